This design comes from an exercise in tuning for small area, a short achievable clock period and few clock cycles per item on the open sky130 flow, not from production work.
Where RTL was checked, it was by simulation tests only, not by an equivalence proof against the original.
Runs are listed by start time; runs that overlapped did not see each other's results, and the first one shown may already differ from the original design.
The series may have gaps, and a smaller design here may also do less where the tests do not look.
For runs 2 and 3, only the layout was checked, not whether the RTL still works.

<file path="flow/design.v">
package core_pkg;
	typedef struct packed {
		logic [6-1:0] ope;
		logic [5-1:0] dd;
		logic [5-1:0] ds;
		logic [5-1:0] dt;
		logic [5-1:0] shamt;
		logic [5:0] fn;
	} reg_form_t;
	typedef struct packed {
		logic [6-1:0] ope;
		logic [5-1:0] dd;
		logic [5-1:0] ds;
		logic [15:0] imm;
	} imm_form_t;
	typedef union packed {
		reg_form_t reg_form;
		imm_form_t imm_form;
	} instr_u;
	typedef enum logic [1:0] {
		unit_none = 2'd0,
		unit_alu = 2'd1,
		unit_out = 2'd2
	} unit_e;
	typedef struct packed {
		logic valid;
		unit_e unit;
		logic [6-1:0] ope;
		logic [5:0] fn;
		logic [5-1:0] ds;
		logic [5-1:0] dt;
		logic uses_dt;
		logic [5-1:0] dd;
		logic writes_dd;
		logic [32-1:0] imm;
		logic [5-1:0] shamt;
	} dec_op_t;
	typedef struct packed {
		logic en;
		logic [5-1:0] addr;
		logic [32-1:0] data;
	} wb_t;
endpackage
`timescale 1ns/1ps
module fetch_unit (
	input logic clk,
	input logic rstn,
	input logic [2*32-1:0] i_rdata,
	input logic i_stall,
	output logic [14-2:0] o_addr,
	output core_pkg::instr_u o_word0,
	output core_pkg::instr_u o_word1,
	output logic [1:0] o_word_vld
);
	logic [14-1:0] pc;
	logic rd_vld;
	logic stall_q;
	logic [1:0] skid_vld;
	core_pkg::instr_u skid0;
	core_pkg::instr_u skid1;
	assign o_addr = pc[14-1:1];
	always_ff @(posedge clk) begin
		if (!rstn) begin
			pc <= '0;
			rd_vld <= 1'b0;
			stall_q <= 1'b0;
			skid_vld <= 2'b00;
		end else begin
			if (!i_stall) begin
				pc <= pc + 14'(2);
			end
			rd_vld <= 1'b1;
			stall_q <= i_stall;
			if (i_stall && !stall_q) begin
				skid_vld <= {2{rd_vld}};
			end
		end
	end
	always_ff @(posedge clk) begin
		if (i_stall && !stall_q) begin
			skid0 <= i_rdata[2*32-1:32];
			skid1 <= i_rdata[32-1:0];
		end
	end
	assign o_word0 = stall_q ? skid0 : i_rdata[2*32-1:32];
	assign o_word1 = stall_q ? skid1 : i_rdata[32-1:0];
	assign o_word_vld = stall_q ? skid_vld : {2{rd_vld}};
endmodule
`timescale 1ns/1ps
module instr_decode (
	input core_pkg::instr_u i_word,
	output core_pkg::dec_op_t o_op
);
	logic [15:0] imm;
	assign imm = i_word.imm_form.imm;
	always_comb begin
		o_op = '0;
		case (i_word.reg_form.ope)
			6'h01: begin
				o_op.valid = 1'b1;
				o_op.unit = core_pkg::unit_alu;
				o_op.ope = i_word.reg_form.ope;
				o_op.fn = i_word.reg_form.fn;
				o_op.ds = i_word.reg_form.ds;
				o_op.dt = i_word.reg_form.dt;
				o_op.uses_dt = 1'b1;
				o_op.dd = i_word.reg_form.dd;
				o_op.shamt = i_word.reg_form.shamt;
			end
			6'h08, 6'h0d, 6'h0f: begin
				o_op.valid = 1'b1;
				o_op.unit = core_pkg::unit_alu;
				o_op.ope = i_word.imm_form.ope;
				o_op.ds = i_word.imm_form.ds;
				o_op.dd = i_word.imm_form.dd;
				if (i_word.imm_form.ope == 6'h08) begin
					o_op.imm = {{(32-16){imm[15]}}, imm};
				end else if (i_word.imm_form.ope == 6'h0d) begin
					o_op.imm = {{(32-16){1'b0}}, imm};
				end else begin
					o_op.imm = {imm, 16'h0000};
					o_op.ds = '0;
				end
			end
			6'h10: begin
				o_op.valid = 1'b1;
				o_op.unit = core_pkg::unit_out;
				o_op.ope = i_word.imm_form.ope;
				o_op.ds = i_word.imm_form.ds;
				o_op.imm = {{(32-2){1'b0}}, imm[1:0]};
			end
			default: o_op = '0;
		endcase
		o_op.writes_dd = (o_op.dd != '0);
	end
endmodule
`timescale 1ns/1ps
module issue_window (
	input logic clk,
	input logic rstn,
	input core_pkg::dec_op_t i_op0,
	input core_pkg::dec_op_t i_op1,
	input logic i_out_busy,
	input core_pkg::wb_t i_wb,
	input logic [3:0][32-1:0] i_rdata,
	output logic o_stall,
	output core_pkg::dec_op_t o_alu_op,
	output core_pkg::dec_op_t o_out_op,
	output logic [32-1:0] o_alu_ds_val,
	output logic [32-1:0] o_alu_dt_val,
	output logic [32-1:0] o_out_ds_val,
	output logic [3:0][5-1:0] o_raddr
);
	core_pkg::dec_op_t w0;
	core_pkg::dec_op_t w1;
	core_pkg::dec_op_t w2;
	core_pkg::dec_op_t n0;
	core_pkg::dec_op_t n1;
	core_pkg::dec_op_t n2;
	logic [4:0][68:0] cand;
	logic [4:0] cand_vld;
	logic [32-1:0] board;
	logic [32-1:0] board_set;
	logic [32-1:0] board_clr;
	logic pend0;
	logic pend1;
	logic free0;
	logic free1;
	logic iss0;
	logic iss1;
	logic e1_raw;
	logic [1:0] n_valid;
	logic [1:0] n_iss;
	logic [1:0] n_rem;
	assign pend0 = board[w0.ds] || (w0.uses_dt && board[w0.dt]) || (w0.writes_dd && board[w0.dd]);
	assign pend1 = board[w1.ds] || (w1.uses_dt && board[w1.dt]) || (w1.writes_dd && board[w1.dd]);
	assign free0 = (w0.unit == core_pkg::unit_alu) || (w0.unit == core_pkg::unit_out && !i_out_busy);
	assign free1 = (w1.unit == core_pkg::unit_alu) || (w1.unit == core_pkg::unit_out && !i_out_busy);
	assign o_raddr[0] = w0.ds;
	assign o_raddr[1] = w0.dt;
	assign o_raddr[2] = w1.ds;
	assign o_raddr[3] = w1.dt;
	assign e1_raw = w0.writes_dd &&
		(w1.ds == w0.dd || (w1.uses_dt && w1.dt == w0.dd));
	assign iss0 = w0.valid && !pend0 && free0;
	assign iss1 = iss0 && w1.valid && w1.unit != w0.unit && !e1_raw && !pend1 && free1;
	assign n_valid = {1'b0, w0.valid} + {1'b0, w1.valid} + {1'b0, w2.valid};
	assign n_iss = {1'b0, iss0} + {1'b0, iss1};
	assign n_rem = n_valid - n_iss;
	assign o_stall = (n_rem >= 2'd2);
	always_comb begin
		o_alu_op = '0;
		o_out_op = '0;
		o_alu_ds_val = '0;
		o_alu_dt_val = '0;
		o_out_ds_val = '0;
		if (iss0) begin
			if (w0.unit == core_pkg::unit_alu) begin
				o_alu_op = w0;
				o_alu_ds_val = i_rdata[0];
				o_alu_dt_val = i_rdata[1];
			end else begin
				o_out_op = w0;
				o_out_ds_val = i_rdata[0];
			end
		end
		if (iss1) begin
			if (w1.unit == core_pkg::unit_alu) begin
				o_alu_op = w1;
				o_alu_ds_val = i_rdata[2];
				o_alu_dt_val = i_rdata[3];
			end else begin
				o_out_op = w1;
				o_out_ds_val = i_rdata[2];
			end
		end
	end
	assign cand[0] = w0;
	assign cand[1] = w1;
	assign cand[2] = w2;
	assign cand[3] = i_op0;
	assign cand[4] = i_op1;
	assign cand_vld[0] = w0.valid && n_iss == 2'd0;
	assign cand_vld[1] = w1.valid && n_iss <= 2'd1;
	assign cand_vld[2] = w2.valid;
	assign cand_vld[3] = i_op0.valid && !o_stall;
	assign cand_vld[4] = i_op1.valid && !o_stall;
	always_comb begin
		logic [2:0] cnt;
		cnt = '0;
		n0 = '0;
		n1 = '0;
		n2 = '0;
		for (int j = 0; j < 5; j++) begin
			if (cand_vld[j]) begin
				case (cnt)
					3'd0: n0 = cand[j];
					3'd1: n1 = cand[j];
					3'd2: n2 = cand[j];
					default: ;
				endcase
				cnt = cnt + 3'd1;
			end
		end
	end
	assign board_set = (o_alu_op.valid && o_alu_op.writes_dd) ?
		(32'(1) << o_alu_op.dd) : '0;
	assign board_clr = i_wb.en ? (32'(1) << i_wb.addr) : '0;
	always_ff @(posedge clk) begin
		if (!rstn) begin
			w0 <= '0;
			w1 <= '0;
			w2 <= '0;
			board <= '0;
		end else begin
			w0 <= n0;
			w1 <= n1;
			w2 <= n2;
			board <= (board & ~board_clr) | board_set;
		end
	end
endmodule
`timescale 1ns/1ps
module reg_file (
	input logic clk,
	input logic rstn,
	input core_pkg::wb_t i_wb,
	input logic [3:0][5-1:0] i_raddr,
	output logic [3:0][32-1:0] o_rdata
);
	logic [32-1:0] mem [32];
	always_ff @(posedge clk) begin
		if (rstn && i_wb.en && i_wb.addr != '0) begin
			mem[i_wb.addr] <= i_wb.data;
		end
	end
	always_comb begin
		for (int p = 0; p < 4; p++) begin
			o_rdata[p] = (i_raddr[p] == '0) ? '0 : mem[i_raddr[p]];
		end
	end
endmodule
`timescale 1ns/1ps
module alu_unit (
	input logic clk,
	input logic rstn,
	input core_pkg::dec_op_t i_op,
	input logic [32-1:0] i_ds_val,
	input logic [32-1:0] i_dt_val,
	output core_pkg::wb_t o_wb
);
	logic [32-1:0] result;
	logic en_q;
	logic [5-1:0] addr_q;
	logic [32-1:0] data_q;
	always_comb begin
		case (i_op.ope)
			6'h01: begin
				case (i_op.fn)
					6'h20: result = i_ds_val + i_dt_val;
					6'h22: result = i_ds_val - i_dt_val;
					6'h24: result = i_ds_val & i_dt_val;
					6'h25: result = i_ds_val | i_dt_val;
					6'h26: result = i_ds_val ^ i_dt_val;
					6'h00: result = i_ds_val << i_op.shamt;
					default: result = '0;
				endcase
			end
			6'h08: result = i_ds_val + i_op.imm;
			6'h0d: result = i_ds_val | i_op.imm;
			6'h0f: result = i_op.imm;
			default: result = '0;
		endcase
	end
	always_ff @(posedge clk) begin
		if (!rstn) begin
			en_q <= 1'b0;
		end else begin
			en_q <= i_op.valid && i_op.writes_dd;
		end
	end
	always_ff @(posedge clk) begin
		addr_q <= i_op.dd;
		data_q <= result;
	end
	assign o_wb.en = en_q;
	assign o_wb.addr = addr_q;
	assign o_wb.data = data_q;
endmodule
`timescale 1ns/1ps
module out_port_unit (
	input logic clk,
	input logic rstn,
	input core_pkg::dec_op_t i_op,
	input logic [32-1:0] i_ds_val,
	input logic i_rdy,
	output logic [7:0] o_data,
	output logic o_vld,
	output logic o_busy
);
	logic load;
	assign load = i_op.valid && i_op.unit == core_pkg::unit_out;
	always_ff @(posedge clk) begin
		if (!rstn) begin
			o_vld <= 1'b0;
		end else if (load) begin
			o_vld <= 1'b1;
		end else if (i_rdy) begin
			o_vld <= 1'b0;
		end
	end
	always_ff @(posedge clk) begin
		if (load) begin
			case (i_op.imm[1:0])
				2'd0: o_data <= i_ds_val[7:0];
				2'd1: o_data <= i_ds_val[15:8];
				2'd2: o_data <= i_ds_val[23:16];
				default: o_data <= i_ds_val[31:24];
			endcase
		end
	end
	assign o_busy = o_vld && !i_rdy;
endmodule
`timescale 1ns/1ps
module cpu_core (
	input logic clk,
	input logic rstn,
	output logic [14-2:0] o_i_addr,
	input logic [2*32-1:0] i_i_rdata,
	output logic [7:0] o_out_data,
	output logic o_out_vld,
	input logic i_out_rdy
);
	core_pkg::instr_u word0;
	core_pkg::instr_u word1;
	logic [1:0] word_vld;
	core_pkg::dec_op_t dec_op0;
	core_pkg::dec_op_t dec_op1;
	core_pkg::dec_op_t win_op0;
	core_pkg::dec_op_t win_op1;
	logic stall;
	core_pkg::dec_op_t alu_op;
	core_pkg::dec_op_t out_op;
	logic [32-1:0] alu_ds_val;
	logic [32-1:0] alu_dt_val;
	logic [32-1:0] out_ds_val;
	logic [3:0][5-1:0] raddr;
	logic [3:0][32-1:0] rdata;
	core_pkg::wb_t wb;
	logic out_busy;
	fetch_unit fetch_i (
		.clk(clk), .rstn(rstn), .i_rdata(i_i_rdata), .i_stall(stall),
		.o_addr(o_i_addr), .o_word0(word0), .o_word1(word1), .o_word_vld(word_vld)
	);
	instr_decode dec0_i (.i_word(word0), .o_op(dec_op0));
	instr_decode dec1_i (.i_word(word1), .o_op(dec_op1));
	assign win_op0 = word_vld[0] ? dec_op0 : '0;
	assign win_op1 = word_vld[1] ? dec_op1 : '0;
	issue_window win_i (
		.clk(clk), .rstn(rstn), .i_op0(win_op0), .i_op1(win_op1),
		.i_out_busy(out_busy), .i_wb(wb), .i_rdata(rdata), .o_stall(stall),
		.o_alu_op(alu_op), .o_out_op(out_op), .o_alu_ds_val(alu_ds_val),
		.o_alu_dt_val(alu_dt_val), .o_out_ds_val(out_ds_val), .o_raddr(raddr)
	);
	reg_file rf_i (.clk(clk), .rstn(rstn), .i_wb(wb), .i_raddr(raddr), .o_rdata(rdata));
	alu_unit alu_i (
		.clk(clk), .rstn(rstn), .i_op(alu_op), .i_ds_val(alu_ds_val),
		.i_dt_val(alu_dt_val), .o_wb(wb)
	);
	out_port_unit out_i (
		.clk(clk), .rstn(rstn), .i_op(out_op), .i_ds_val(out_ds_val), .i_rdy(i_out_rdy),
		.o_data(o_out_data), .o_vld(o_out_vld), .o_busy(out_busy)
	);
endmodule
</file>
<file path="flow/run.sh">
#!/bin/bash
# synth_recipe.tcl (not shown) runs the flow's synth.tcl, then flattens the netlist and writes it again
# the make line also repeats each setting of config.mk as NAME=value (left out here)
make -C /OpenROAD-flow-scripts/flow DESIGN_CONFIG=/design/flow/config.mk WORK_HOME=/design/flow/orfs CLKGATE_MAP_FILE= SYNTH_SCRIPT=/design/flow/synth_recipe.tcl finish
</file>
<file path="flow/config.mk">
export PLATFORM = sky130hd
export DESIGN_NAME = cpu_core
export DESIGN_NICKNAME = cpu_core
export VERILOG_FILES = /design/flow/design.v
export SDC_FILE = /design/flow/constraint.sdc
export NUM_CORES = 4
export LEC_CHECK = 0
export CAP_MARGIN = 20
export CORE_MARGIN = 2
export CORE_UTILIZATION = 40
export SLEW_MARGIN = 20
</file>
<file path="flow/constraint.sdc">
create_clock -name core_clock -period 10.0 [get_ports {clk}]
set_input_delay 2.0000 -clock core_clock [delete_from_list [all_inputs] [get_ports {clk}]]
set_output_delay 2.0000 -clock core_clock [all_outputs]
set_load 0.01 [all_outputs]
</file>
==> flow_summary.ini, run 1 <==
[final_layout]
final_layout_size_suffix_gt1_share_pct = 23.3
regArea_sq_um = 38900
nNetsFinal = 7586
area_growth_pct = 11.1
fill_cells = 20500
multi_input_area_sq_um = 51000

[timing]
fmax_mhz = 113
finalSetupTns_ns = 0
final.period_utilization_pct = 88.1
fin_skew_ns = 0.0607
fin_ws_ns = 1.19
slew_headroom_pct = 14.0
layout_min_cycle_time_ns = 8.81
setup_violations = 0
rsz0062_at_grt = false
finalHoldViolCount = 0
drv_slew = 0
tightest_slew_ns = 1.29

[clocking]
cts-resized-gates = 0
cts_tree = built
cts.path.max_buffers = 3
cts.clk_slew.worst_paths_ns = 0.06
clk_latency_ns = 0.88
cts-buffers-inserted = 162
htree_levels = 4
cts_setup_buffers = 0
postCtsHoldBufs = 0
cts-root-buf = clkbuf_16
clock-sinks = 1390

[die]
core-area_sq_um = 231000
die_y_microns = 486
fp.dieW_microns = 486
start_util_pct = 40.3
die-area_sq_um = 236000
io-pin-count = 89
rows = 176

[grt]
grt.total_usage_pct = 33.6
antenna_found_initial = 34
first_global_vias = 73500
grt_pass1_wl_mm = 569
grt_remaining_overflow = 0
grt_max_degree = 99

[route]
wl_per_cell_microns = 38.7
finalWirelength_mm = 407
ant_nets = 0
vias_per_cell = 7.36
drc = 0
drtPass1Iterations = 7
num_vias = 77400
drt_iter0_drc = 12700

[synth]
synth_cell_type_count = 90
synth.area.top_cells = edfxtp_1 (35%), mux4_2 (21%), dfxtp_1 (6.3%), mux2i_1 (6.2%), nor2_1 (2.3%)
synth_cells = 7473
async_flop_share_pct = 0
ys.flop_type = edfxtp_1
netlist.area_leader.share_pct = 35.4
synth_seq_cells = 1390
synth_area_sq_um = 92900
yosysWarnings = 6
syn_avg_cell_area_sq_um = 12.4
synth_area_leader_cell = edfxtp_1
synth-edff-count = 1096
seq_area_frac_synth_pct = 41.7

[setup_path]
reg2reg_to = alu_i.data_q[29]
critPathCapture = alu_i.data_q[29]
required_ns = 10.74
rr_worst_depth = 26
cp.arrival_ns = 9.55
end_kind = flop
crit_type = reg -> reg
cp-startpoint = win_i.w0[50]
cpMaxStageDelayCell = dfxtp_4
crit_fanout = 46
startpoint_type = flop
max_stage_delay_ns = 0.88
ff2ff_setup_slack_ns = 1.19
rr_startpoint = win_i.w0[50]

[run]
max_cap_viol_count = 0

[worst_hold_path]
hold_class = reg -> reg

[status]
status = finished clean

[placement]
place_ws_ns = 0.860
hpwl_mm = 260
globalplace.congestion = 1.00
port_buffers = 88
[state kept, by name (all words and copies together) (netlist names)]
signal / cells
win_i.w2: 69
rf_i.mem: 1024
fetch_i.stall_q: 1
win_i.w0: 69
alu_i.data_q: 32
out_i.o_data: 8
win_i.w1: 69
fetch_i.skid1: 32
out_i.o_vld: 1
fetch_i.skid0: 32
alu_i.addr_q: 5
fetch_i.rd_vld: 1
fetch_i.pc: 13
alu_i.en_q: 1
win_i.board: 32
fetch_i.skid_vld: 1
[routing by layer]
metal | vias to the layer above | share of wire (%) | global-route usage, %
met5 | - | 0.053 | 0
met4 | 28 | 7.5 | 21.2
met3 | 1583 | 14 | 12.2
met2 | 6555 | 43 | 49.4
met1 | 38900 | 35 | 42.0
li1 | 30400 | - | -
[how the worst min path moves through the flow]
stage,start,to,cells past startpoint
after global routing,fetch_i.rd_vld,fetch_i.skid_vld[0],2
after global placement,fetch_i.rd_vld,fetch_i.skid_vld[0],2
after detailed placement,win_i.w2[65],win_i.w2[65],2
after CTS,win_i.w2[65],win_i.w2[65],2
final,fetch_i.rd_vld,fetch_i.skid_vld[0],2
after floorplan,win_i.w2[65],win_i.w2[65],2
[cells in the mapped netlist, types with 19 or more instances]
| cell | instances |
|---|---|
| a221o_1 | 35 |
| buf_4 | 36 |
| and3_1 | 40 |
| buf_2 | 160 |
| or2_2 | 19 |
| ha_1 | 169 |
| mux2i_1 | 573 |
| a22oi_1 | 133 |
| edfxtp_1 | 1096 |
| mux2_2 | 140 |
| clkbuf_1 | 429 |
| nand2b_1 | 47 |
| a221oi_1 | 173 |
| nand2_1 | 322 |
| a31oi_1 | 38 |
| o21ai_0 | 131 |
| dfxtp_1 | 294 |
| o221ai_1 | 203 |
| mux4_2 | 883 |
| inv_1 | 155 |
| xor2_1 | 32 |
| nor2b_1 | 37 |
| a22o_1 | 82 |
| o211ai_1 | 63 |
| nor3_1 | 240 |
| a21oi_1 | 395 |
| a21o_1 | 34 |
| nand4_1 | 29 |
| or3_1 | 36 |
| o22ai_1 | 62 |
| nor2_1 | 578 |
| nand3_1 | 105 |
| a311oi_1 | 62 |
| and2_1 | 21 |
| buf_1 | 76 |
| xnor2_1 | 74 |
| nor4_1 | 24 |
| o31ai_1 | 19 |
| a211oi_1 | 170 |
[metrics by stage]
step           hold slack (ns)  utilization (%)  cell area (sq um)  cells
3_5_place_dp             0.458             42.4              97700  10200
3_3_place_gp             0.449             42.3              97600  10200
5_1_grt                  0.479             44.8             103000  10500
6_report                 0.464             44.8             103000  10500
4_1_cts                  0.468             44.7             103000  10500
2_1_floorplan            0.435                -              93100   7504
[kinds of logic (layout without fill, tap and decap cells)]
kind of cell / after synthesis / count (layout) / synth area share [%]
flops: 1390 / 1390 / 41.7
buf+inv: 876 / 852 / 4.05
other cells: 1 / 50 / 0.00403
fa+ha+maj: 172 / 172 / 2.34
mux: 1598 / 1598 / 29.3
simple gates: 1541 / 1541 / 7.60
compound gates: 1789 / 1789 / 14.0
xor+xnor: 106 / 106 / 0.999
[worst max-delay path: cells and delay by family (launching register included)]
kind	cells	cell delay, ns
compound gates	10	2.93
mux	2	1.13
buf+inv	3	0.87
fa+ha+maj	1	0.38
flops	1	0.88
simple gates	8	2.08
xor+xnor	2	0.37
[final cells by class]
cell class / count / share of cell area [%]
Multi-Input combinational cell: 5238 / 49.4
Sequential cell: 1390 / 37.6
Clock inverter: 84 / 0.917
Tap cell: 3026 / 3.67
Timing Repair Buffer: 397 / 3.40
Inverter: 158 / 0.581
Clock buffer: 213 / 4.34
Antenna cell: 18 / 0.0436
[cell usage in the layout, fill, tap and decap left out, drive strengths merged, types with 62 or more instances in the layout]
cell | netlist | routed
a211oi | 170 | 170
a21oi | 395 | 395
a221oi | 174 | 174
a22o | 82 | 82
a22oi | 134 | 134
a311oi | 62 | 62
buf | 289 | 309
clkbuf | 429 | 213
clkdlybuf4s50 | 0 | 88
dfxtp | 294 | 294
edfxtp | 1096 | 1096
ha | 169 | 169
inv | 157 | 165
mux2 | 142 | 142
mux2i | 573 | 573
mux4 | 883 | 883
nand2 | 322 | 322
nand3 | 105 | 105
nor2 | 578 | 578
nor3 | 243 | 243
o211ai | 63 | 63
o21ai | 138 | 138
o221ai | 203 | 203
o22ai | 62 | 62
xnor2 | 74 | 74
Testbench counts, summed over its fixed seeds: cycles 6,090, items 5,875.
Power of run 1 is not shown: the default activity estimate is doubtful for this run.
==> run 2: changes to the inputs <==
==> flow/design.v (replaced) <==
`timescale 1ns/1ps
`default_nettype none
module core_dec (
	input logic [31:0] i_w,
	output logic o_alu,
	output logic o_out,
	output logic o_we,
	output logic o_uses_ds,
	output logic o_uses_dt,
	output logic o_c_add,
	output logic o_c_and,
	output logic o_c_or,
	output logic o_c_xor,
	output logic o_c_sll,
	output logic o_sub,
	output logic o_a_zero,
	output logic [2:0] o_bsel
);
	logic [5:0] op;
	logic [5:0] fn;
	logic is_reg;
	logic f_add, f_sub, f_and, f_or, f_xor, f_sll;
	assign op = i_w[31:26];
	assign fn = i_w[5:0];
	assign is_reg = (op == 6'h01);
	assign f_add = (fn == 6'h20);
	assign f_sub = (fn == 6'h22);
	assign f_and = (fn == 6'h24);
	assign f_or = (fn == 6'h25);
	assign f_xor = (fn == 6'h26);
	assign f_sll = (fn == 6'h00);
	always_comb begin
		o_alu = 1'b0;
		o_out = 1'b0;
		o_uses_ds = 1'b0;
		o_uses_dt = 1'b0;
		o_c_add = 1'b0;
		o_c_and = 1'b0;
		o_c_or = 1'b0;
		o_c_xor = 1'b0;
		o_c_sll = 1'b0;
		o_sub = 1'b0;
		o_a_zero = 1'b0;
		o_bsel = 3'd0;
		case (op)
			6'h01: begin
				o_alu = 1'b1;
				o_uses_ds = f_add | f_sub | f_and | f_or | f_xor | f_sll;
				o_uses_dt = f_add | f_sub | f_and | f_or | f_xor;
				o_c_add = f_add | f_sub;
				o_sub = f_sub;
				o_c_and = f_and;
				o_c_or = f_or;
				o_c_xor = f_xor;
				o_c_sll = f_sll;
				o_bsel = f_sll ? 3'd4 : 3'd0;
			end
			6'h08: begin
				o_alu = 1'b1;
				o_uses_ds = 1'b1;
				o_c_add = 1'b1;
				o_bsel = 3'd1;
			end
			6'h0d: begin
				o_alu = 1'b1;
				o_uses_ds = 1'b1;
				o_c_or = 1'b1;
				o_bsel = 3'd2;
			end
			6'h0f: begin
				o_alu = 1'b1;
				o_c_or = 1'b1;
				o_a_zero = 1'b1;
				o_bsel = 3'd3;
			end
			6'h10: begin
				o_out = 1'b1;
				o_uses_ds = 1'b1;
			end
			default: ;
		endcase
		o_we = o_alu && (i_w[25:21] != 5'd0);
	end
endmodule
module core_rd (
	input logic [4:0] i_s,
	input logic [31:0][31:0] i_rf,
	input logic i_we_a,
	input logic [4:0] i_dd_a,
	input logic [31:0] i_res_a,
	input logic i_we_b,
	input logic [4:0] i_dd_b,
	input logic [31:0] i_res_b,
	output logic [31:0] o_v
);
	logic [31:0] sel;
	logic [31:0] rv;
	always_comb begin
		for (int r = 0; r < 32; r++) begin
			sel[r] = (r != 0) && (i_s == 5'(r));
		end
		rv = '0;
		for (int r = 1; r < 32; r++) begin
			rv = rv | ({32{sel[r]}} & i_rf[r]);
		end
		if (i_we_b && i_dd_b == i_s) begin
			o_v = i_res_b;
		end else if (i_we_a && i_dd_a == i_s) begin
			o_v = i_res_a;
		end else begin
			o_v = rv;
		end
	end
endmodule
module core_opb (
	input logic [31:0] i_w,
	input logic [31:0] i_t,
	input logic [2:0] i_bsel,
	input logic i_sub,
	output logic [31:0] o_v
);
	always_comb begin
		case (i_bsel)
			3'd0: o_v = i_sub ? ~i_t : i_t;
			3'd1: o_v = {{16{i_w[15]}}, i_w[15:0]};
			3'd2: o_v = {16'h0000, i_w[15:0]};
			3'd3: o_v = {i_w[15:0], 16'h0000};
			default: o_v = {27'd0, i_w[10:6]};
		endcase
	end
endmodule
module core_alu (
	input logic [31:0] i_a,
	input logic [31:0] i_b,
	input logic i_cin,
	input logic i_add,
	input logic i_and,
	input logic i_or,
	input logic i_xor,
	input logic i_sll,
	output logic [31:0] o_r
);
	assign o_r = ({32{i_add}} & (i_a + i_b + {31'd0, i_cin})) |
		({32{i_and}} & (i_a & i_b)) |
		({32{i_or}} & (i_a | i_b)) |
		({32{i_xor}} & (i_a ^ i_b)) |
		({32{i_sll}} & (i_a << i_b[4:0]));
endmodule
module core_udt (
	input logic [31:0] i_w,
	output logic o_udt
);
	logic [5:0] fn;
	assign fn = i_w[5:0];
	assign o_udt = (i_w[31:26] == 6'h01) &&
		(fn == 6'h20 || fn == 6'h22 || fn == 6'h24 || fn == 6'h25 || fn == 6'h26);
endmodule
module cpu_core (
	input logic clk,
	input logic rstn,
	output logic [12:0] o_i_addr,
	input logic [63:0] i_i_rdata,
	output logic [7:0] o_out_data,
	output logic o_out_vld,
	input logic i_out_rdy
);
	localparam int QC = 4;    
	localparam int OQ = 5;    
	logic [12:0] pc;
	logic arr_v;
	logic ahead;
	assign o_i_addr = pc;
	logic [31:0] q [QC];
	logic [QC-1:0] qt;        
	logic [QC-1:0] v;
	logic [QC+1:0] vx;
	logic [QC-1:0] vn;
	logic acc;
	logic [31:0] xa_a, xb_a, xa_b, xb_b;
	logic xcin_a, xcin_b;
	logic xadd_a, xand_a, xor_a, xxor_a, xsll_a;
	logic xadd_b, xand_b, xor_b, xxor_b, xsll_b;
	logic xwe_a, xwe_b;
	logic [4:0] xdd_a, xdd_b;
	logic xo_a, xo_b, xo_fwd;
	logic [1:0] xl_a, xl_b;
	logic [31:0] res_a, res_b;
	logic [31:0][31:0] rf;
	logic [31:0] wa, wb;
	logic va, vb;
	logic a_alu, a_out, a_we, a_uds, a_udt, a_add, a_and, a_or, a_xor, a_sll, a_sub, a_az;
	logic b_alu, b_out, b_we, b_uds, b_udt, b_add, b_and, b_or, b_xor, b_sll, b_sub, b_az;
	logic [2:0] a_bsel, b_bsel;
	assign wa = q[0];
	assign wb = q[1];
	assign va = v[0];
	assign vb = v[1];
	core_dec dec_a (
		.i_w(wa), .o_alu(a_alu), .o_out(a_out), .o_we(a_we), .o_uses_ds(a_uds),
		.o_uses_dt(a_udt), .o_c_add(a_add), .o_c_and(a_and), .o_c_or(a_or), .o_c_xor(a_xor),
		.o_c_sll(a_sll), .o_sub(a_sub), .o_a_zero(a_az), .o_bsel(a_bsel)
	);
	core_dec dec_b (
		.i_w(wb), .o_alu(b_alu), .o_out(b_out), .o_we(b_we), .o_uses_ds(b_uds),
		.o_uses_dt(b_udt), .o_c_add(b_add), .o_c_and(b_and), .o_c_or(b_or), .o_c_xor(b_xor),
		.o_c_sll(b_sll), .o_sub(b_sub), .o_a_zero(b_az), .o_bsel(b_bsel)
	);
	logic [7:0] oq [OQ];
	logic [2:0] ocnt;
	logic ovld;
	logic [2:0] opend;
	logic room1, room2;
	assign opend = ocnt + {2'b0, xo_a} + {2'b0, xo_b};
	assign room1 = opend <= 3'(OQ - 1);
	assign room2 = opend <= 3'(OQ - 2);
	logic iss_a, iss_b, raw_ab, fwd_ab;
	assign fwd_ab = a_we && wb[20:16] == wa[25:21];
	assign raw_ab = a_we && ((b_uds && !b_out && wb[20:16] == wa[25:21]) ||
		(b_udt && wb[15:11] == wa[25:21]));
	assign iss_a = va && (!a_out || room1);
	assign iss_b = iss_a && vb && !raw_ab && !(a_udt && b_udt) &&
		(!b_out || (a_out ? room2 : room1));
	assign vx = {2'b00, v};
	logic [31:0] qs [3][QC];
	logic [QC-1:0] qts [3];
	logic [QC-1:0] vs [3];
	logic in_t0, in_t1;
	core_udt udt0 (.i_w(i_i_rdata[63:32]), .o_udt(in_t0));
	core_udt udt1 (.i_w(i_i_rdata[31:0]), .o_udt(in_t1));
	logic [2:0] accs;
	always_comb begin
		for (int sh = 0; sh < 3; sh++) begin
			for (int i = 0; i < QC; i++) begin
				if (i + sh < QC && vx[i + sh]) begin
					qs[sh][i] = q[(i + sh) % QC];
					qts[sh][i] = qt[(i + sh) % QC];
				end else if (i == 0 || vx[i + sh - 1]) begin
					qs[sh][i] = i_i_rdata[63:32];
					qts[sh][i] = in_t0;
				end else begin
					qs[sh][i] = i_i_rdata[31:0];
					qts[sh][i] = in_t1;
				end
			end
			accs[sh] = arr_v && !vx[QC - 2 + sh];
			for (int i = 0; i < QC; i++) begin
				vs[sh][i] = vx[i + sh] || (accs[sh] && (i < 2 || vx[i + sh - 2]));
			end
		end
	end
	assign acc = iss_b ? accs[2] : (iss_a ? accs[1] : accs[0]);
	assign vn = iss_b ? vs[2] : (iss_a ? vs[1] : vs[0]);
	always_ff @(posedge clk) begin
		for (int i = 0; i < QC; i++) begin
			q[i] <= iss_b ? qs[2][i] : (iss_a ? qs[1][i] : qs[0][i]);
			qt[i] <= iss_b ? qts[2][i] : (iss_a ? qts[1][i] : qts[0][i]);
		end
	end
	logic hit;
	assign hit = (ahead == acc);
	always_ff @(posedge clk) begin
		if (!rstn) begin
			pc <= '0;
			arr_v <= 1'b0;
			ahead <= 1'b0;
			v <= '0;
		end else begin
			v <= vn;
			arr_v <= hit;
			if (hit) begin
				ahead <= !vn[QC-1];
				if (!vn[QC-1]) begin
					pc <= pc + 13'd1;
				end
			end else begin
				ahead <= 1'b0;
				pc <= ahead ? pc - 13'd1 : pc + 13'd1;
			end
		end
	end
	logic [31:0] ra_s, r_t, rb_s;
	logic [31:0] ob_a, ob_b;
	logic [4:0] t_addr;
	assign t_addr = qt[0] ? wa[15:11] : wb[15:11];
	core_rd rd0 (.i_s(wa[20:16]), .i_rf(rf), .i_we_a(xwe_a), .i_dd_a(xdd_a), .i_res_a(res_a),
		.i_we_b(xwe_b), .i_dd_b(xdd_b), .i_res_b(res_b), .o_v(ra_s));
	core_rd rd1 (.i_s(t_addr), .i_rf(rf), .i_we_a(xwe_a), .i_dd_a(xdd_a), .i_res_a(res_a),
		.i_we_b(xwe_b), .i_dd_b(xdd_b), .i_res_b(res_b), .o_v(r_t));
	core_rd rd2 (.i_s(wb[20:16]), .i_rf(rf), .i_we_a(xwe_a), .i_dd_a(xdd_a), .i_res_a(res_a),
		.i_we_b(xwe_b), .i_dd_b(xdd_b), .i_res_b(res_b), .o_v(rb_s));
	core_opb opb_a (.i_w(wa), .i_t(r_t), .i_bsel(a_bsel), .i_sub(a_sub), .o_v(ob_a));
	core_opb opb_b (.i_w(wb), .i_t(r_t), .i_bsel(b_bsel), .i_sub(b_sub), .o_v(ob_b));
	always_ff @(posedge clk) begin
		xa_a <= a_az ? 32'd0 : ra_s;
		xb_a <= ob_a;
		xcin_a <= a_sub;
		xadd_a <= a_add;
		xand_a <= a_and;
		xor_a <= a_or;
		xxor_a <= a_xor;
		xsll_a <= a_sll;
		xdd_a <= wa[25:21];
		xl_a <= wa[1:0];
		xa_b <= b_az ? 32'd0 : rb_s;
		xb_b <= ob_b;
		xcin_b <= b_sub;
		xadd_b <= b_add;
		xand_b <= b_and;
		xor_b <= b_or;
		xxor_b <= b_xor;
		xsll_b <= b_sll;
		xdd_b <= wb[25:21];
		xl_b <= wb[1:0];
		xo_fwd <= fwd_ab;
	end
	always_ff @(posedge clk) begin
		if (!rstn) begin
			xwe_a <= 1'b0;
			xwe_b <= 1'b0;
			xo_a <= 1'b0;
			xo_b <= 1'b0;
		end else begin
			xwe_a <= iss_a && a_we;
			xwe_b <= iss_b && b_we;
			xo_a <= iss_a && a_out;
			xo_b <= iss_b && b_out;
		end
	end
	core_alu alu_a (.i_a(xa_a), .i_b(xb_a), .i_cin(xcin_a), .i_add(xadd_a), .i_and(xand_a),
		.i_or(xor_a), .i_xor(xxor_a), .i_sll(xsll_a), .o_r(res_a));
	core_alu alu_b (.i_a(xa_b), .i_b(xb_b), .i_cin(xcin_b), .i_add(xadd_b), .i_and(xand_b),
		.i_or(xor_b), .i_xor(xxor_b), .i_sll(xsll_b), .o_r(res_b));
	logic [31:0] wsel_a, wsel_b, wkeep;
	always_comb begin
		for (int r = 0; r < 32; r++) begin
			wsel_b[r] = xwe_b && xdd_b == 5'(r);
			wsel_a[r] = xwe_a && xdd_a == 5'(r) && !wsel_b[r];
			wkeep[r] = !wsel_a[r] && !wsel_b[r];
		end
	end
	always_ff @(posedge clk) begin
		for (int r = 1; r < 32; r++) begin
			rf[r] <= ({32{wsel_b[r]}} & res_b) | ({32{wsel_a[r]}} & res_a) | ({32{wkeep[r]}} & rf[r]);
		end
	end
	logic [31:0] ov_b;
	logic [7:0] by_a, by_b;
	logic [7:0] p0, p1;
	logic pop;
	logic [2:0] base;
	logic [2:0] ocnt_n;
	assign ov_b = xo_fwd ? res_a : xa_b;
	always_comb begin
		case (xl_a)
			2'd0: by_a = xa_a[7:0];
			2'd1: by_a = xa_a[15:8];
			2'd2: by_a = xa_a[23:16];
			default: by_a = xa_a[31:24];
		endcase
		case (xl_b)
			2'd0: by_b = ov_b[7:0];
			2'd1: by_b = ov_b[15:8];
			2'd2: by_b = ov_b[23:16];
			default: by_b = ov_b[31:24];
		endcase
	end
	assign p0 = xo_a ? by_a : by_b;
	assign p1 = by_b;
	assign pop = ovld && i_out_rdy;
	assign base = ocnt - {2'b0, pop};
	assign ocnt_n = base + {2'b0, xo_a} + {2'b0, xo_b};
	always_ff @(posedge clk) begin
		for (int i = 0; i < OQ; i++) begin
			if (3'(i) < base) begin
				oq[i] <= pop ? oq[(i + 1) % OQ] : oq[i];
			end else if (3'(i) == base) begin
				oq[i] <= p0;
			end else if (3'(i) == base + 3'd1) begin
				oq[i] <= p1;
			end
		end
	end
	always_ff @(posedge clk) begin
		if (!rstn) begin
			ocnt <= '0;
			ovld <= 1'b0;
		end else begin
			ocnt <= ocnt_n;
			ovld <= (ocnt_n != 3'd0);
		end
	end
	assign o_out_data = oq[0];
	assign o_out_vld = ovld;
endmodule
`default_nettype wire
==> flow/flow/run.sh (new file) <==
#!/bin/bash
# The standard layout, with timing repair aimed further below the clock period.
set -euo pipefail
bash standard.sh SETUP_SLACK_MARGIN=7 finish > standard_flow.log 2>&1
==> flow/standard.sh (new file) <==
#!/bin/bash
# synth_recipe.tcl (not shown) runs the flow's synth.tcl, then flattens the netlist and writes it again
# the make line also repeats each setting of config.mk as NAME=value (left out here)
make -C /OpenROAD-flow-scripts/flow DESIGN_CONFIG=/design/flow/config.mk WORK_HOME=/design/flow/orfs CLKGATE_MAP_FILE= SYNTH_SCRIPT=/design/flow/synth_recipe.tcl "${@:-finish}"
--- a/flow/config.mk
+++ b/flow/config.mk
@@ -5,7 +5,8 @@
 export SDC_FILE = /design/flow/constraint.sdc
 export NUM_CORES = 4
 export LEC_CHECK = 0
+export ABC_CLOCK_PERIOD_IN_PS = 3000
 export CAP_MARGIN = 20
 export CORE_MARGIN = 2
-export CORE_UTILIZATION = 40
+export CORE_UTILIZATION = 50
 export SLEW_MARGIN = 20
removed: flow/run.sh
==> flow_summary.ini, run 2 <==
[status]
stop_stage = global routing (5_1_grt)
firstError = [ERROR GRT-0116] Global routing finished with congestion. Check the congestion regions in the DRC Viewer.
status = did not finish

[synth]
synth_area_leader_cell = dfxtp_1
yosysWarnings = 13
synth_commonest_cells = nand2_1 (1,798), o21ai_0 (1,249), dfxtp_1 (1,240)
synth-edff-count = 106
ys.flop_type = dfxtp_1
yosysMostFrequentCell = nand2_1
seq_area_frac_synth_pct = 32.7
synth.area.top_cells = dfxtp_1 (29%), a22oi_1 (9.9%), o211ai_1 (8.1%), nand2_1 (7.9%), o21ai_0 (7.3%)
syn_avg_cell_area_sq_um = 7.68
netlist.area_leader.share_pct = 29.0
synth_cells = 11100
synth_area_sq_um = 85500
synth_cell_type_count = 109
synth_seq_cells = 1346
async_flop_share_pct = 0

[placement]
hpwl_mm = 359
globalplace.congestion = 1.14
port_buffers = 88

[grt]
first_global_vias = 120000
grt_remaining_overflow = 253
grt.total_usage_pct = 83.3
grt_pass1_wl_mm = 1040
grt_max_degree = 83

[die]
fp.dieW_microns = 418
die_y_microns = 418
io-pin-count = 89
start_util_pct = 50.4
rows = 151

[clocking]
cts.path.max_buffers = 3
htree_levels = 4
clock-sinks = 1346
cts-buffers-inserted = 153
cts-root-buf = clkbuf_16
-- run 2: changes by cell type after synthesis, sizes merged, moves of 859 or more --
cell	before	now
o21ai	138	1378
edfxtp	1096	106
o211ai	63	922
dfxtp	294	1240
a22oi	134	1133
nand2	322	1798
-- run 2: how the worst max path moves through the flow --
stage,from,endpoint,slack [ns],cells past startpoint
4_1_cts,xa_a[25],xa_b[29],6.32,14
3_5_place_dp,q[1][27],q[0][7],4.26,11
3_3_place_gp,q[1][27],q[0][9],4.30,11
2_1_floorplan,i_out_rdy,oq[4][0],6.21,11
-- run 2: logic make-up after synthesis --
family / Yosys count / share of synthesized area [%]
compound gates: 4641 / 36.7
xor+xnor: 94 / 0.963
fa+ha+maj: 145 / 2.17
buf+inv: 1362 / 6.13
flops: 1346 / 32.7
mux: 335 / 4.96
simple gates: 3214 / 16.3
-- run 2: repair_timing --
item,in CTS
gates cloned,164
setup endpoints to repair,1408
gates resized for setup,2681
hold buffers,0
pin swaps,482
setup buffers,802
-- run 2: metrics by stage --
stage	setup slack, ns	cell area, sq um	utilization, %	hold WS [ns]	cells
after floorplan	6.21	86600	-	0.346	11100
after global placement	4.30	89600	52.8	0.374	12600
after detailed placement	4.26	89700	52.9	0.384	12600
after CTS	6.32	115000	68.0	0.397	13900
-- run 2: metal layers --
layer | global-route usage (%) | overflow
met4 | 74.9 | 121
met3 | 76.5 | 18
met2 | 91.9 | 90
met1 | 85.8 | 22
met5 | 56.2 | 2
==> run 3: changes to the inputs <==
--- a/flow/design.v
+++ b/flow/design.v
@@ -85,43 +85,40 @@
 module core_rd (
 	input logic [4:0] i_s,
 	input logic [31:0][31:0] i_rf,
-	input logic i_we_a,
-	input logic [4:0] i_dd_a,
-	input logic [31:0] i_res_a,
-	input logic i_we_b,
-	input logic [4:0] i_dd_b,
-	input logic [31:0] i_res_b,
 	output logic [31:0] o_v
 );
 	logic [31:0] sel;
-	logic [31:0] rv;
 	always_comb begin
 		for (int r = 0; r < 32; r++) begin
 			sel[r] = (r != 0) && (i_s == 5'(r));
 		end
-		rv = '0;
+		o_v = '0;
 		for (int r = 1; r < 32; r++) begin
-			rv = rv | ({32{sel[r]}} & i_rf[r]);
-		end
-		if (i_we_b && i_dd_b == i_s) begin
-			o_v = i_res_b;
-		end else if (i_we_a && i_dd_a == i_s) begin
-			o_v = i_res_a;
-		end else begin
-			o_v = rv;
+			o_v = o_v | ({32{sel[r]}} & i_rf[r]);
 		end
 	end
 endmodule
+module core_fwd (
+	input logic [4:0] i_s,
+	input logic i_use,
+	input logic i_we_a,
+	input logic [4:0] i_dd_a,
+	input logic i_we_b,
+	input logic [4:0] i_dd_b,
+	output logic [1:0] o_f
+);
+	assign o_f[1] = i_use && i_we_b && i_dd_b == i_s;
+	assign o_f[0] = i_use && i_we_a && i_dd_a == i_s && !o_f[1];
+endmodule
 module core_opb (
 	input logic [31:0] i_w,
 	input logic [31:0] i_t,
 	input logic [2:0] i_bsel,
-	input logic i_sub,
 	output logic [31:0] o_v
 );
 	always_comb begin
 		case (i_bsel)
-			3'd0: o_v = i_sub ? ~i_t : i_t;
+			3'd0: o_v = i_t;
 			3'd1: o_v = {{16{i_w[15]}}, i_w[15:0]};
 			3'd2: o_v = {16'h0000, i_w[15:0]};
 			3'd3: o_v = {i_w[15:0], 16'h0000};
@@ -132,19 +129,29 @@
 module core_alu (
 	input logic [31:0] i_a,
 	input logic [31:0] i_b,
-	input logic i_cin,
+	input logic [1:0] i_fa,
+	input logic [1:0] i_fb,
+	input logic [31:0] i_wr_a,
+	input logic [31:0] i_wr_b,
+	input logic i_sub,
 	input logic i_add,
 	input logic i_and,
 	input logic i_or,
 	input logic i_xor,
 	input logic i_sll,
+	output logic [31:0] o_a,
 	output logic [31:0] o_r
 );
-	assign o_r = ({32{i_add}} & (i_a + i_b + {31'd0, i_cin})) |
-		({32{i_and}} & (i_a & i_b)) |
-		({32{i_or}} & (i_a | i_b)) |
-		({32{i_xor}} & (i_a ^ i_b)) |
-		({32{i_sll}} & (i_a << i_b[4:0]));
+	logic [31:0] b;
+	logic [31:0] bs;
+	assign o_a = i_fa[1] ? i_wr_b : (i_fa[0] ? i_wr_a : i_a);
+	assign b = i_fb[1] ? i_wr_b : (i_fb[0] ? i_wr_a : i_b);
+	assign bs = b ^ {32{i_sub}};
+	assign o_r = ({32{i_add}} & (o_a + bs + {31'd0, i_sub})) |
+		({32{i_and}} & (o_a & b)) |
+		({32{i_or}} & (o_a | b)) |
+		({32{i_xor}} & (o_a ^ b)) |
+		({32{i_sll}} & (o_a << b[4:0]));
 endmodule
 module core_udt (
 	input logic [31:0] i_w,
@@ -165,7 +172,7 @@
 	input logic i_out_rdy
 );
 	localparam int QC = 4;    
-	localparam int OQ = 5;    
+	localparam int OQ = 6;    
 	logic [12:0] pc;
 	logic arr_v;
 	logic ahead;
@@ -177,14 +184,16 @@
 	logic [QC-1:0] vn;
 	logic acc;
 	logic [31:0] xa_a, xb_a, xa_b, xb_b;
-	logic xcin_a, xcin_b;
-	logic xadd_a, xand_a, xor_a, xxor_a, xsll_a;
-	logic xadd_b, xand_b, xor_b, xxor_b, xsll_b;
+	logic [1:0] xfa_a, xfb_a, xfa_b, xfb_b;
+	logic xsub_a, xadd_a, xand_a, xor_a, xxor_a, xsll_a;
+	logic xsub_b, xadd_b, xand_b, xor_b, xxor_b, xsll_b;
 	logic xwe_a, xwe_b;
 	logic [4:0] xdd_a, xdd_b;
 	logic xo_a, xo_b, xo_fwd;
 	logic [1:0] xl_a, xl_b;
 	logic [31:0] res_a, res_b;
+	logic [31:0] opa_a, opa_b;
+	logic [31:0] wr_a, wr_b;
 	logic [31:0][31:0] rf;
 	logic [31:0] wa, wb;
 	logic va, vb;
@@ -206,11 +215,13 @@
 		.o_c_sll(b_sll), .o_sub(b_sub), .o_a_zero(b_az), .o_bsel(b_bsel)
 	);
 	logic [7:0] oq [OQ];
+	logic wo_a, wo_b;             
+	logic [7:0] wby_a, wby_b;
 	logic [2:0] ocnt;
 	logic ovld;
 	logic [2:0] opend;
 	logic room1, room2;
-	assign opend = ocnt + {2'b0, xo_a} + {2'b0, xo_b};
+	assign opend = ocnt + {2'b0, xo_a} + {2'b0, xo_b} + {2'b0, wo_a} + {2'b0, wo_b};
 	assign room1 = opend <= 3'(OQ - 1);
 	assign room2 = opend <= 3'(OQ - 2);
 	logic iss_a, iss_b, raw_ab, fwd_ab;
@@ -224,10 +235,10 @@
 	logic [31:0] qs [3][QC];
 	logic [QC-1:0] qts [3];
 	logic [QC-1:0] vs [3];
+	logic [2:0] accs;
 	logic in_t0, in_t1;
 	core_udt udt0 (.i_w(i_i_rdata[63:32]), .o_udt(in_t0));
 	core_udt udt1 (.i_w(i_i_rdata[31:0]), .o_udt(in_t1));
-	logic [2:0] accs;
 	always_comb begin
 		for (int sh = 0; sh < 3; sh++) begin
 			for (int i = 0; i < QC; i++) begin
@@ -281,19 +292,27 @@
 	logic [31:0] ra_s, r_t, rb_s;
 	logic [31:0] ob_a, ob_b;
 	logic [4:0] t_addr;
+	logic [1:0] fa_a, fb_a, fa_b, fb_b;
 	assign t_addr = qt[0] ? wa[15:11] : wb[15:11];
-	core_rd rd0 (.i_s(wa[20:16]), .i_rf(rf), .i_we_a(xwe_a), .i_dd_a(xdd_a), .i_res_a(res_a),
-		.i_we_b(xwe_b), .i_dd_b(xdd_b), .i_res_b(res_b), .o_v(ra_s));
-	core_rd rd1 (.i_s(t_addr), .i_rf(rf), .i_we_a(xwe_a), .i_dd_a(xdd_a), .i_res_a(res_a),
-		.i_we_b(xwe_b), .i_dd_b(xdd_b), .i_res_b(res_b), .o_v(r_t));
-	core_rd rd2 (.i_s(wb[20:16]), .i_rf(rf), .i_we_a(xwe_a), .i_dd_a(xdd_a), .i_res_a(res_a),
-		.i_we_b(xwe_b), .i_dd_b(xdd_b), .i_res_b(res_b), .o_v(rb_s));
-	core_opb opb_a (.i_w(wa), .i_t(r_t), .i_bsel(a_bsel), .i_sub(a_sub), .o_v(ob_a));
-	core_opb opb_b (.i_w(wb), .i_t(r_t), .i_bsel(b_bsel), .i_sub(b_sub), .o_v(ob_b));
+	core_rd rd0 (.i_s(wa[20:16]), .i_rf(rf), .o_v(ra_s));
+	core_rd rd1 (.i_s(t_addr), .i_rf(rf), .o_v(r_t));
+	core_rd rd2 (.i_s(wb[20:16]), .i_rf(rf), .o_v(rb_s));
+	core_opb opb_a (.i_w(wa), .i_t(r_t), .i_bsel(a_bsel), .o_v(ob_a));
+	core_opb opb_b (.i_w(wb), .i_t(r_t), .i_bsel(b_bsel), .o_v(ob_b));
+	core_fwd fwa_a (.i_s(wa[20:16]), .i_use(!a_az), .i_we_a(xwe_a), .i_dd_a(xdd_a),
+		.i_we_b(xwe_b), .i_dd_b(xdd_b), .o_f(fa_a));
+	core_fwd fwb_a (.i_s(wa[15:11]), .i_use(a_bsel == 3'd0), .i_we_a(xwe_a), .i_dd_a(xdd_a),
+		.i_we_b(xwe_b), .i_dd_b(xdd_b), .o_f(fb_a));
+	core_fwd fwa_b (.i_s(wb[20:16]), .i_use(!b_az), .i_we_a(xwe_a), .i_dd_a(xdd_a),
+		.i_we_b(xwe_b), .i_dd_b(xdd_b), .o_f(fa_b));
+	core_fwd fwb_b (.i_s(wb[15:11]), .i_use(b_bsel == 3'd0), .i_we_a(xwe_a), .i_dd_a(xdd_a),
+		.i_we_b(xwe_b), .i_dd_b(xdd_b), .o_f(fb_b));
 	always_ff @(posedge clk) begin
 		xa_a <= a_az ? 32'd0 : ra_s;
 		xb_a <= ob_a;
-		xcin_a <= a_sub;
+		xfa_a <= fa_a;
+		xfb_a <= fb_a;
+		xsub_a <= a_sub;
 		xadd_a <= a_add;
 		xand_a <= a_and;
 		xor_a <= a_or;
@@ -303,7 +322,9 @@
 		xl_a <= wa[1:0];
 		xa_b <= b_az ? 32'd0 : rb_s;
 		xb_b <= ob_b;
-		xcin_b <= b_sub;
+		xfa_b <= fa_b;
+		xfb_b <= fb_b;
+		xsub_b <= b_sub;
 		xadd_b <= b_add;
 		xand_b <= b_and;
 		xor_b <= b_or;
@@ -326,10 +347,16 @@
 			xo_b <= iss_b && b_out;
 		end
 	end
-	core_alu alu_a (.i_a(xa_a), .i_b(xb_a), .i_cin(xcin_a), .i_add(xadd_a), .i_and(xand_a),
-		.i_or(xor_a), .i_xor(xxor_a), .i_sll(xsll_a), .o_r(res_a));
-	core_alu alu_b (.i_a(xa_b), .i_b(xb_b), .i_cin(xcin_b), .i_add(xadd_b), .i_and(xand_b),
-		.i_or(xor_b), .i_xor(xxor_b), .i_sll(xsll_b), .o_r(res_b));
+	core_alu alu_a (.i_a(xa_a), .i_b(xb_a), .i_fa(xfa_a), .i_fb(xfb_a), .i_wr_a(wr_a),
+		.i_wr_b(wr_b), .i_sub(xsub_a), .i_add(xadd_a), .i_and(xand_a), .i_or(xor_a),
+		.i_xor(xxor_a), .i_sll(xsll_a), .o_a(opa_a), .o_r(res_a));
+	core_alu alu_b (.i_a(xa_b), .i_b(xb_b), .i_fa(xfa_b), .i_fb(xfb_b), .i_wr_a(wr_a),
+		.i_wr_b(wr_b), .i_sub(xsub_b), .i_add(xadd_b), .i_and(xand_b), .i_or(xor_b),
+		.i_xor(xxor_b), .i_sll(xsll_b), .o_a(opa_b), .o_r(res_b));
+	always_ff @(posedge clk) begin
+		wr_a <= res_a;
+		wr_b <= res_b;
+	end
 	logic [31:0] wsel_a, wsel_b, wkeep;
 	always_comb begin
 		for (int r = 0; r < 32; r++) begin
@@ -349,13 +376,13 @@
 	logic pop;
 	logic [2:0] base;
 	logic [2:0] ocnt_n;
-	assign ov_b = xo_fwd ? res_a : xa_b;
+	assign ov_b = xo_fwd ? res_a : opa_b;
 	always_comb begin
 		case (xl_a)
-			2'd0: by_a = xa_a[7:0];
-			2'd1: by_a = xa_a[15:8];
-			2'd2: by_a = xa_a[23:16];
-			default: by_a = xa_a[31:24];
+			2'd0: by_a = opa_a[7:0];
+			2'd1: by_a = opa_a[15:8];
+			2'd2: by_a = opa_a[23:16];
+			default: by_a = opa_a[31:24];
 		endcase
 		case (xl_b)
 			2'd0: by_b = ov_b[7:0];
@@ -364,11 +391,24 @@
 			default: by_b = ov_b[31:24];
 		endcase
 	end
-	assign p0 = xo_a ? by_a : by_b;
-	assign p1 = by_b;
+	always_ff @(posedge clk) begin
+		wby_a <= by_a;
+		wby_b <= by_b;
+	end
+	always_ff @(posedge clk) begin
+		if (!rstn) begin
+			wo_a <= 1'b0;
+			wo_b <= 1'b0;
+		end else begin
+			wo_a <= xo_a;
+			wo_b <= xo_b;
+		end
+	end
+	assign p0 = wo_a ? wby_a : wby_b;
+	assign p1 = wby_b;
 	assign pop = ovld && i_out_rdy;
 	assign base = ocnt - {2'b0, pop};
-	assign ocnt_n = base + {2'b0, xo_a} + {2'b0, xo_b};
+	assign ocnt_n = base + {2'b0, wo_a} + {2'b0, wo_b};
 	always_ff @(posedge clk) begin
 		for (int i = 0; i < OQ; i++) begin
 			if (3'(i) < base) begin
==> flow/flow/run.sh (replaced) <==
#!/bin/bash
# The standard layout, with timing repair aimed further below the clock period.
set -euo pipefail
bash standard.sh SETUP_SLACK_MARGIN=6.5 finish > standard_flow.log 2>&1
--- a/flow/config.mk
+++ b/flow/config.mk
@@ -5,8 +5,8 @@
 export SDC_FILE = /design/flow/constraint.sdc
 export NUM_CORES = 4
 export LEC_CHECK = 0
-export ABC_CLOCK_PERIOD_IN_PS = 3000
 export CAP_MARGIN = 20
 export CORE_MARGIN = 2
-export CORE_UTILIZATION = 50
+export CORE_UTILIZATION = 40
+export PLACE_DENSITY = 0.46
 export SLEW_MARGIN = 20
==> flow_summary.ini, run 3 <==
[status]
status = did not finish
stop_stage = global routing (5_1_grt)
firstError = [ERROR GRT-0232] Routing congestion too high. Check the congestion heatmap in the GUI.

[die]
die_y_microns = 477
io-pin-count = 89
rows = 173
fp.dieW_microns = 477
start_util_pct = 40.3

[synth]
synth_area_sq_um = 89500
synth_area_leader_cell = dfxtp_1
synth_commonest_cells = o21ai_0 (1,332), dfxtp_1 (1,330), nor2_1 (1,152)
synth.area.top_cells = dfxtp_1 (30%), o21ai_0 (7.4%), a22oi_1 (5.3%), nor2_1 (4.8%), clkbuf_1 (4.4%)
seq_area_frac_synth_pct = 33.6
syn_avg_cell_area_sq_um = 7.87
synth_seq_cells = 1444
synth_cell_type_count = 89
netlist.area_leader.share_pct = 29.8
ys.flop_type = dfxtp_1
synth_cells = 11400
yosysWarnings = 13
synth-edff-count = 114
async_flop_share_pct = 0
yosysMostFrequentCell = o21ai_0

[clocking]
cts.path.max_buffers = 3
postCtsHoldBufs = 0
cts-root-buf = clkbuf_16
clock-sinks = 1444
htree_levels = 4
cts-buffers-inserted = 173

[grt]
grt_remaining_overflow = 5
grt_max_degree = 83
grt.total_usage_pct = 66.4

[placement]
globalplace.congestion = 1.09
hpwl_mm = 408
port_buffers = 88
==> run 3: cell count changes after synthesis, sizes merged, moves of 246 or more <==
cell / delta
a221oi: +246
a22o: +265
a22oi: -507
nand2: -914
nor2: +516
o211ai: -590
o22ai: +342
==> run 3: worst min-delay path by stage <==
stage | endpoint | start | cells after the start
after floorplan | xl_a[0] | q[0][0] | 0
after global placement | xdd_b[0] | q[1][21] | 0
after detailed placement | xdd_b[0] | q[1][21] | 0
after CTS | xdd_b[0] | q[1][21] | 0
==> run 3: layer usage <==
layer  overflow  global-route usage (%)
met1          3                    72.2
met2          2                    77.8
met3          0                    52.2
met4          0                    56.5
met5          0                    33.5
==> run 3: cells by family after synthesis <==
family	after synthesis	share of synthesized area, %
compound gates	4766	36.4
xor+xnor	155	1.52
fa+ha+maj	204	2.90
buf+inv	1416	5.99
flops	1444	33.6
mux	439	5.23
simple gates	2950	14.3
==> run 3: timing repair <==
item / 4_1_cts
cloned: 129
setup buffers: 432
resized for setup: 1554
pin swaps: 421
endpoints found under the setup margin: 1515
endpoints found under the hold margin: 0
==> run 3: through the flow <==
stage | worst slack (ns) | cells | util (%) | area, sq um
after floorplan | 5.69 | 11400 | - | 91100
after global placement | 4.09 | 13700 | 43.0 | 95500
after detailed placement | 4.05 | 13700 | 43.0 | 95600
after CTS | 5.53 | 14600 | 51.5 | 115000
==> run 4: changes to the inputs <==
--- a/flow/design.v
+++ b/flow/design.v
@@ -85,40 +85,36 @@
 module core_rd (
 	input logic [4:0] i_s,
 	input logic [31:0][31:0] i_rf,
-	output logic [31:0] o_v
-);
-	logic [31:0] sel;
-	always_comb begin
-		for (int r = 0; r < 32; r++) begin
-			sel[r] = (r != 0) && (i_s == 5'(r));
-		end
-		o_v = '0;
-		for (int r = 1; r < 32; r++) begin
-			o_v = o_v | ({32{sel[r]}} & i_rf[r]);
-		end
-	end
-endmodule
-module core_fwd (
-	input logic [4:0] i_s,
-	input logic i_use,
 	input logic i_we_a,
 	input logic [4:0] i_dd_a,
+	input logic [31:0] i_res_a,
 	input logic i_we_b,
 	input logic [4:0] i_dd_b,
-	output logic [1:0] o_f
+	input logic [31:0] i_res_b,
+	output logic [31:0] o_v
 );
-	assign o_f[1] = i_use && i_we_b && i_dd_b == i_s;
-	assign o_f[0] = i_use && i_we_a && i_dd_a == i_s && !o_f[1];
+	always_comb begin
+		if (i_we_b && i_dd_b == i_s) begin
+			o_v = i_res_b;
+		end else if (i_we_a && i_dd_a == i_s) begin
+			o_v = i_res_a;
+		end else if (i_s == 5'd0) begin
+			o_v = '0;
+		end else begin
+			o_v = i_rf[i_s];
+		end
+	end
 endmodule
 module core_opb (
 	input logic [31:0] i_w,
 	input logic [31:0] i_t,
 	input logic [2:0] i_bsel,
+	input logic i_sub,
 	output logic [31:0] o_v
 );
 	always_comb begin
 		case (i_bsel)
-			3'd0: o_v = i_t;
+			3'd0: o_v = i_sub ? ~i_t : i_t;
 			3'd1: o_v = {{16{i_w[15]}}, i_w[15:0]};
 			3'd2: o_v = {16'h0000, i_w[15:0]};
 			3'd3: o_v = {i_w[15:0], 16'h0000};
@@ -129,29 +125,19 @@
 module core_alu (
 	input logic [31:0] i_a,
 	input logic [31:0] i_b,
-	input logic [1:0] i_fa,
-	input logic [1:0] i_fb,
-	input logic [31:0] i_wr_a,
-	input logic [31:0] i_wr_b,
-	input logic i_sub,
+	input logic i_cin,
 	input logic i_add,
 	input logic i_and,
 	input logic i_or,
 	input logic i_xor,
 	input logic i_sll,
-	output logic [31:0] o_a,
 	output logic [31:0] o_r
 );
-	logic [31:0] b;
-	logic [31:0] bs;
-	assign o_a = i_fa[1] ? i_wr_b : (i_fa[0] ? i_wr_a : i_a);
-	assign b = i_fb[1] ? i_wr_b : (i_fb[0] ? i_wr_a : i_b);
-	assign bs = b ^ {32{i_sub}};
-	assign o_r = ({32{i_add}} & (o_a + bs + {31'd0, i_sub})) |
-		({32{i_and}} & (o_a & b)) |
-		({32{i_or}} & (o_a | b)) |
-		({32{i_xor}} & (o_a ^ b)) |
-		({32{i_sll}} & (o_a << b[4:0]));
+	assign o_r = ({32{i_add}} & (i_a + i_b + {31'd0, i_cin})) |
+		({32{i_and}} & (i_a & i_b)) |
+		({32{i_or}} & (i_a | i_b)) |
+		({32{i_xor}} & (i_a ^ i_b)) |
+		({32{i_sll}} & (i_a << i_b[4:0]));
 endmodule
 module core_udt (
 	input logic [31:0] i_w,
@@ -172,7 +158,7 @@
 	input logic i_out_rdy
 );
 	localparam int QC = 4;    
-	localparam int OQ = 6;    
+	localparam int OQ = 5;    
 	logic [12:0] pc;
 	logic arr_v;
 	logic ahead;
@@ -184,16 +170,14 @@
 	logic [QC-1:0] vn;
 	logic acc;
 	logic [31:0] xa_a, xb_a, xa_b, xb_b;
-	logic [1:0] xfa_a, xfb_a, xfa_b, xfb_b;
-	logic xsub_a, xadd_a, xand_a, xor_a, xxor_a, xsll_a;
-	logic xsub_b, xadd_b, xand_b, xor_b, xxor_b, xsll_b;
+	logic xcin_a, xcin_b;
+	logic xadd_a, xand_a, xor_a, xxor_a, xsll_a;
+	logic xadd_b, xand_b, xor_b, xxor_b, xsll_b;
 	logic xwe_a, xwe_b;
 	logic [4:0] xdd_a, xdd_b;
 	logic xo_a, xo_b, xo_fwd;
 	logic [1:0] xl_a, xl_b;
 	logic [31:0] res_a, res_b;
-	logic [31:0] opa_a, opa_b;
-	logic [31:0] wr_a, wr_b;
 	logic [31:0][31:0] rf;
 	logic [31:0] wa, wb;
 	logic va, vb;
@@ -215,13 +199,11 @@
 		.o_c_sll(b_sll), .o_sub(b_sub), .o_a_zero(b_az), .o_bsel(b_bsel)
 	);
 	logic [7:0] oq [OQ];
-	logic wo_a, wo_b;             
-	logic [7:0] wby_a, wby_b;
 	logic [2:0] ocnt;
 	logic ovld;
 	logic [2:0] opend;
 	logic room1, room2;
-	assign opend = ocnt + {2'b0, xo_a} + {2'b0, xo_b} + {2'b0, wo_a} + {2'b0, wo_b};
+	assign opend = ocnt + {2'b0, xo_a} + {2'b0, xo_b};
 	assign room1 = opend <= 3'(OQ - 1);
 	assign room2 = opend <= 3'(OQ - 2);
 	logic iss_a, iss_b, raw_ab, fwd_ab;
@@ -235,10 +217,10 @@
 	logic [31:0] qs [3][QC];
 	logic [QC-1:0] qts [3];
 	logic [QC-1:0] vs [3];
-	logic [2:0] accs;
 	logic in_t0, in_t1;
 	core_udt udt0 (.i_w(i_i_rdata[63:32]), .o_udt(in_t0));
 	core_udt udt1 (.i_w(i_i_rdata[31:0]), .o_udt(in_t1));
+	logic [2:0] accs;
 	always_comb begin
 		for (int sh = 0; sh < 3; sh++) begin
 			for (int i = 0; i < QC; i++) begin
@@ -292,27 +274,19 @@
 	logic [31:0] ra_s, r_t, rb_s;
 	logic [31:0] ob_a, ob_b;
 	logic [4:0] t_addr;
-	logic [1:0] fa_a, fb_a, fa_b, fb_b;
 	assign t_addr = qt[0] ? wa[15:11] : wb[15:11];
-	core_rd rd0 (.i_s(wa[20:16]), .i_rf(rf), .o_v(ra_s));
-	core_rd rd1 (.i_s(t_addr), .i_rf(rf), .o_v(r_t));
-	core_rd rd2 (.i_s(wb[20:16]), .i_rf(rf), .o_v(rb_s));
-	core_opb opb_a (.i_w(wa), .i_t(r_t), .i_bsel(a_bsel), .o_v(ob_a));
-	core_opb opb_b (.i_w(wb), .i_t(r_t), .i_bsel(b_bsel), .o_v(ob_b));
-	core_fwd fwa_a (.i_s(wa[20:16]), .i_use(!a_az), .i_we_a(xwe_a), .i_dd_a(xdd_a),
-		.i_we_b(xwe_b), .i_dd_b(xdd_b), .o_f(fa_a));
-	core_fwd fwb_a (.i_s(wa[15:11]), .i_use(a_bsel == 3'd0), .i_we_a(xwe_a), .i_dd_a(xdd_a),
-		.i_we_b(xwe_b), .i_dd_b(xdd_b), .o_f(fb_a));
-	core_fwd fwa_b (.i_s(wb[20:16]), .i_use(!b_az), .i_we_a(xwe_a), .i_dd_a(xdd_a),
-		.i_we_b(xwe_b), .i_dd_b(xdd_b), .o_f(fa_b));
-	core_fwd fwb_b (.i_s(wb[15:11]), .i_use(b_bsel == 3'd0), .i_we_a(xwe_a), .i_dd_a(xdd_a),
-		.i_we_b(xwe_b), .i_dd_b(xdd_b), .o_f(fb_b));
+	core_rd rd0 (.i_s(wa[20:16]), .i_rf(rf), .i_we_a(xwe_a), .i_dd_a(xdd_a), .i_res_a(res_a),
+		.i_we_b(xwe_b), .i_dd_b(xdd_b), .i_res_b(res_b), .o_v(ra_s));
+	core_rd rd1 (.i_s(t_addr), .i_rf(rf), .i_we_a(xwe_a), .i_dd_a(xdd_a), .i_res_a(res_a),
+		.i_we_b(xwe_b), .i_dd_b(xdd_b), .i_res_b(res_b), .o_v(r_t));
+	core_rd rd2 (.i_s(wb[20:16]), .i_rf(rf), .i_we_a(xwe_a), .i_dd_a(xdd_a), .i_res_a(res_a),
+		.i_we_b(xwe_b), .i_dd_b(xdd_b), .i_res_b(res_b), .o_v(rb_s));
+	core_opb opb_a (.i_w(wa), .i_t(r_t), .i_bsel(a_bsel), .i_sub(a_sub), .o_v(ob_a));
+	core_opb opb_b (.i_w(wb), .i_t(r_t), .i_bsel(b_bsel), .i_sub(b_sub), .o_v(ob_b));
 	always_ff @(posedge clk) begin
 		xa_a <= a_az ? 32'd0 : ra_s;
 		xb_a <= ob_a;
-		xfa_a <= fa_a;
-		xfb_a <= fb_a;
-		xsub_a <= a_sub;
+		xcin_a <= a_sub;
 		xadd_a <= a_add;
 		xand_a <= a_and;
 		xor_a <= a_or;
@@ -322,9 +296,7 @@
 		xl_a <= wa[1:0];
 		xa_b <= b_az ? 32'd0 : rb_s;
 		xb_b <= ob_b;
-		xfa_b <= fa_b;
-		xfb_b <= fb_b;
-		xsub_b <= b_sub;
+		xcin_b <= b_sub;
 		xadd_b <= b_add;
 		xand_b <= b_and;
 		xor_b <= b_or;
@@ -347,27 +319,17 @@
 			xo_b <= iss_b && b_out;
 		end
 	end
-	core_alu alu_a (.i_a(xa_a), .i_b(xb_a), .i_fa(xfa_a), .i_fb(xfb_a), .i_wr_a(wr_a),
-		.i_wr_b(wr_b), .i_sub(xsub_a), .i_add(xadd_a), .i_and(xand_a), .i_or(xor_a),
-		.i_xor(xxor_a), .i_sll(xsll_a), .o_a(opa_a), .o_r(res_a));
-	core_alu alu_b (.i_a(xa_b), .i_b(xb_b), .i_fa(xfa_b), .i_fb(xfb_b), .i_wr_a(wr_a),
-		.i_wr_b(wr_b), .i_sub(xsub_b), .i_add(xadd_b), .i_and(xand_b), .i_or(xor_b),
-		.i_xor(xxor_b), .i_sll(xsll_b), .o_a(opa_b), .o_r(res_b));
-	always_ff @(posedge clk) begin
-		wr_a <= res_a;
-		wr_b <= res_b;
-	end
-	logic [31:0] wsel_a, wsel_b, wkeep;
-	always_comb begin
-		for (int r = 0; r < 32; r++) begin
-			wsel_b[r] = xwe_b && xdd_b == 5'(r);
-			wsel_a[r] = xwe_a && xdd_a == 5'(r) && !wsel_b[r];
-			wkeep[r] = !wsel_a[r] && !wsel_b[r];
-		end
-	end
+	core_alu alu_a (.i_a(xa_a), .i_b(xb_a), .i_cin(xcin_a), .i_add(xadd_a), .i_and(xand_a),
+		.i_or(xor_a), .i_xor(xxor_a), .i_sll(xsll_a), .o_r(res_a));
+	core_alu alu_b (.i_a(xa_b), .i_b(xb_b), .i_cin(xcin_b), .i_add(xadd_b), .i_and(xand_b),
+		.i_or(xor_b), .i_xor(xxor_b), .i_sll(xsll_b), .o_r(res_b));
 	always_ff @(posedge clk) begin
 		for (int r = 1; r < 32; r++) begin
-			rf[r] <= ({32{wsel_b[r]}} & res_b) | ({32{wsel_a[r]}} & res_a) | ({32{wkeep[r]}} & rf[r]);
+			if (xwe_b && xdd_b == 5'(r)) begin
+				rf[r] <= res_b;
+			end else if (xwe_a && xdd_a == 5'(r)) begin
+				rf[r] <= res_a;
+			end
 		end
 	end
 	logic [31:0] ov_b;
@@ -376,13 +338,13 @@
 	logic pop;
 	logic [2:0] base;
 	logic [2:0] ocnt_n;
-	assign ov_b = xo_fwd ? res_a : opa_b;
+	assign ov_b = xo_fwd ? res_a : xa_b;
 	always_comb begin
 		case (xl_a)
-			2'd0: by_a = opa_a[7:0];
-			2'd1: by_a = opa_a[15:8];
-			2'd2: by_a = opa_a[23:16];
-			default: by_a = opa_a[31:24];
+			2'd0: by_a = xa_a[7:0];
+			2'd1: by_a = xa_a[15:8];
+			2'd2: by_a = xa_a[23:16];
+			default: by_a = xa_a[31:24];
 		endcase
 		case (xl_b)
 			2'd0: by_b = ov_b[7:0];
@@ -391,24 +353,11 @@
 			default: by_b = ov_b[31:24];
 		endcase
 	end
-	always_ff @(posedge clk) begin
-		wby_a <= by_a;
-		wby_b <= by_b;
-	end
-	always_ff @(posedge clk) begin
-		if (!rstn) begin
-			wo_a <= 1'b0;
-			wo_b <= 1'b0;
-		end else begin
-			wo_a <= xo_a;
-			wo_b <= xo_b;
-		end
-	end
-	assign p0 = wo_a ? wby_a : wby_b;
-	assign p1 = wby_b;
+	assign p0 = xo_a ? by_a : by_b;
+	assign p1 = by_b;
 	assign pop = ovld && i_out_rdy;
 	assign base = ocnt - {2'b0, pop};
-	assign ocnt_n = base + {2'b0, wo_a} + {2'b0, wo_b};
+	assign ocnt_n = base + {2'b0, xo_a} + {2'b0, xo_b};
 	always_ff @(posedge clk) begin
 		for (int i = 0; i < OQ; i++) begin
 			if (3'(i) < base) begin
==> flow/run.sh (new file) <==
#!/bin/bash
# synth_recipe.tcl (not shown) runs the flow's synth.tcl, then flattens the netlist and writes it again
# the make line also repeats each setting of config.mk as NAME=value (left out here)
make -C /OpenROAD-flow-scripts/flow DESIGN_CONFIG=/design/flow/config.mk WORK_HOME=/design/flow/orfs CLKGATE_MAP_FILE= SYNTH_SCRIPT=/design/flow/synth_recipe.tcl finish
--- a/flow/config.mk
+++ b/flow/config.mk
@@ -7,6 +7,6 @@
 export LEC_CHECK = 0
 export CAP_MARGIN = 20
 export CORE_MARGIN = 2
-export CORE_UTILIZATION = 40
-export PLACE_DENSITY = 0.46
+export CORE_UTILIZATION = 33
+export SETUP_SLACK_MARGIN = 4
 export SLEW_MARGIN = 20
removed: flow/flow/run.sh
removed: flow/standard.sh
==> flow_summary.ini, run 4 <==
[clocking]
cts.clk_slew.worst_paths_ns = 0.07
cts_tree = built
cts-buffers-inserted = 156
clock-sinks = 1346
cts-root-buf = clkbuf_16
htree_levels = 4
cts.path.max_buffers = 3
clk_latency_ns = 0.88

[placement]
globalplace.congestion = 0.996
hpwl_mm = 284
place_ws_ns = 4.09
port_buffers = 88

[synth]
synth-edff-count = 1098
syn_avg_cell_area_sq_um = 10.2
synth_cells = 9339
synth_commonest_cells = nor2_1 (1,442), a21oi_1 (1,275), edfxtp_1 (1,098)
yosysWarnings = 45
yosysMostFrequentCell = nor2_1
ys.flop_type = edfxtp_1
synth_cell_type_count = 100
async_flop_share_pct = 0
netlist.area_leader.share_pct = 34.6
seq_area_frac_synth_pct = 39.8
synth_area_sq_um = 95200
synth_seq_cells = 1346
synth_area_leader_cell = edfxtp_1
synth.area.top_cells = edfxtp_1 (35%), mux4_2 (18%), a21oi_1 (6.7%), nor2_1 (5.7%), dfxtp_1 (5.2%)

[setup_path]
path_cells = buf_4 -> clkinvlp_4 -> ha_1 -> a211oi_1 -> nor3_1 -> o32ai_2 -> a211oi_1 -> o211ai_1 -> nor2b_2 -> buf_4 -> nor2_1 -> o2bb2ai_1 -> o211ai_1
reg2reg_to = xb_a[22]
required_ns = 10.66
rr_worst_depth = 13
cp.arrival_ns = 6.27
cp_num_buf_inv = 3
startpoint_type = flop
rr_startpoint = xb_a[2]
crit_family = compound AO/OA/AOI/OAI gates
end_kind = flop
cpMaxStageDelayCell = o2bb2ai_1
ff2ff_setup_slack_ns = 4.39
max_stage_delay_ns = 0.85
crit_fanout = 44
crit_type = reg -> reg

[die]
fp.dieW_microns = 541
rows = 197
die-area_sq_um = 293000
start_util_pct = 33.1
die_y_microns = 541
core-area_sq_um = 287000
io-pin-count = 89

[timing]
rsz0062_at_grt = false
finalSetupTns_ns = 0
setup_violations = 0
tightest_slew_ns = 1.31
final.period_utilization_pct = 56.1
drv_slew = 0
fin_ws_ns = 4.39
fin_skew_ns = 0.0635
fmax_mhz = 178
hold_slack_ns = 0.470
layout_min_cycle_time_ns = 5.61
finalHoldViolCount = 0
slew_headroom_pct = 9.93

[worst_hold_path]
hold_path_startpoint = q[1][25]
whs_path_depth = 0
hold_class = reg -> reg
hold_end = xdd_b[4]

[route]
num_vias = 86800
ant_nets = 0
vias_per_cell = 6.77
wl_per_cell_microns = 35.1
drtPass1Iterations = 9
finalWirelength_mm = 451
drt_iter0_drc = 16700
drc = 0

[grt]
grt_max_degree = 107
antenna_found_initial = 25
first_global_vias = 80300
grt_pass1_wl_mm = 624
grt.total_usage_pct = 29.7
grt_remaining_overflow = 0

[final_layout]
top_regs = rf (992), q (128), oq (40)
area_growth_pct = 11.5
nNetsFinal = 9125
final_common_cell = nor2_1
regMostFlops = rf
layout_common_cells = nor2_1 (1,405), a21oi_1 (1,263), edfxtp_1 (1,098)
final_layout_size_suffix_gt1_share_pct = 18.2
largest_register_ffs = 992

[run]
max_cap_viol_count = 0

[status]
status = finished clean
==> run 4: changes by cell type after synthesis, moves of 335 or more <==
cell      change
a221oi_1    -335
a22oi_1     -533
dfxtp_1    -1082
o21ai_0     -971
a22o_1      -352
edfxtp_1    +984
mux4_2      +751
a21oi_1     +826
==> run 4: worst max path at each step <==
stage,start,to,slack (ns),cells after the start
finish,xb_a[2],xb_a[22],4.39,13
detailed placement,xb_a[2],xb_a[23],4.09,14
global route,xb_a[2],oq[1][2],4.11,14
floorplan,i_out_rdy,oq[4][0],5.52,11
global placement,xb_a[2],oq[3][2],4.17,14
CTS,xb_a[2],oq[3][2],4.05,14
==> run 4: worst register-to-register path: stages (launching register included) <==
cell	delay, ns
dfxtp_2	0.32
buf_4	0.45
clkinvlp_4	0.54
ha_1	0.51
a211oi_1	0.31
nor3_1	0.12
o32ai_2	0.63
a211oi_1	0.26
o211ai_1	0.21
nor2b_2	0.42
buf_4	0.48
nor2_1	0.11
o2bb2ai_1	0.85
o211ai_1	0.21
==> run 4: cells by family (layout without fill, tap and decap cells) <==
logic type	after synthesis	in the layout	synth area share, %
multiplexers	1362	1362	24.5
AND/OR/NAND/NOR	2678	2678	11.7
AO/OA/AOI/OAI	2541	2541	16.1
flip-flops	1346	1346	39.8
adder cells (fa/ha/maj)	144	144	1.94
other	0	7	0
XOR/XNOR	121	121	1.11
buffers and inverters	1147	853	4.75
==> run 4: repair_timing <==
item,in CTS,in global routing
gates resized for setup,0,2
endpoints found under the setup margin,0,19
setup buffers,0,7
hold buffers,0,0
==> run 4: final cells by class <==
type	instances	area (sq um)
timing repair inverter	1	5.00
multi-input combinational	6846	54100
sequential	1346	38000
clock buffer	197	4140
fill	28000	181000
tap	3781	4730
antenna	7	17.5
timing repair buffer	381	3410
inverter	182	687
clock inverter	92	1090
==> run 4: routing by layer <==
layer  share of wire (%)  GRT usage [%]
met5               0.038              0
met2                  40           41.5
met4                 8.4           20.4
met3                  16           10.5
met1                  35           38.3
==> run 4: through the flow <==
step / instances / cell area (sq um) / utilization, %
6_report: 12800 / 106000 / 36.9
4_1_cts: 12800 / 106000 / 36.8
5_1_grt: 12800 / 106000 / 36.9
3_3_place_gp: 12500 / 101000 / 35.0
2_1_floorplan: 9339 / 95200 / -
3_5_place_dp: 12500 / 101000 / 35.0
Testbench counts for the RTL of run 4, summed over its fixed seeds: cycles 3,228, items 5,875.
Power of run 4 is not shown: the default activity estimate is doubtful for this run.
==> run 5: changes to the inputs <==
--- a/flow/config.mk
+++ b/flow/config.mk
@@ -7,6 +7,6 @@
 export LEC_CHECK = 0
 export CAP_MARGIN = 20
 export CORE_MARGIN = 2
-export CORE_UTILIZATION = 33
+export CORE_UTILIZATION = 40
 export SETUP_SLACK_MARGIN = 4
 export SLEW_MARGIN = 20
==> flow_summary.ini, run 5 <==
[setup_path]
crit_type = reg -> reg
cpMaxStageDelayCell = a311oi_1
end_kind = flop
startpoint_type = flop
cp_num_buf_inv = 3
required_ns = 10.73
path_cells = mux2i_4 -> buf_4 -> buf_4 -> nand2_1 -> nor4_1 -> a21o_1 -> buf_4 -> nor2_1 -> nand3_1 -> o31ai_1 -> a311oi_1 -> mux2i_1 -> nand3_1
max_stage_delay_ns = 0.89
cp.arrival_ns = 6.59
crit_family = buffers and inverters
crit_top_cell = buf_4
crit_fanout = 46

[route]
finalWirelength_mm = 440
drt_iter0_drc = 15400
ant_nets = 0
drc = 0
num_vias = 85800
vias_per_cell = 7.02
drtPass1Iterations = 7
wl_per_cell_microns = 36.0

[grt]
met1_usage_pct = 44.0
grt_pass1_wl_mm = 610
grt_busiest_layer = met2
grtUsageMet2_pct = 50.4
grt_remaining_overflow = 0
met3_usage_pct = 12.3
grt.total_usage_pct = 35.2
antenna_found_initial = 26
first_global_vias = 80400
grt_max_degree = 116

[clocking]
cts_tree = built
postCtsHoldBufs = 0
clk_latency_ns = 0.86
cts.clk_slew.worst_paths_ns = 0.06
cts-buffers-inserted = 158
clock-sinks = 1346
cts.path.max_buffers = 3
htree_levels = 4
cts-root-buf = clkbuf_16

[timing]
fin_skew_ns = 0.0580
finalSetupTns_ns = 0
drv_slew = 0
tightest_slew_ns = 1.37
setup_violations = 0
hold_slack_ns = 0.483
slew_headroom_pct = 8.53
finalHoldViolCount = 0
fmax_mhz = 170
layout_min_cycle_time_ns = 5.87
final.period_utilization_pct = 58.7
rsz0062_at_grt = false

[status]
status = finished clean

[synth]
synth_commonest_cells = nor2_1 (1,442), a21oi_1 (1,275), edfxtp_1 (1,098)
yosysMostFrequentCell = nor2_1
synth.area.top_cells = edfxtp_1 (35%), mux4_2 (18%), a21oi_1 (6.7%), nor2_1 (5.7%), dfxtp_1 (5.2%)
seq_area_frac_synth_pct = 39.8
ys.flop_type = edfxtp_1
async_flop_share_pct = 0
yosysWarnings = 45
synth_area_leader_cell = edfxtp_1
synth_cells = 9339
synth-edff-count = 1098
synth_seq_cells = 1346
syn_avg_cell_area_sq_um = 10.2
netlist.area_leader.share_pct = 34.6
synth_cell_type_count = 100
synth_area_sq_um = 95200

[run]
max_cap_viol_count = 0

[final_layout]
regMostFlops = rf
fill_cells = 21900
nNetsFinal = 9121
final_common_cell = nor2_1
area_growth_pct = 10.6
stdcell_count = 12200
largest_register_ffs = 992
layout_common_cells = nor2_1 (1,405), a21oi_1 (1,264), edfxtp_1 (1,098)
top_regs = rf (992), q (128), oq (40)
final_layout_size_suffix_gt1_share_pct = 17.9

[die]
die-area_sq_um = 242000
start_util_pct = 40.1
die_y_microns = 492
core-area_sq_um = 237000
rows = 179
io-pin-count = 89
fp.dieW_microns = 492

[worst_hold_path]
hold_class = reg -> reg

[placement]
port_buffers = 88
globalplace.congestion = 1.01
hpwl_mm = 273
placed_cells = 11900
run 5: cell counts after synthesis:
Identical to the previous run, type by type.
run 5: cell type report:
class	instances	area (sq um)	share of cell area, %
multi-input combinational	6846	54000	51.3
sequential	1346	38000	36.1
clock buffer	202	4290	4.08
tap	3167	3960	3.76
timing repair buffer	375	3250	3.09
clock inverter	89	1050	0.999
inverter	182	691	0.656
antenna	16	40.0	0.0380
timing repair inverter	1	5.00	0.00476
run 5: cell families (layout without fill, tap and decap cells):
logic type / after synthesis / count (layout) / share of synthesized area (%)
simple gates: 2678 / 2678 / 11.7
compound gates: 2541 / 2541 / 16.1
mux: 1362 / 1362 / 24.5
flops: 1346 / 1346 / 39.8
buf+inv: 1147 / 849 / 4.75
fa+ha+maj: 144 / 144 / 1.94
xor+xnor: 121 / 121 / 1.11
other cells: 0 / 16 / 0
run 5: final timing paths:
check / from / cells past startpoint / slack (ns) / to
setup reg to reg: q[1][14] / 13 / 4.13 / xb_b[24]
setup / recovery: q[1][14] / 13 / 4.13 / xb_b[24]
hold / removal: q[1][21] / 0 / 0.48 / xdd_b[0]
hold reg to reg: q[1][21] / 0 / 0.48 / xdd_b[0]
run 5: layer usage:
| layer | vias to the layer above | share of wire, % |
|---|---|---|
| li1 | 34500 | - |
| met1 | 41700 | 34 |
| met2 | 7658 | 42 |
| met3 | 1874 | 15 |
| met4 | 32 | 8.6 |
| met5 | - | 0.058 |
run 5: through the flow:
step | setup slack (ns) | area [sq um] | util (%)
after floorplan | 5.52 | 95200 | -
after global placement | 3.98 | 99700 | 42.0
after detailed placement | 3.98 | 99800 | 42.1
after CTS | 4.02 | 105000 | 44.3
after global routing | 4.01 | 105000 | 44.4
final | 4.13 | 105000 | 44.4
run 5: timing repair:
item | 4_1_cts | 5_1_grt
gates resized for setup | 0 | 2
cloned | 0 | 1
endpoints found under the setup margin | 1 | 75
setup buffers | 1 | 0
Power of run 5 is not shown: the default activity estimate is doubtful for this run.
==> run 6: changes to the inputs <==
--- a/flow/config.mk
+++ b/flow/config.mk
@@ -7,6 +7,6 @@
 export LEC_CHECK = 0
 export CAP_MARGIN = 20
 export CORE_MARGIN = 2
-export CORE_UTILIZATION = 40
-export SETUP_SLACK_MARGIN = 4
+export CORE_UTILIZATION = 30
+export SETUP_SLACK_MARGIN = 4.6
 export SLEW_MARGIN = 20
==> flow_summary.ini, run 6 <==
[status]
status = finished clean

[grt]
grt.total_usage_pct = 26.5
grt_max_degree = 111
first_global_vias = 81700
grt_remaining_overflow = 0
grt_pass1_wl_mm = 618
antenna_found_initial = 26

[worst_hold_path]
hold_end = xdd_b[1]
hold_path_startpoint = q[1][22]
hold_class = reg -> reg
whs_path_depth = 0

[final_layout]
largest_register_ffs = 992
final_util_pct = 33.9
area_growth_pct = 12.1
final_common_cell = nor2_1
layout_common_cells = nor2_1 (1,404), a21oi_1 (1,261), edfxtp_1 (1,098)
nNetsFinal = 9139
regMostFlops = rf
final_layout_size_suffix_gt1_share_pct = 18.2
top_regs = rf (992), q (128), oq (40)

[timing]
drv_slew = 0
final.period_utilization_pct = 53.9
layout_min_cycle_time_ns = 5.39
finalSetupTns_ns = 0
rsz0062_at_grt = true
slew_headroom_pct = 11.1
finalHoldViolCount = 0
fin_skew_ns = 0.0516
setup_violations = 0
tightest_slew_ns = 1.32
fmax_mhz = 185

[setup_path]
required_ns = 10.69
cp_num_buf_inv = 2
cp.arrival_ns = 6.08
crit_top_cell = a31oi_1
rr_worst_depth = 12
end_kind = flop
cpMaxStageDelayCell = mux2_8
startpoint_type = flop
ff2ff_setup_slack_ns = 4.61
rr_startpoint = qt[0]
crit_type = reg -> reg
crit_fanout = 55
crit_family = compound AO/OA/AOI/OAI gates
path_cells = buf_4 -> mux2_8 -> buf_4 -> mux4_2 -> and3_1 -> a31oi_1 -> a31oi_1 -> a31oi_1 -> o21ai_0 -> o2bb2ai_1 -> xor2_1 -> o21ai_0
reg2reg_to = xb_a[27]
max_stage_delay_ns = 0.78

[synth]
async_flop_share_pct = 0
synth_commonest_cells = nor2_1 (1,442), a21oi_1 (1,275), edfxtp_1 (1,098)
synth.area.top_cells = edfxtp_1 (35%), mux4_2 (18%), a21oi_1 (6.7%), nor2_1 (5.7%), dfxtp_1 (5.2%)
syn_avg_cell_area_sq_um = 10.2
synth_area_sq_um = 95200
seq_area_frac_synth_pct = 39.8
yosysWarnings = 45
synth_cells = 9339
synth_seq_cells = 1346
synth-edff-count = 1098
netlist.area_leader.share_pct = 34.6
synth_cell_type_count = 100
ys.flop_type = edfxtp_1
synth_area_leader_cell = edfxtp_1
yosysMostFrequentCell = nor2_1

[die]
rows = 206
fp.dieW_microns = 567
die-area_sq_um = 322000
die_y_microns = 567
core-area_sq_um = 315000
start_util_pct = 30.2
io-pin-count = 89

[route]
drt_iter0_drc = 15600
drtPass1Iterations = 9
ant_nets = 0
finalWirelength_mm = 442
drc = 0
wl_per_cell_microns = 33.4
num_vias = 86300
vias_per_cell = 6.52

[run]
max_cap_viol_count = 0

[clocking]
cts_tree = built
htree_levels = 4
clk_latency_ns = 0.87
cts-root-buf = clkbuf_16
clock-sinks = 1346
cts.path.max_buffers = 3
cts-buffers-inserted = 163
cts_setup_buffers = 0
cts.clk_slew.worst_paths_ns = 0.06

[placement]
port_buffers = 88
globalplace.congestion = 0.976
hpwl_mm = 283
run 6: cell count changes in the layout (fill, tap and decap cells not counted), moves of 4 or more:
cell / change
nand2_1: -5
buf_6: +4
nand2_2: +5
clkinv_2: -6
buf_4: +10
clkinv_16: -8
clkbuf_16: +10
clkbuf_8: +4
clkinv_1: +6
run 6: stage by stage:
stage / hold slack, ns / instances / worst slack, ns / instance area, sq um
2_1_floorplan: 0.343 / 9339 / 5.52 / 95200
6_report: 0.540 / 13200 / 4.61 / 107000
4_1_cts: 0.509 / 13200 / 4.59 / 107000
5_1_grt: 0.519 / 13200 / 4.60 / 107000
3_5_place_dp: 0.489 / 12900 / 4.06 / 101000
3_3_place_gp: 0.492 / 12900 / 3.87 / 101000
run 6: what timing repair did:
item / 4_1_cts / 5_1_grt
hold buffers: 0 / 0
setup endpoints to repair: 36 / 78
endpoints found under the hold margin: 0 / 0
resized for setup: 4 / 13
run 6: worst max-delay path by stage:
stage,start,endpoint,slack [ns],depth (start not counted)
6_report,qt[0],xb_a[27],4.61,12
5_1_grt,qt[0],xb_a[27],4.60,12
4_1_cts,xo_a,pc[12],4.59,15
3_5_place_dp,i_out_rdy,oq[3][5],4.06,8
3_3_place_gp,xo_a,pc[7],3.87,15
2_1_floorplan,i_out_rdy,oq[4][0],5.52,11
run 6: layout make-up:
type	count	area [sq um]
fill	31300	209000
multi-input combinational	6846	54000
inverter	182	687
tap	4160	5200
timing repair buffer	389	3350
antenna	16	40.0
clock inverter	83	842
sequential	1346	38000
clock buffer	216	4600
run 6: per-layer routing:
metal	vias up	GRT usage, %	part of all wire, %
li1	34600	-	-
met2	7706	37.7	41
met4	22	15.8	7.1
met3	1589	9.70	16
met5	-	0.0744	0.030
met1	42400	34.1	36
run 6: cell families after synthesis:
kind of cell | share of synthesized area, %
AOI/OAI and AO/OA | 16.1
xor gates and xnor gates | 1.11
adders and majority gates | 1.94
buffers and inverters | 4.75
DFF | 39.8
muxes | 24.5
and+or+nand+nor | 11.7
Power of run 6 is not shown: the default activity estimate is doubtful for this run.
==> run 7: changes to the inputs <==
--- a/flow/config.mk
+++ b/flow/config.mk
@@ -7,6 +7,6 @@
 export LEC_CHECK = 0
 export CAP_MARGIN = 20
 export CORE_MARGIN = 2
-export CORE_UTILIZATION = 30
-export SETUP_SLACK_MARGIN = 4.6
+export CORE_UTILIZATION = 33
+export SETUP_SLACK_MARGIN = 5
 export SLEW_MARGIN = 20
==> flow_summary.ini, run 7 <==
[final_layout]
layout_common_cells = nor2_1 (1,404), a21oi_1 (1,258), edfxtp_1 (1,098)
final_common_cell = nor2_1
largest_register_ffs = 992
area_growth_pct = 11.7
final_layout_size_suffix_gt1_share_pct = 18.5
top_regs = rf (992), q (128), oq (40)
regMostFlops = rf
nNetsFinal = 9125

[clocking]
cts.path.max_buffers = 3
cts-buffers-inserted = 156
cts_tree = built
postCtsHoldBufs = 0
clock-sinks = 1346
clk_latency_ns = 0.87
htree_levels = 4
cts.clk_slew.worst_paths_ns = 0.06
cts-root-buf = clkbuf_16

[route]
drtPass1Iterations = 10
drc = 0
finalWirelength_mm = 454
drt_iter0_drc = 16900
ant_nets = 0
wl_per_cell_microns = 35.3
num_vias = 86900
vias_per_cell = 6.77

[grt]
antenna_found_initial = 24
grt.total_usage_pct = 29.8
first_global_vias = 80400
grt_pass1_wl_mm = 625
grt_remaining_overflow = 0
grt_max_degree = 107

[synth]
synth_cells = 9339
synth_comb_area_leader = multiplexers
synth_seq_cells = 1346
syn_avg_cell_area_sq_um = 10.2
netlist.area_leader.share_pct = 34.6
synth_commonest_cells = nor2_1 (1,442), a21oi_1 (1,275), edfxtp_1 (1,098)
seq_area_frac_synth_pct = 39.8
synth_area_leader_cell = edfxtp_1
synth_fa_ha_area_share_pct = 1.94
synth_compound_area_share_pct = 16.1
synthXorXnorAreaFrac_pct = 1.11
yosysWarnings = 45
yosysMostFrequentCell = nor2_1
ys.flop_type = edfxtp_1
synth_cell_type_count = 100
synth.area.top_cells = edfxtp_1 (35%), mux4_2 (18%), a21oi_1 (6.7%), nor2_1 (5.7%), dfxtp_1 (5.2%)
yosys.area_share.simple_pct = 11.7
synth_mux_area_share_pct = 24.5
async_flop_share_pct = 0
synth_area_sq_um = 95200
synth-edff-count = 1098

[timing]
setup_violations = 0
fmax_mhz = 191
finalSetupTns_ns = 0
slew_headroom_pct = 13.0
tightest_slew_ns = 1.27
finalHoldViolCount = 0
drv_slew = 0
rsz0062_at_grt = true
layout_min_cycle_time_ns = 5.23
final.period_utilization_pct = 52.3
fin_skew_ns = 0.0586

[placement]
hpwl_mm = 284
port_buffers = 88
globalplace.congestion = 0.996

[die]
die_y_microns = 541
io-pin-count = 89
core-area_sq_um = 287000
start_util_pct = 33.1
fp.dieW_microns = 541
die-area_sq_um = 293000
rows = 197

[setup_path]
crit_family = compound AO/OA/AOI/OAI gates
cp.arrival_ns = 5.87
crit_fanout = 86
end_kind = flop
cpMaxStageDelayCell = nor2_4
crit_type = reg -> reg
required_ns = 10.64
max_stage_delay_ns = 1.08
startpoint_type = flop
path_cells = buf_4 -> buf_12 -> nor2_4 -> buf_4 -> a22oi_1 -> a32oi_1 -> o21ai_0 -> o21ai_0 -> o22ai_1 -> nor2_1 -> a211oi_1
cp_num_buf_inv = 3

[run]
max_cap_viol_count = 0

[worst_hold_path]
hold_class = reg -> reg

[status]
status = finished clean
==> run 7: cell counts after synthesis <==
Identical to the previous run, type by type.
==> run 7: per-stage QoR <==
step	instance area (sq um)	util (%)	std cells	hold WS, ns	worst slack [ns]
finish	106000	37.0	12800	0.467	4.77
global route	106000	37.0	12800	0.470	4.89
CTS	106000	36.9	12800	0.458	5.00
detailed placement	101000	35.0	12500	0.456	4.09
global placement	101000	35.0	12500	0.443	4.17
floorplan	95200	-	9339	0.343	5.52
==> run 7: worst paths after layout <==
path                            startpoint        to  slack (ns)  cells past startpoint
worst max-delay path              q[0][17]   xa_a[1]        4.77                     11
worst min-delay path              q[1][25]  xdd_b[4]        0.47                      0
worst max register to register    q[0][17]   xa_a[1]        4.77                     11
worst min register to register    q[1][25]  xdd_b[4]        0.47                      0
==> run 7: worst reg2reg max path: cells and delay by family (launching register included) <==
kind            cells  cell delay, ns
flops               1            0.37
buf+inv             3            1.38
compound gates      6            1.87
simple gates        2            1.42
==> run 7: layer usage <==
layer / part of all wire [%] / track usage (%) / vias up
li1: - / - / 34500
met1: 35 / 38.3 / 42300
met2: 41 / 41.6 / 8134
met3: 16 / 10.5 / 1856
met4: 8.4 / 20.8 / 24
met5: 0.028 / 0 / -
==> run 7: logic make-up after synthesis <==
logic type               Yosys count
AND/OR/NAND/NOR                 2678
AO/OA/AOI/OAI                   2541
multiplexers                    1362
flip-flops                      1346
buffers and inverters           1147
adder cells (fa/ha/maj)          144
XOR/XNOR                         121
==> run 7: final cells by class <==
type                       count  area (sq um)
sequential                  1346         38000
inverter                     182           693
tap                         3781          4730
fill                       27900        181000
clock inverter                92          1090
clock buffer                 197          4140
timing repair buffer         377          3420
multi-input combinational   6850         54300
timing repair inverter         1          5.00
antenna                        9          22.5
==> run 7: repair_timing <==
item	in CTS	in global routing
setup buffers	2	2
pin swaps	2	2
setup endpoints to repair	466	101
gates cloned	2	3
endpoints found under the hold margin	0	0
gates resized for setup	29	28
Power of run 7 is not shown: the default activity estimate is doubtful for this run.

-- what the ideal ports hide --
No port has a modelled driver above. Below, the same layouts with a new extraction and two added sets of constraints.
Step 1 (the two cells are an assumption about what drives the block):
set clk [get_ports {clk}]
set_driving_cell -lib_cell sky130_fd_sc_hd__clkbuf_16 $clk
set_driving_cell -lib_cell sky130_fd_sc_hd__buf_2 [delete_from_list [all_inputs] $clk]
Step 2 moves the port delays by t, midway between the first and last clock arrival at a register: inputs arrive t later, outputs are due t later. That takes back most of the time a late clock gives input paths.
Three values: ideal, step 1, step 2; two values: the first two.
| run | t (ns) | setup WS [ns] | worst slew at a driven data input, ns |
|---|---|---|---|
| run 1 | 0.940 | 1.187 / 1.187 / 0.796 | 0.06 |
| run 4 | 0.949 | 4.389 / 4.389 / 4.108 | 0.07 |
| run 5 | 0.932 | 4.133 / 4.133 / 3.966 | 0.06 |
| run 6 | 0.930 | 4.606 / 4.606 / 3.985 | 0.08 |
| run 7 | 0.946 | 4.770 / 4.770 / 4.461 | 0.06 |
After both steps every run listed still meets setup and hold. The setup slack of run 6, which loses most, moves by 0.000 ns with the drivers and by -0.621 ns with both steps.
